Source: an optimization exercise on an open RTL-to-GDS flow (aim: small area). Production flows keep margins and buffers that such runs may drop.
Only simulation tests tie the RTL to the original design; equivalence was not proved.
Order is by start time. A run may have started before the one above it ended, and the first run may already hold edits.
Some runs may be left out. An edit can pass the tests and still lose a function that they never use.
Power and IR drop assume default switching activity. No driver is modelled on the clock port, so clocking that relies on it looks cheaper here than on a real chip.

`design/flow/run.sh`:
```
#!/bin/bash
# synth_recipe.tcl (not shown) runs the flow's synth.tcl, then flattens the netlist and writes it again
# the make line also repeats each setting of config.mk as NAME=value (left out here)
make -C /OpenROAD-flow-scripts/flow DESIGN_CONFIG=/design/flow/config.mk WORK_HOME=/design/flow/orfs CLKGATE_MAP_FILE= SYNTH_SCRIPT=/design/flow/synth_recipe.tcl finish
```
`design/flow/config.mk`:
```
export PLATFORM = sky130hd
export DESIGN_NAME = fetch_top
export DESIGN_NICKNAME = fetch_top
export VERILOG_FILES = /design/flow/design.v
export SDC_FILE = /design/flow/constraint.sdc
export NUM_CORES = 4
export LEC_CHECK = 0
export CAP_MARGIN = 20
export CORE_MARGIN = 2
export CORE_UTILIZATION = 40
export SLEW_MARGIN = 20
```
`design/flow/constraint.sdc`:
```
create_clock -name core_clock -period 12.0 [get_ports {clock}]
set_input_delay 2.4000 -clock core_clock [delete_from_list [all_inputs] [get_ports {clock}]]
set_output_delay 2.4000 -clock core_clock [all_outputs]
set_load 0.01 [all_outputs]
```
`design/flow/design.v`:
```
package fetch_pkg;
    typedef struct packed {
        logic [32-1:0] addr;
    } icache_req_t;
    typedef struct packed {
        logic                                   valid;
        logic [2*32-1:0]     data;
    } icache_rsp_t;
    typedef struct packed {
        logic                   valid;
        logic [32-1:0]  inst;
        logic [32-1:0]       pc;
        logic [32-1:0]       npc;
    } fetch_slot_t;
    typedef fetch_slot_t [2-1:0] fetch_packet_t;
endpackage
package predict_pkg;
    typedef enum logic [1:0] {
        CTR_STRONG_NT = 2'd0,
        CTR_WEAK_NT   = 2'd1,
        CTR_WEAK_T    = 2'd2,
        CTR_STRONG_T  = 2'd3
    } counter_t;
    typedef struct packed {
        logic               valid;
        logic [32-1:0]   pc;
        logic               taken;
        logic [32-1:0]   target;
    } resolve_t;
    typedef struct packed {
        logic               hit;
        logic               taken;
        logic [32-1:0]   target;
    } lookup_t;
endpackage
`timescale 1ns/1ns
module pipe_reg #(
    parameter int WIDTH = 1
) (
    input  logic     clock,
    input  logic     reset,
    input  logic     load,
    input  logic     flush,
    input  logic [WIDTH-1:0] data_in,
    output logic     valid,
    output logic [WIDTH-1:0] data_out
);
    logic     valid_q;
    logic [WIDTH-1:0] data_q;
    always_ff @(posedge clock) begin
        if (reset) begin
            valid_q <= 1'b0;
        end else if (flush) begin
            valid_q <= 1'b0;
        end else begin
            valid_q <= load;
        end
    end
    always_ff @(posedge clock) begin
        if (load) begin
            data_q <= data_in;
        end
    end
    assign valid = valid_q;
    always_comb begin
        data_out = '0;
        if (valid_q) begin
            data_out = data_q;
        end
    end
endmodule
`timescale 1ns/1ns
module fetch_pc_gen (
    input  logic                                clock,
    input  logic                                reset,
    input  logic                                if_valid,
    input  logic                                icache_valid,
    input  logic                                take_branch,
    input  logic [32-1:0]                    branch_target,
    input  logic [32-1:0]                    predicted_pc,
    output logic                                accept,
    output logic [32-1:0]                    pc,
    output logic [2-1:0][32-1:0]  slot_pc,
    output fetch_pkg::icache_req_t              icache_req
);
    localparam logic [32-1:0] INST_BYTES = 32 / 8;
    logic [32-1:0] pc_q;
    logic [32-1:0] step_pc;
    assign accept = icache_valid && if_valid && !take_branch;
    always_ff @(posedge clock) begin
        if (reset) begin
            pc_q <= '0;
        end else if (take_branch) begin
            pc_q <= branch_target;
        end else if (accept) begin
            pc_q <= predicted_pc;
        end
    end
    assign pc = pc_q;
    always_comb begin
        step_pc = pc_q;
        for (int i = 0; i < 2; i++) begin
            slot_pc[i] = step_pc;
            step_pc    = step_pc + INST_BYTES;
        end
    end
    assign icache_req.addr = {pc_q[32-1:2], 2'b00};
endmodule
`timescale 1ns/1ns
module branch_target_buffer (
    input  logic                                clock,
    input  logic                                reset,
    input  logic [2-1:0][32-1:0]  lookup_pc,
    input  predict_pkg::resolve_t               update,
    output logic [2-1:0]             hit,
    output logic [2-1:0][32-1:0]  target
);
    localparam int IDX_BITS = $clog2(64);
    localparam int TAG_LSB  = 2 + IDX_BITS;
    localparam int HIGH_LSB = 2 + 12;
    logic [10-1:0]    entry_tag    [64];
    logic [12-1:0] entry_target [64];
    logic [64-1:0]     entry_valid;
    logic                    wr_en;
    logic [IDX_BITS-1:0]     wr_idx;
    logic [IDX_BITS-1:0]     rd_idx [2];
    assign wr_en  = update.valid && update.taken;
    assign wr_idx = update.pc[2 +: IDX_BITS];
    always_ff @(posedge clock) begin
        if (reset) begin
            entry_valid <= '0;
        end else if (wr_en) begin
            entry_valid[wr_idx] <= 1'b1;
        end
    end
    always_ff @(posedge clock) begin
        if (wr_en) begin
            entry_tag[wr_idx]    <= update.pc[TAG_LSB +: 10];
            entry_target[wr_idx] <= update.target[2 +: 12];
        end
    end
    always_comb begin
        for (int i = 0; i < 2; i++) begin
            rd_idx[i]   = lookup_pc[i][2 +: IDX_BITS];
            hit[i]      = entry_valid[rd_idx[i]]
                       && (entry_tag[rd_idx[i]] == lookup_pc[i][TAG_LSB +: 10]);
            target[i]   = {lookup_pc[i][32-1:HIGH_LSB], entry_target[rd_idx[i]], 2'b00};
        end
    end
endmodule
`timescale 1ns/1ns
module history_predictor (
    input  logic                                clock,
    input  logic                                reset,
    input  logic [2-1:0][32-1:0]  lookup_pc,
    input  predict_pkg::resolve_t               update,
    output logic [2-1:0]             taken
);
    localparam int IDX_BITS = $clog2(64);
    localparam int PATTERNS = 1 << 3;
    logic [3-1:0]  history [64];
    predict_pkg::counter_t  counters [64][PATTERNS];
    logic [IDX_BITS-1:0]    wr_idx;
    logic [3-1:0]  wr_hist;
    predict_pkg::counter_t  upd_ctr;
    predict_pkg::counter_t  next_ctr;
    logic [IDX_BITS-1:0]    rd_idx [2];
    predict_pkg::counter_t  rd_ctr [2];
    always_comb begin
        wr_idx  = update.pc[2 +: IDX_BITS];
        wr_hist = history[wr_idx];
        upd_ctr = counters[wr_idx][wr_hist];
    end
    always_comb begin
        case (upd_ctr)
            predict_pkg::CTR_STRONG_NT:
                next_ctr = update.taken ? predict_pkg::CTR_WEAK_NT : predict_pkg::CTR_STRONG_NT;
            predict_pkg::CTR_WEAK_NT:
                next_ctr = update.taken ? predict_pkg::CTR_WEAK_T : predict_pkg::CTR_STRONG_NT;
            predict_pkg::CTR_WEAK_T:
                next_ctr = update.taken ? predict_pkg::CTR_STRONG_T : predict_pkg::CTR_WEAK_NT;
            predict_pkg::CTR_STRONG_T:
                next_ctr = update.taken ? predict_pkg::CTR_STRONG_T : predict_pkg::CTR_WEAK_T;
            default:
                next_ctr = upd_ctr;
        endcase
    end
    always_ff @(posedge clock) begin
        if (reset) begin
            for (int e = 0; e < 64; e++) begin
                history[e] <= '0;
                for (int p = 0; p < PATTERNS; p++) begin
                    counters[e][p] <= predict_pkg::CTR_WEAK_NT;
                end
            end
        end else if (update.valid) begin
            counters[wr_idx][wr_hist] <= next_ctr;
            history[wr_idx] <= {wr_hist[3-2:0], update.taken};
        end
    end
    always_comb begin
        for (int i = 0; i < 2; i++) begin
            rd_idx[i] = lookup_pc[i][2 +: IDX_BITS];
            rd_ctr[i] = counters[rd_idx[i]][history[rd_idx[i]]];
            taken[i]  = (rd_ctr[i] == predict_pkg::CTR_WEAK_T)
                     || (rd_ctr[i] == predict_pkg::CTR_STRONG_T);
        end
    end
endmodule
`timescale 1ns/1ns
module fetch_pack (
    input  logic [32-1:0]                            pc,
    input  logic                                        icache_valid,
    input  logic [2*32-1:0]          icache_data,
    input  logic [2-1:0]                     lookup_hit,
    input  logic [2-1:0]                     lookup_taken,
    input  logic [2-1:0][32-1:0]          lookup_target,
    output logic [2-1:0]                     packet_valid,
    output logic [2-1:0][32-1:0]     packet_inst,
    output logic [2-1:0][32-1:0]          packet_pc,
    output logic [2-1:0][32-1:0]          packet_npc,
    output logic [32-1:0]                            predicted_pc
);
    localparam logic [32-1:0] INST_BYTES = 32 / 8;
    always_comb begin
        logic [32-1:0] slot_pc;
        logic             cut;
        logic             pred_taken;
        slot_pc      = pc;
        cut          = 1'b0;
        predicted_pc = '0;
        for (int i = 0; i < 2; i++) begin
            pred_taken = lookup_hit[i] && lookup_taken[i];
            packet_valid[i] = icache_valid && !cut;
            packet_inst[i]  = icache_data[i*32 +: 32];
            packet_pc[i]    = slot_pc;
            packet_npc[i]   = pred_taken ? lookup_target[i] : slot_pc + INST_BYTES;
            if (pred_taken && !cut) begin
                predicted_pc = lookup_target[i];
                cut          = 1'b1;
            end
            slot_pc = slot_pc + INST_BYTES;
        end
        if (!cut) begin
            predicted_pc = slot_pc;
        end
    end
endmodule
`timescale 1ns/1ns
module fetch_top (
    input  logic                                clock,
    input  logic                                reset,
    input  logic                                if_valid,
    input  logic                                take_branch,
    input  logic [32-1:0]                    branch_target,
    input  logic                                icache_rsp_valid,
    input  logic [2*32-1:0]  icache_rsp_data,
    input  logic                                resolve_valid,
    input  logic [32-1:0]                    resolve_pc,
    input  logic                                resolve_taken,
    input  logic [32-1:0]                    resolve_target,
    output logic [32-1:0]                    icache_req_addr,
    output logic [2-1:0]             ib_valid,
    output logic [2*32-1:0]  ib_inst,
    output logic [2*32-1:0]       ib_pc,
    output logic [2*32-1:0]       ib_npc
);
    localparam int PACKET_BITS = 2 * (1 + 32 + 2 * 32);
    localparam int RESOLVE_BITS = 2 + 2 * 32;
    logic                                   accept;
    logic [32-1:0]                       pc;
    logic [32-1:0]                       predicted_pc;
    logic [2-1:0][32-1:0]     slot_pc;
    logic [2-1:0]                btb_hit;
    logic [2-1:0][32-1:0]     btb_target;
    logic [2-1:0]                bht_taken;
    logic [2-1:0]                packet_valid;
    logic [2-1:0][32-1:0] packet_inst;
    logic [2-1:0][32-1:0]     packet_pc;
    logic [2-1:0][32-1:0]     packet_npc;
    fetch_pkg::icache_req_t                 icache_req;
    predict_pkg::resolve_t                  resolve;
    predict_pkg::resolve_t                  resolve_q;
    assign resolve.valid    = resolve_valid;
    assign resolve.pc       = resolve_pc;
    assign resolve.taken    = resolve_taken;
    assign resolve.target   = resolve_target;
    assign icache_req_addr  = icache_req.addr;
    fetch_pc_gen u_pc_gen (
        .clock          (clock),
        .reset          (reset),
        .if_valid       (if_valid),
        .icache_valid   (icache_rsp_valid),
        .take_branch    (take_branch),
        .branch_target  (branch_target),
        .predicted_pc   (predicted_pc),
        .accept         (accept),
        .pc             (pc),
        .slot_pc        (slot_pc),
        .icache_req     (icache_req)
    );
    branch_target_buffer u_btb (
        .clock      (clock),
        .reset      (reset),
        .lookup_pc  (slot_pc),
        .update     (resolve_q),
        .hit        (btb_hit),
        .target     (btb_target)
    );
    history_predictor u_history (
        .clock      (clock),
        .reset      (reset),
        .lookup_pc  (slot_pc),
        .update     (resolve_q),
        .taken      (bht_taken)
    );
    fetch_pack u_pack (
        .pc             (pc),
        .icache_valid   (icache_rsp_valid),
        .icache_data    (icache_rsp_data),
        .lookup_hit     (btb_hit),
        .lookup_taken   (bht_taken),
        .lookup_target  (btb_target),
        .packet_valid   (packet_valid),
        .packet_inst    (packet_inst),
        .packet_pc      (packet_pc),
        .packet_npc     (packet_npc),
        .predicted_pc   (predicted_pc)
    );
    pipe_reg #(
        .WIDTH      (PACKET_BITS)
    ) u_slot_reg (
        .clock      (clock),
        .reset      (reset),
        .load       (accept),
        .flush      (take_branch),
        .data_in    ({packet_valid, packet_inst, packet_pc, packet_npc}),
        .valid      (),
        .data_out   ({ib_valid, ib_inst, ib_pc, ib_npc})
    );
    pipe_reg #(
        .WIDTH      (RESOLVE_BITS)
    ) u_resolve_reg (
        .clock      (clock),
        .reset      (reset),
        .load       (resolve.valid),
        .flush      (1'b0),
        .data_in    (resolve),
        .valid      (),
        .data_out   (resolve_q)
    );
endmodule
```
==> results of run 1 <==
[final cells by class]
| class | count | area, sq um |
|---|---|---|
| Sequential cell | 2949 | 87500 |
| Multi-Input combinational cell | 7612 | 65800 |
| Clock inverter | 185 | 1650 |
| Clock buffer | 395 | 8520 |
| Inverter | 63 | 265 |
| Tap cell | 5242 | 6560 |
| Timing Repair Buffer | 839 | 7950 |
| Antenna cell | 61 | 153 |
| Fill cell | 34900 | 217000 |
[per-layer routing]
metal	part of all wire [%]	wire length (um)	vias up	track usage, %
li1	-	-	48400	-
met3	14	99300	2970	11.1
met4	9.7	68300	52	27.7
met1	33	231000	63800	40.7
met2	43	303000	12000	49.9
met5	0.091	638	-	0.302
[cell usage in the layout (no fill, tap or decap), drive strengths merged, types with 112 or more instances in the layout]
cell	count
a311oi	518
clkbuf	395
a21oi	254
nand2	1261
and2	246
a31oi	112
o311ai	479
clkinv	143
nor3	160
o21ai	592
nor2	544
mux4	951
mux2i	678
clkdlybuf4s50	351
nand3	365
nor2b	112
buf	488
edfxtp	2845
a211oi	228
[cell families after synthesis]
logic type / Yosys count / synth area share [%]
adder cells (fa/ha/maj): 6 / 0.0472
XOR/XNOR: 97 / 0.551
buffers and inverters: 1552 / 4.36
multiplexers: 1733 / 18.5
AND/OR/NAND/NOR: 2986 / 8.62
AO/OA/AOI/OAI: 2788 / 12.9
flip-flops: 2949 / 55.0
other: 1 / 0.00236
[sequential cells by signal, indices dropped and copies added (netlist names), named ones only]
name                   count
u_btb.entry_target       768
u_resolve_reg.data_q      29
u_resolve_reg.valid_q      1
u_slot_reg.data_q        192
u_btb.entry_valid         64
u_history.counters      1024
u_btb.entry_tag          640
u_pc_gen.pc_q             32
u_slot_reg.valid_q         1
u_history.history        192
[stage by stage]
stage	cells	utilization, %
2_1_floorplan	12100	-
3_3_place_gp	16700	42.4
3_5_place_dp	16700	42.4
4_1_cts	17300	45.0
5_1_grt	17300	45.1
6_report	17300	45.1
[final timing paths]
path	from	to	slack (ns)	cells past startpoint
hold reg to reg	u_pc_gen.pc_q[0]$_SDFFE_PP0P_	u_slot_reg.data_q[96]$_DFFE_PP_	0.50	0
setup / recovery	u_pc_gen.pc_q[2]$_SDFFE_PP0N_	u_slot_reg.data_q[63]$_DFFE_PP_	2.07	20
setup reg to reg	u_pc_gen.pc_q[2]$_SDFFE_PP0N_	u_slot_reg.data_q[63]$_DFFE_PP_	2.07	20
hold / removal	u_pc_gen.pc_q[0]$_SDFFE_PP0P_	u_slot_reg.data_q[96]$_DFFE_PP_	0.50	0
[critical path, delay by kind of cell, from the launching register on]
family | cells | cell delay (ns)
xor+xnor | 1 | 0.17
mux | 1 | 0.32
flops | 1 | 0.79
compound gates | 6 | 3.71
fa+ha+maj | 1 | 0.85
buf+inv | 5 | 2.07
simple gates | 6 | 1.51
[report_power, final]
group / internal [mW] / total, mW / switching, mW
registers: 11.4 / 11.6 / 0.172
logic: 1.48 / 5.93 / 4.46
clock network: 5.61 / 9.89 / 4.28
==> impl_metrics.env, run 1 <==
export IMPL_p_total_mw=27.4
export IMPL_cpMostUsedCell="buf_4"
export IMPL_worst_path_max_fanout=78
export IMPL_hold_violations=0
export IMPL_synth_main_ff_cell="edfxtp_1"
export IMPL_ctsResizeCount=0
export IMPL_first_pass_iters=12
export IMPL_area_growth_pct=12.2
export IMPL_yosys_area_top_type="edfxtp_1"
export IMPL_nets=12000
export IMPL_hpwl_mm=431
export IMPL_yosys_warnings=9
export IMPL_synth_area_sq_um=159000
export IMPL_endpoint_kind="flip-flop"
export IMPL_die_area_sq_um=403000
export IMPL_fin_crit_ns=9.93
export IMPL_ys_ff_latch=2949
export IMPL_critPathKind="reg -> reg"
export IMPL_cts_clk_slew_worst_paths_ns=0.06
export IMPL_syn_avg_cell_area_sq_um=13.1
export IMPL_hold_worst_slack_ns=0.496
export IMPL_gp_congestion=1.02
export IMPL_cts_made_buffers=320
export IMPL_cts_root_buf="clkbuf_16"
export IMPL_yosys_top_cells_count="edfxtp_1, nand2_1, mux4_2"
export IMPL_placed_area_sq_um=168000
export IMPL_num_rows=231
export IMPL_cp_slowest_stage_delay_ns=1.10
export IMPL_io_pin_count=393
export IMPL_yosysUniqueCellTypes=110
export IMPL_status="finished clean"
export IMPL_power_density_nw_per_um2=154
export IMPL_cts_hold_buf=0
export IMPL_first_iter_violations=22700
export IMPL_ys_seq_area_share_pct=55.0
export IMPL_grt_antenna_before_repair=67
export IMPL_gr_usage_all_layers_pct=34.0
export IMPL_hp_class="reg -> reg"
export IMPL_synth_most_common_cell="edfxtp_1"
export IMPL_worstPathRequired_ns=12.68
export IMPL_yosys_area_top_type_share_pct=53.7
export IMPL_worstMarginPinSlew_ns=1.38
export IMPL_port_buffers=354
export IMPL_grt_pass1_wl_mm=964
export IMPL_setup_tns_ns=0
export IMPL_cts_buffer_depth=4
export IMPL_final_area_sq_um=178000
export IMPL_synth_area_leaders="edfxtp_1, mux4_2, mux2i_1"
export IMPL_ctsHtreeMaxLevel=5
export IMPL_start_util_pct=40.2
export IMPL_worstPathCellList="inv_2, ha_4, buf_12, mux4_2, nand2_1, and3_1, nor4b_1, nor2_4, a21oi_2, buf_4, a221oi_1, a22o_1, o311a_1, a311oi_2, nor4_1, buf_4, a2111oi_4, buf_4, nand2_1, xnor2_1"
export IMPL_wl_per_cell_um=40.5
export IMPL_netlist_instances=12100
export IMPL_period_share_pct=82.8
export IMPL_wl_mm=702
export IMPL_drv_cap=0
export IMPL_clock_latency_ns=0.95
export IMPL_post_cts_repair_setup_buffers=0
export IMPL_cts_sinks=2949
export IMPL_setup_violations=0
export IMPL_worstPathArrival_ns=10.62
export IMPL_p_leak_nw=51.4
export IMPL_rsz0062_at_grt="no"
export IMPL_crit_path_start_kind="flip-flop"
export IMPL_grt_pass1_vias=122000
export IMPL_fmax_mhz=101
export IMPL_dpl_worst_slack_ns=2.77
export IMPL_via_per_inst=7.33
export IMPL_ys_async_sr_fraction_pct=0
export IMPL_ir_worst_vdd_mv=0.280
export IMPL_crit_slowest_cell="a21oi_2"
export IMPL_finalClockSkew_ns=0.0730
export IMPL_grt_start_max_net_pins=206
export IMPL_max_slew_margin_pct=7.44
export IMPL_vias=127000
export IMPL_die_h_um=634
export IMPL_fin_ws_ns=2.07
export IMPL_die_x_um=634
export IMPL_core_area_sq_um=396000
export IMPL_synth_edff_count=2845
export IMPL_layout_drive_gt1_share_pct=18.7
export IMPL_drv_slew=0
export IMPL_grt_ovfl_total=0
export IMPL_drc=0
export IMPL_postRouteAntennaNets=0
export IMPL_cts_tree="done"
==> run 2, diff against run 1 <==
==> design/flow/design.v (replaced) <==
package fetch_pkg;
    typedef struct packed {
        logic [32-1:0] addr;
    } icache_req_t;
    typedef struct packed {
        logic                                   valid;
        logic [2*32-1:0]     data;
    } icache_rsp_t;
    typedef struct packed {
        logic                   valid;
        logic [32-1:0]  inst;
        logic [32-1:0]       pc;
        logic [32-1:0]       npc;
    } fetch_slot_t;
    typedef fetch_slot_t [2-1:0] fetch_packet_t;
endpackage
package predict_pkg;
    typedef enum logic [1:0] {
        CTR_STRONG_NT = 2'd0,
        CTR_WEAK_NT   = 2'd1,
        CTR_WEAK_T    = 2'd2,
        CTR_STRONG_T  = 2'd3
    } counter_t;
    typedef struct packed {
        logic               valid;
        logic [32-1:0]   pc;
        logic               taken;
        logic [32-1:0]   target;
    } resolve_t;
    typedef struct packed {
        logic               hit;
        logic               taken;
        logic [32-1:0]   target;
    } lookup_t;
endpackage
`timescale 1ns/1ns
module btb_entry (
    input  logic        clock,
    input  logic        wr,
    input  logic        hold,
    input  logic [9:0]  wr_tag,
    input  logic [11:0] wr_tgt,
    output logic        valid,
    output logic [9:0]  tag,
    output logic [11:0] tgt
);
    always_ff @(posedge clock) begin
        valid <= wr | (hold & valid);
        tag   <= ({10{wr}} & wr_tag) | ({10{hold}} & tag);
        tgt   <= ({12{wr}} & wr_tgt) | ({12{hold}} & tgt);
    end
endmodule
`timescale 1ns/1ns
module pred_entry (
    input  logic        clock,
    input  logic        wr,
    input  logic        hold,
    input  logic [19:0] wr_data,
    output logic [19:0] data
);
    always_ff @(posedge clock) begin
        data <= ({20{wr}} & wr_data) | ({20{hold}} & data);
    end
endmodule
`timescale 1ns/1ns
module fetch_top (
    input  logic         clock,
    input  logic         reset,
    input  logic         if_valid,
    input  logic         take_branch,
    input  logic [31:0]  branch_target,
    input  logic         icache_rsp_valid,
    input  logic [63:0]  icache_rsp_data,
    input  logic         resolve_valid,
    input  logic [31:0]  resolve_pc,
    input  logic         resolve_taken,
    input  logic [31:0]  resolve_target,
    output logic [31:0]  icache_req_addr,
    output logic [1:0]   ib_valid,
    output logic [63:0]  ib_inst,
    output logic [63:0]  ib_pc,
    output logic [63:0]  ib_npc
);
    logic        r_valid;
    logic        r_taken;
    logic [5:0]  r_idx;
    logic [9:0]  r_tag;
    logic [11:0] r_tgt;
    always_ff @(posedge clock) begin
        r_valid <= resolve_valid & ~reset;
        r_taken <= resolve_taken;
        r_idx   <= resolve_pc[7:2];
        r_tag   <= resolve_pc[17:8];
        r_tgt   <= resolve_target[13:2];
    end
    logic [63:0] row;
    logic [63:0] row_hold;
    logic [63:0] btb_wr;
    logic [63:0] btb_hold;
    always_comb begin
        for (int j = 0; j < 64; j++) begin
            row[j]      = r_valid & ~reset & (r_idx == 6'(j));
            row_hold[j] = ~row[j] & ~reset;
            btb_wr[j]   = row[j] & r_taken;
            btb_hold[j] = ~btb_wr[j] & ~reset;
        end
    end
    logic [63:0] btb_v;
    logic [63:0][9:0]  btb_tag;
    logic [63:0][11:0] btb_tgt;
    logic [63:0][2:0]  hist;
    logic [63:0] pbit;
    logic [63:0][15:0] ctr;
    logic [2:0]  u_hist;
    logic [15:0] u_row;
    logic [7:0]  u_hdec;
    logic        u_c1, u_c0, u_n1, u_n0, u_p;
    logic [2:0]  u_hnew;
    logic [15:0] u_col;      
    always_comb begin
        u_hist = '0;
        u_row  = '0;
        for (int j = 0; j < 64; j++) begin
            u_hist = u_hist | ({3{row[j]}} & hist[j]);
            u_row  = u_row  | ({16{row[j]}} & ctr[j]);
        end
        for (int h = 0; h < 8; h++)
            u_hdec[h] = (u_hist == 3'(h));
        u_c1 = u_row[2*u_hist+1];
        u_c0 = ~u_row[2*u_hist];
        u_n1 = (u_c1 & u_c0) | (u_c1 & r_taken) | (u_c0 & r_taken);
        u_n0 = (u_c1 & ~u_c0) | (u_c1 & r_taken) | (~u_c0 & r_taken);
        u_hnew = {u_hist[1:0], r_taken};
        u_p = (u_hnew == u_hist) ? u_n1 : u_row[2*u_hnew+1];
        for (int h = 0; h < 8; h++) begin
            u_col[2*h+1] = u_hdec[h] ? u_n1  : u_row[2*h+1];
            u_col[2*h]   = u_hdec[h] ? ~u_n0 : u_row[2*h];
        end
    end
    genvar gj;
    generate
        for (gj = 0; gj < 64; gj++) begin : g_entry
            btb_entry u_btb (
                .clock  (clock),
                .wr     (btb_wr[gj]),
                .hold   (btb_hold[gj]),
                .wr_tag (r_tag),
                .wr_tgt (r_tgt),
                .valid  (btb_v[gj]),
                .tag    (btb_tag[gj]),
                .tgt    (btb_tgt[gj])
            );
            pred_entry u_pred (
                .clock   (clock),
                .wr      (row[gj]),
                .hold    (row_hold[gj]),
                .wr_data ({u_p, u_hnew, u_col}),
                .data    ({pbit[gj], hist[gj], ctr[gj]})
            );
        end
    endgenerate
    logic [29:0] pc;         
    logic [29:0] pc_inc;     
    logic [29:0] pc_fall;    
    logic [4:0]  k_odd, k_even;
    logic [31:0] sel_odd, sel_even;
    logic [23:0] rd_odd, rd_even;    
    logic [9:0]  tag_even;
    logic        hit_odd, hit_even, tk_odd, tk_even;
    logic        tk0, tk1;
    logic [11:0] tgt0, tgt1;
    logic [29:0] pred_pc;
    logic        accept;
    assign pc_inc  = pc + 30'd1;
    assign pc_fall = pc + 30'd2;
    assign k_odd  = pc[5:1];
    assign k_even = pc[5:1] + 5'(pc[0]);
    always_comb begin
        for (int k = 0; k < 32; k++) begin
            sel_odd[k]  = (k_odd == 5'(k));
            sel_even[k] = (k_even == 5'(k));
        end
        rd_odd  = '0;
        rd_even = '0;
        for (int k = 0; k < 32; k++) begin
            rd_even = rd_even | ({24{sel_even[k]}} & {btb_v[2*k], pbit[2*k], btb_tag[2*k], btb_tgt[2*k]});
            rd_odd  = rd_odd  | ({24{sel_odd[k]}}  & {btb_v[2*k+1], pbit[2*k+1], btb_tag[2*k+1], btb_tgt[2*k+1]});
        end
    end
    assign tag_even = pc[15:6] + 10'(pc[5:0] == 6'h3f);
    assign hit_odd  = rd_odd[23]  & (rd_odd[21:12]  == pc[15:6]);
    assign hit_even = rd_even[23] & (rd_even[21:12] == tag_even);
    assign tk_odd   = hit_odd  & rd_odd[22];
    assign tk_even  = hit_even & rd_even[22];
    assign tk0  = pc[0] ? tk_odd  : tk_even;
    assign tk1  = pc[0] ? tk_even : tk_odd;
    assign tgt0 = pc[0] ? rd_odd[11:0]  : rd_even[11:0];
    assign tgt1 = pc[0] ? rd_even[11:0] : rd_odd[11:0];
    always_comb begin
        if (tk0)      pred_pc = {pc[29:12], tgt0};
        else if (tk1) pred_pc = {pc_inc[29:12], tgt1};
        else          pred_pc = pc_fall;
    end
    assign accept = if_valid & icache_rsp_valid & ~take_branch;
    always_ff @(posedge clock) begin
        if (reset)            pc <= '0;
        else if (take_branch) pc <= branch_target[31:2];
        else if (accept)      pc <= pred_pc;
    end
    assign icache_req_addr = {pc, 2'b00};
    logic        o_valid;
    logic [63:0] o_inst;
    logic [29:0] o_pc;
    logic        o_tk0, o_tk1;
    logic [11:0] o_tgt1;
    logic [29:0] o_pc1, o_pc2, o_npc0, o_npc1;
    always_ff @(posedge clock) begin
        o_valid <= accept & ~reset;
        o_inst  <= icache_rsp_data;
        o_pc    <= pc;
        o_tk0   <= tk0;
        o_tk1   <= tk1;
        o_tgt1  <= tgt1;
    end
    assign o_pc1  = o_pc + 30'd1;
    assign o_pc2  = o_pc + 30'd2;
    assign o_npc0 = o_tk0 ? pc : o_pc1;
    assign o_npc1 = ~o_tk1 ? o_pc2 : o_tk0 ? {o_pc1[29:12], o_tgt1} : pc;
    assign ib_valid = {o_valid & ~o_tk0, o_valid};
    assign ib_inst  = {64{o_valid}} & o_inst;
    assign ib_pc    = {64{o_valid}} & {o_pc1, 2'b00, o_pc, 2'b00};
    assign ib_npc   = {64{o_valid}} & {o_npc1, 2'b00, o_npc0, 2'b00};
endmodule
--- a/design/flow/config.mk
+++ b/design/flow/config.mk
@@ -7,5 +7,6 @@
 export LEC_CHECK = 0
 export CAP_MARGIN = 20
 export CORE_MARGIN = 2
-export CORE_UTILIZATION = 40
+export CORE_UTILIZATION = 55
 export SLEW_MARGIN = 20
+export SYNTH_HIERARCHICAL = 1
==> impl_metrics.env, run 2 <==
export IMPL_via_per_inst=7.77
export IMPL_post_cts_repair_setup_buffers=0
export IMPL_hpwl_mm=328
export IMPL_rsz0062_at_grt="no"
export IMPL_wl_mm=555
export IMPL_setup_tns_ns=0
export IMPL_cts_clk_slew_worst_paths_ns=0.06
export IMPL_crit_slowest_cell="mux2i_4"
export IMPL_grt_start_max_net_pins=118
export IMPL_cts_made_buffers=318
export IMPL_ys_ff_latch=2921
export IMPL_max_slew_margin_pct=9.37
export IMPL_layout_cells_non_filler=13500
export IMPL_netlist_instances=10300
export IMPL_grt_pass1_wl_mm=765
export IMPL_worstPathCellList="buf_8, or4b_4, buf_4, nor2_2, a22oi_1, nand4_1, a2111oi_0, nand2_1, nor4_4, mux2i_1, o211ai_1, maj3_1, mux2i_4, buf_4, a22o_1"
export IMPL_postRouteAntennaNets=0
export IMPL_final_common_cell="dfxtp_1"
export IMPL_first_pass_iters=7
export IMPL_yosysUniqueCellTypes=114
export IMPL_die_h_um=461
export IMPL_die_area_sq_um=213000
export IMPL_worstMarginPinSlew_ns=1.35
export IMPL_p_total_mw=20.9
export IMPL_cts_hold_buf=0
export IMPL_grt_ovfl_total=0
export IMPL_cts_buffer_depth=4
export IMPL_drv_slew=0
export IMPL_gr_usage_all_layers_pct=50.2
export IMPL_cts_tree="done"
export IMPL_ys_seq_area_share_pct=50.8
export IMPL_synth_edff_count=0
export IMPL_ir_worst_vdd_mv=0.173
export IMPL_drc=0
export IMPL_gr_usage_met1_pct=60.9
export IMPL_status="finished clean"
export IMPL_power_density_nw_per_um2=159
export IMPL_endpoint_kind="flip-flop"
export IMPL_placed_area_sq_um=121000
export IMPL_largest_register_ffs=1280
export IMPL_area_growth_pct=13.8
export IMPL_period_share_pct=76.6
export IMPL_n_fill_cell=16600
export IMPL_p_leak_nw=48.1
export IMPL_grtUsageMet3_pct=15.6
export IMPL_cpMostUsedCell="buf_4"
export IMPL_yosys_warnings=9
export IMPL_drv_cap=0
export IMPL_setup_violations=0
export IMPL_yosys_area_top_type="dfxtp_1"
export IMPL_port_buffers=344
export IMPL_worstPathRequired_ns=12.89
export IMPL_hp_class="reg -> reg"
export IMPL_largest_register="g_entry.u_pred.data"
export IMPL_worst_path_max_fanout=47
export IMPL_worstPathArrival_ns=10.08
export IMPL_global_route_usage_met2_pct=71.5
export IMPL_cts_sinks=2921
export IMPL_hold_violations=0
export IMPL_cts_root_buf="clkbuf_16"
export IMPL_synth_area_leaders="dfxtp_1, a22o_1, buf_6"
export IMPL_ctsHtreeMaxLevel=5
export IMPL_final_area_sq_um=131000
export IMPL_r2r_slack_ns=3.24
export IMPL_clock_latency_ns=0.97
export IMPL_core_area_sq_um=207000
export IMPL_layout_drive_gt1_share_pct=15.4
export IMPL_yosys_top_cells_count="dfxtp_1, a22o_1, a22oi_1"
export IMPL_reg_top3="g_entry.u_pred.data x1280, g_entry.u_btb.tgt x768, g_entry.u_btb.tag x640"
export IMPL_grt_antenna_before_repair=34
export IMPL_final_cell_mix="dfxtp_1, a22o_1, a22oi_1"
export IMPL_vias=105000
export IMPL_start_util_pct=55.5
export IMPL_synth_main_ff_cell="dfxtp_1"
export IMPL_ctsResizeCount=0
export IMPL_synth_area_sq_um=115000
export IMPL_synth_most_common_cell="dfxtp_1"
export IMPL_num_rows=167
export IMPL_finalClockSkew_ns=0.0464
export IMPL_nets=10600
export IMPL_ys_async_sr_fraction_pct=0
export IMPL_syn_avg_cell_area_sq_um=11.1
export IMPL_gp_congestion=1.01
export IMPL_busiest_layer="met2"
export IMPL_critPathKind="in -> reg"
export IMPL_grt_pass1_vias=97600
export IMPL_place_inst=12900
export IMPL_wl_per_cell_um=41.1
export IMPL_die_x_um=461
export IMPL_cp_slowest_stage_delay_ns=0.81
export IMPL_first_iter_violations=18100
export IMPL_io_pin_count=393
export IMPL_final_util_pct=63.1
export IMPL_fmax_mhz=109
export IMPL_yosys_area_top_type_share_pct=50.8
export IMPL_fin_crit_ns=9.19
export IMPL_crit_path_start_kind="primary input"
[run 2: changes by cell type after synthesis, moves of 214 or more]
| cell | previous run | this run |
|---|---|---|
| o21ai_0 | 590 | 84 |
| mux4_2 | 951 | 14 |
| a311oi_1 | 518 | 11 |
| a22oi_1 | 48 | 595 |
| mux2i_1 | 677 | 144 |
| nand3_1 | 364 | 150 |
| a22o_1 | 5 | 2682 |
| dfxtp_1 | 104 | 2921 |
| o311ai_0 | 385 | 6 |
| nand2_1 | 1260 | 273 |
| clkbuf_1 | 824 | 316 |
| edfxtp_1 | 2845 | 0 |
| buf_6 | 23 | 402 |
[run 2: layer usage]
layer	vias to the layer above	wire length (um)
met3	2637	78800
li1	41200	-
met5	-	187
met2	9742	226000
met4	28	58900
met1	51300	191000
[run 2: logic make-up after synthesis]
| kind of cell | share of synthesized area, % |
|---|---|
| buf+inv | 6.36 |
| flops | 50.8 |
| compound gates | 32.3 |
| other cells | 0.00326 |
| fa+ha+maj | 0.192 |
| mux | 2.23 |
| simple gates | 7.36 |
| xor+xnor | 0.741 |
[run 2: worst paths after layout]
path | end | startpoint | depth (start not counted)
min reg2reg | o_pc[29]$_DFF_P_ | pc[29]$_SDFFE_PP0P_ | 0
max | g_entry[44].u_pred.data[6]$_DFF_P_ | reset | 15
min | o_pc[29]$_DFF_P_ | pc[29]$_SDFFE_PP0P_ | 0
max reg2reg | g_entry[44].u_pred.data[6]$_DFF_P_ | r_idx[0]$_DFF_P_ | 17
[run 2: final cells by class]
class                   count  area [sq um]  area share (%)
clock inverters            79           880           0.672
multi-input cells        6380         51500            39.4
diodes                     34          85.1          0.0650
clock buffers             464          9240            7.05
well taps                2788          3490            2.66
inverters                  34           129          0.0984
flip-flops and latches   2921         58600            44.7
repair buffers            805          7070            5.40
[run 2: worst max-delay path: cells and delay by family]
kind            cells  cell delay (ns)
simple gates        5             2.58
buf+inv             3             1.60
compound gates      4             1.48
mux                 2             1.08
fa+ha+maj           1             0.70
[run 2: per-stage QoR]
step / setup slack [ns] / hold WS [ns]
global placement: 2.52 / 0.437
global route: 2.88 / 0.463
detailed placement: 2.51 / 0.444
floorplan: 2.97 / 0.392
finish: 2.81 / 0.458
CTS: 3.48 / 0.458
[run 2: per-module statistics from Yosys (local to each module, per instance)]
module	times used	flip-flops and latches	cell area [sq um]
fetch_top	1	169	30700
pred_entry	64	20	608
btb_entry	64	23	709
[run 2: power by group]
part / switching [mW] / internal (mW)
Sequential: 0.0888 / 9.74
Combinational: 1.02 / 0.262
Clock: 4.08 / 5.70
==> run 3, diff against run 2 <==
--- a/design/flow/config.mk
+++ b/design/flow/config.mk
@@ -8,5 +8,7 @@
 export CAP_MARGIN = 20
 export CORE_MARGIN = 2
 export CORE_UTILIZATION = 55
+export CTS_CLUSTER_DIAMETER = 100
+export CTS_CLUSTER_SIZE = 20
 export SLEW_MARGIN = 20
 export SYNTH_HIERARCHICAL = 1
==> impl_metrics.env, run 3 <==
export IMPL_yosys_area_top_type="dfxtp_1"
export IMPL_rsz0062_at_grt="no"
export IMPL_ctsHtreeMaxLevel=4
export IMPL_final_cell_mix="dfxtp_1, a22o_1, a22oi_1"
export IMPL_die_area_sq_um=213000
export IMPL_setup_tns_ns=0
export IMPL_cp_top_family="compound AO/OA/AOI/OAI gates"
export IMPL_ctsResizeCount=0
export IMPL_gr_usage_all_layers_pct=49.7
export IMPL_cp_slowest_stage_delay_ns=1.08
export IMPL_hpwl_mm=328
export IMPL_worst_path_max_fanout=47
export IMPL_synth_main_ff_cell="dfxtp_1"
export IMPL_clock_latency_ns=0.89
export IMPL_cts_tree="done"
export IMPL_largest_register_ffs=1280
export IMPL_grt_pass1_vias=95800
export IMPL_synth_area_leaders="dfxtp_1, a22o_1, buf_6"
export IMPL_synth_most_common_cell="dfxtp_1"
export IMPL_wl_mm=549
export IMPL_layout_cells_non_filler=13100
export IMPL_die_h_um=461
export IMPL_first_iter_violations=17800
export IMPL_ys_ff_latch=2921
export IMPL_gp_congestion=1.01
export IMPL_via_per_inst=7.88
export IMPL_area_growth_pct=8.88
export IMPL_reg_top3="g_entry.u_pred.data x1280, g_entry.u_btb.tgt x768, g_entry.u_btb.tag x640"
export IMPL_max_slew_margin_pct=7.21
export IMPL_yosys_area_top_type_share_pct=50.8
export IMPL_postRouteAntennaNets=0
export IMPL_ys_async_sr_fraction_pct=0
export IMPL_hold_violations=0
export IMPL_yosysUniqueCellTypes=114
export IMPL_ir_worst_vdd_mv=0.173
export IMPL_worstPathRequired_ns=12.83
export IMPL_status="finished clean"
export IMPL_p_leak_nw=45.3
export IMPL_port_buffers=344
export IMPL_ys_seq_area_share_pct=50.8
export IMPL_finalClockSkew_ns=0.0395
export IMPL_grt_start_max_net_pins=118
export IMPL_nets=10500
export IMPL_cts_sinks=2921
export IMPL_synth_area_sq_um=115000
export IMPL_worstMarginPinSlew_ns=1.39
export IMPL_worstPathArrival_ns=9.92
export IMPL_start_util_pct=55.5
export IMPL_largest_register="g_entry.u_pred.data"
export IMPL_place_inst=12900
export IMPL_crit_slowest_cell="a221oi_1"
export IMPL_cts_made_buffers=164
export IMPL_drv_slew=0
export IMPL_cts_buffer_depth=3
export IMPL_cts_clk_slew_worst_paths_ns=0.08
export IMPL_core_area_sq_um=207000
export IMPL_yosys_top_cells_count="dfxtp_1, a22o_1, a22oi_1"
export IMPL_hp_class="reg -> reg"
export IMPL_die_x_um=461
export IMPL_grt_pass1_wl_mm=756
export IMPL_worstPathCellList="buf_8, nand4bb_4, buf_4, nor2_2, buf_4, a221oi_1, o2111ai_1, a2111oi_0, o211a_1, mux2i_1, mux2i_1, mux2i_1, maj3_1, mux2i_4, buf_4, a22o_1"
export IMPL_syn_avg_cell_area_sq_um=11.1
export IMPL_fmax_mhz=110
export IMPL_first_pass_iters=10
export IMPL_crit_path_start_kind="primary input"
export IMPL_post_cts_repair_setup_buffers=0
export IMPL_period_share_pct=75.8
export IMPL_vias=104000
export IMPL_drc=0
export IMPL_cts_root_buf="clkbuf_16"
export IMPL_io_pin_count=393
export IMPL_final_common_cell="dfxtp_1"
export IMPL_grt_ovfl_total=0
export IMPL_fin_crit_ns=9.09
export IMPL_cts_hold_buf=0
export IMPL_netlist_instances=10300
export IMPL_synth_edff_count=0
export IMPL_cp_num_buf_inv=4
export IMPL_num_rows=167
export IMPL_layout_drive_gt1_share_pct=13.3
export IMPL_yosys_warnings=9
export IMPL_grt_antenna_before_repair=33
export IMPL_drv_cap=0
export IMPL_endpoint_kind="flip-flop"
export IMPL_power_density_nw_per_um2=136
export IMPL_critPathKind="in -> reg"
export IMPL_wl_per_cell_um=41.8
export IMPL_setup_violations=0
[run 3: cell count changes in the layout (fill, tap and decap cells not counted), moves of 4 or more]
cell,before,now
clkinvlp_4,4,0
diode_2,34,22
clkbuf_16,325,168
clkinv_2,51,2
clkinv_8,0,4
clkbuf_8,58,0
clkbuf_1,81,10
bufinv_16,18,1
[run 3: worst paths after layout]
path                                        start                                  to  slack (ns)  depth (start not counted)
setup / recovery                            reset  g_entry[38].u_pred.data[6]$_DFF_P_        2.91                         16
hold / removal    g_entry[60].u_btb.valid$_DFF_P_     g_entry[60].u_btb.valid$_DFF_P_        0.47                          1
setup reg to reg                 r_idx[0]$_DFF_P_  g_entry[38].u_pred.data[6]$_DFF_P_        3.45                         17
hold reg to reg   g_entry[60].u_btb.valid$_DFF_P_     g_entry[60].u_btb.valid$_DFF_P_        0.47                          1
[run 3: layout make-up]
cell class	count	area [sq um]
Sequential cell	2921	58600
Antenna cell	22	55.1
Tap cell	2788	3490
Fill cell	17100	82200
Multi-Input combinational cell	6380	51500
Clock buffer	178	4240
Clock inverter	13	173
Inverter	34	129
Timing Repair Buffer	808	7090
[run 3: Yosys stat by module (local to each module, per instance)]
module | area, sq um | cells | times used
pred_entry | 608 | 44 | 64
fetch_top | 30700 | 4321 | 1
btb_entry | 709 | 50 | 64
[run 3: power breakdown]
part	switching, mW	internal (mW)	total [mW]	leakage (nW)
Sequential	0.0885	9.72	9.81	23.6
Combinational	1.02	0.262	1.28	19.6
Clock	3.37	2.55	5.92	2.16
Total	4.48	12.5	17.0	45.3
[run 3: metrics by stage]
stage	cell area (sq um)	power, mW	hold slack [ns]	worst slack, ns	util (%)
finish	125000	17.0	0.466	2.91	60.4
global route	125000	17.3	0.470	3.11	60.4
CTS	125000	16.9	0.463	3.42	60.3
detailed placement	121000	11.2	0.444	2.51	58.1
global placement	120000	11.2	0.437	2.52	58.1
floorplan	115000	10.6	0.392	2.97	-
[run 3: logic make-up (layout without fill, tap and decap cells)]
group / Yosys count / count (layout) / share of synthesized area [%]
flops: 2921 / 2921 / 50.8
fa+ha+maj: 18 / 18 / 0.192
other cells: 1 / 32 / 0.00326
simple gates: 1619 / 1619 / 7.36
compound gates: 4411 / 4411 / 32.3
xor+xnor: 93 / 93 / 0.741
mux: 229 / 229 / 2.23
buf+inv: 1045 / 1033 / 6.36
[run 3: per-layer routing]
layer / up-vias / global-route usage [%] / wire [um]
met5: - / 0 / 166
met4: 26 / 43.6 / 59200
met3: 2549 / 14.8 / 76500
met2: 9424 / 70.9 / 223000
met1: 50900 / 60.6 / 190000
li1: 40700 / - / -
==> run 4, diff against run 3 <==
==> design/flow/flow/run.sh (new file) <==
#!/bin/bash
# The standard layout, with single-strength port buffers and a clock
# tree built from larger sink clusters and without dummy loads.
set -euo pipefail
export BUFFER_PORTS_ARGS="-buffer_cell sky130_fd_sc_hd__buf_1"
export CTS_ARGS="-sink_clustering_enable -repair_clock_nets -dont_use_dummy_load -sink_clustering_size 20 -sink_clustering_max_diameter 100"
bash standard.sh > standard_flow.log 2>&1
==> design/flow/standard.sh (new file) <==
#!/bin/bash
# synth_recipe.tcl (not shown) runs the flow's synth.tcl, then flattens the netlist and writes it again
# the make line also repeats each setting of config.mk as NAME=value (left out here)
make -C /OpenROAD-flow-scripts/flow DESIGN_CONFIG=/design/flow/config.mk WORK_HOME=/design/flow/orfs CLKGATE_MAP_FILE= SYNTH_SCRIPT=/design/flow/synth_recipe.tcl "${@:-finish}"
--- a/design/flow/config.mk
+++ b/design/flow/config.mk
@@ -8,7 +8,5 @@
 export CAP_MARGIN = 20
 export CORE_MARGIN = 2
 export CORE_UTILIZATION = 55
-export CTS_CLUSTER_DIAMETER = 100
-export CTS_CLUSTER_SIZE = 20
 export SLEW_MARGIN = 20
 export SYNTH_HIERARCHICAL = 1
removed: design/flow/run.sh
==> impl_metrics.env, run 4 <==
export IMPL_finalClockSkew_ns=0.0708
export IMPL_ys_ff_latch=2921
export IMPL_cts_root_buf="clkbuf_16"
export IMPL_synth_area_sq_um=115000
export IMPL_yosys_warnings=9
export IMPL_seqCellArea_sq_um=58600
export IMPL_reg2reg_from="r_idx[3]$_DFF_P_"
export IMPL_via_per_inst=7.88
export IMPL_first_pass_iters=9
export IMPL_layout_cells_non_filler=13100
export IMPL_cts_clk_slew_worst_paths_ns=0.08
export IMPL_reg2reg_to="g_entry[9].u_pred.data[5]$_DFF_P_"
export IMPL_grt_start_max_net_pins=112
export IMPL_startpoint="reset"
export IMPL_rsz0062_at_grt="no"
export IMPL_hold_worst_slack_ns=0.464
export IMPL_die_h_um=461
export IMPL_ctsHtreeMaxLevel=4
export IMPL_core_area_sq_um=207000
export IMPL_worstPathRequired_ns=12.78
export IMPL_wl_mm=551
export IMPL_clock_latency_ns=0.88
export IMPL_critPathKind="in -> reg"
export IMPL_power_density_nw_per_um2=136
export IMPL_placed_area_sq_um=118000
export IMPL_die_area_sq_um=213000
export IMPL_grt_ovfl_total=0
export IMPL_multiInputGateArea_sq_um=51500
export IMPL_drc=0
export IMPL_wl_per_cell_um=42.0
export IMPL_fin_crit_ns=9.39
export IMPL_reg2reg_depth=17
export IMPL_area_growth_pct=6.83
export IMPL_netlist_instances=10300
export IMPL_setup_violations=0
export IMPL_yosys_top_cells_count="dfxtp_1, a22o_1, a22oi_1"
export IMPL_first_iter_violations=17300
export IMPL_drv_slew=0
export IMPL_hpwl_mm=326
export IMPL_gp_congestion=0.988
export IMPL_final_area_sq_um=123000
export IMPL_worstMarginPinSlew_ns=1.42
export IMPL_place_inst=12900
export IMPL_syn_avg_cell_area_sq_um=11.1
export IMPL_num_rows=167
export IMPL_period_share_pct=78.2
export IMPL_max_slew_margin_pct=5.19
export IMPL_ys_seq_area_share_pct=50.8
export IMPL_final_common_cell="dfxtp_1"
export IMPL_cts_tree="done"
export IMPL_layout_drive_gt1_share_pct=13.0
export IMPL_grt_pass1_vias=95600
export IMPL_start_util_pct=55.5
export IMPL_largest_register="g_entry.u_pred.data"
export IMPL_crit_path_start_kind="primary input"
export IMPL_yosys_area_top_type_share_pct=50.8
export IMPL_hold_violations=0
export IMPL_ir_worst_vdd_mv=0.175
export IMPL_p_leak_nw=44.3
export IMPL_synth_area_leaders="dfxtp_1, a22o_1, buf_6"
export IMPL_synth_edff_count=0
export IMPL_nets=10500
export IMPL_fmax_mhz=107
export IMPL_ys_async_sr_fraction_pct=0
export IMPL_final_util_pct=59.2
export IMPL_io_pin_count=393
export IMPL_reg_top3="g_entry.u_pred.data x1280, g_entry.u_btb.tgt x768, g_entry.u_btb.tag x640"
export IMPL_endpoint_kind="flip-flop"
export IMPL_grt_pass1_wl_mm=756
export IMPL_setup_tns_ns=0
export IMPL_post_cts_repair_setup_buffers=0
export IMPL_largest_register_ffs=1280
export IMPL_yosysUniqueCellTypes=114
export IMPL_cts_sinks=2921
export IMPL_synth_main_ff_cell="dfxtp_1"
export IMPL_n_fill_cell=17400
export IMPL_worstPathArrival_ns=10.17
export IMPL_ctsResizeCount=0
export IMPL_final_cell_mix="dfxtp_1, a22o_1, a22oi_1"
export IMPL_gr_usage_all_layers_pct=49.7
export IMPL_grt_antenna_before_repair=32
export IMPL_yosys_area_top_type="dfxtp_1"
export IMPL_postRouteAntennaNets=0
export IMPL_synth_most_common_cell="dfxtp_1"
export IMPL_status="finished clean"
export IMPL_hp_class="reg -> reg"
export IMPL_cts_hold_buf=0
export IMPL_drv_cap=0
export IMPL_cts_made_buffers=164
export IMPL_die_x_um=461
export IMPL_cts_buffer_depth=3
export IMPL_r2r_slack_ns=3.84
export IMPL_vias=103000
export IMPL_port_buffers=344
export IMPL_worst_path_max_fanout=64
export IMPL_endpoint="g_entry[7].u_pred.data[11]$_DFF_P_"
-- run 4: cell counts after synthesis --
No cell type changed its count.
-- run 4: area by class of cell --
class                   instances  share of cell area (%)
clock buffers                 164                    3.34
repair buffers                798                    4.13
diodes                         21                  0.0428
inverters                      34                   0.105
flip-flops and latches       2921                    47.6
multi-input cells            6380                    41.9
well taps                    2788                    2.84
-- run 4: kinds of logic (layout without fill, tap and decap cells) --
kind of cell | count (synthesis) | count (layout) | synth area share [%]
fa+ha+maj | 18 | 18 | 0.192
xor+xnor | 93 | 93 | 0.741
flops | 2921 | 2921 | 50.8
buf+inv | 1045 | 996 | 6.36
mux | 229 | 229 | 2.23
other cells | 1 | 31 | 0.00326
simple gates | 1619 | 1619 | 7.36
compound gates | 4411 | 4411 | 32.3
-- run 4: routing by layer --
metal / routed length [um] / track usage, %
met1: 191000 / 61.1
met2: 225000 / 71.5
met3: 76800 / 14.4
met4: 57600 / 42.3
met5: 216 / 0
-- run 4: Yosys stat by module, one instance, submodules excluded --
module / cells inside / flip-flops and latches
fetch_top: 4321 / 169
pred_entry: 44 / 20
btb_entry: 50 / 23
-- run 4: worst min-delay path by stage --
stage | startpoint | end | slack [ns] | cells past startpoint
after global routing | g_entry[21].u_btb.tag[1]$_DFF_P_ | g_entry[21].u_btb.tag[1]$_DFF_P_ | 0.48 | 1
after floorplan | pc[10]$_SDFFE_PP0P_ | o_pc[10]$_DFF_P_ | 0.39 | 0
after detailed placement | g_entry[28].u_btb.tag[6]$_DFF_P_ | g_entry[28].u_btb.tag[6]$_DFF_P_ | 0.44 | 1
final | g_entry[28].u_btb.valid$_DFF_P_ | g_entry[28].u_btb.valid$_DFF_P_ | 0.46 | 1
after global placement | g_entry[62].u_btb.valid$_DFF_P_ | g_entry[62].u_btb.valid$_DFF_P_ | 0.44 | 1
after CTS | g_entry[28].u_btb.valid$_DFF_P_ | g_entry[28].u_btb.valid$_DFF_P_ | 0.47 | 1
-- run 4: where the power goes --
group / leakage (nW) / switching (mW) / internal [mW]
combinational: 18.7 / 1.02 / 0.223
clock: 2.02 / 3.28 / 2.43
sequential: 23.6 / 0.0972 / 9.72
-- run 4: stage by stage --
stage                     setup slack, ns  power (mW)
after floorplan                      2.97        10.6
after global placement               2.68        11.2
after detailed placement             2.64        11.2
after CTS                            3.46        16.6
after global routing                 2.84        17.0
final                                2.61        16.8
-- run 4: worst max-delay path, cell delays in order --
cell and delay, ns:
clkbuf_4 0.51, or4b_4 0.84, buf_4 0.56, a21oi_1 0.21
a21oi_1 0.58, nand4_1 0.81, or4_1 1.08, nor2_1 0.20
buf_4 0.22, inv_2 0.34, buf_4 0.44, ha_1 0.28
nand2_1 0.19, mux2i_4 0.25, buf_4 0.77, a22o_1 0.26
==> run 5, diff against run 4 <==
--- a/design/flow/design.v
+++ b/design/flow/design.v
@@ -61,6 +61,47 @@
     always_ff @(posedge clock) begin
         data <= ({20{wr}} & wr_data) | ({20{hold}} & data);
     end
+endmodule
+`timescale 1ns/1ns
+module sel_nor3 (
+    input  logic [2:0] sel,
+    input  logic [2:0] d,
+    output logic       y_n
+);
+    assign y_n = ~|(sel & d);
+endmodule
+module onehot_read #(
+    parameter int N = 2,
+    parameter int W = 1
+) (
+    input  logic [N-1:0]   sel,
+    input  logic [N*W-1:0] words,
+    output logic [W-1:0]   q
+);
+    localparam int G = (N + 2) / 3;
+    logic [3*G-1:0] sel_p;
+    assign sel_p = {{(3*G-N){1'b0}}, sel};
+    genvar b, g;
+    generate
+        for (b = 0; b < W; b++) begin : g_bit
+            logic [3*G-1:0] d_p;
+            logic [G-1:0]   grp_n;
+            for (g = 0; g < N; g++) begin : g_d
+                assign d_p[g] = words[g*W + b];
+            end
+            if (3*G > N) begin : g_pad
+                assign d_p[3*G-1:N] = '0;
+            end
+            for (g = 0; g < G; g++) begin : g_grp
+                sel_nor3 u_grp (
+                    .sel (sel_p[3*g +: 3]),
+                    .d   (d_p[3*g +: 3]),
+                    .y_n (grp_n[g])
+                );
+            end
+            assign q[b] = ~&grp_n;
+        end
+    endgenerate
 endmodule
 `timescale 1ns/1ns
 module fetch_top (
@@ -117,13 +158,17 @@
     logic        u_c1, u_c0, u_n1, u_n0, u_p;
     logic [2:0]  u_hnew;
     logic [15:0] u_col;      
-    always_comb begin
-        u_hist = '0;
-        u_row  = '0;
-        for (int j = 0; j < 64; j++) begin
-            u_hist = u_hist | ({3{row[j]}} & hist[j]);
-            u_row  = u_row  | ({16{row[j]}} & ctr[j]);
-        end
+    logic [64*19-1:0] upd_words;
+    always_comb begin
+        for (int j = 0; j < 64; j++)
+            upd_words[j*19 +: 19] = {hist[j], ctr[j]};
+    end
+    onehot_read #(.N(64), .W(19)) u_upd_read (
+        .sel    (row),
+        .words  (upd_words),
+        .q      ({u_hist, u_row})
+    );
+    always_comb begin
         for (int h = 0; h < 8; h++)
             u_hdec[h] = (u_hist == 3'(h));
         u_c1 = u_row[2*u_hist+1];
@@ -165,6 +210,7 @@
     logic [4:0]  k_odd, k_even;
     logic [31:0] sel_odd, sel_even;
     logic [23:0] rd_odd, rd_even;    
+    logic [32*24-1:0] odd_words, even_words;
     logic [9:0]  tag_even;
     logic        hit_odd, hit_even, tk_odd, tk_even;
     logic        tk0, tk1;
@@ -180,13 +226,21 @@
             sel_odd[k]  = (k_odd == 5'(k));
             sel_even[k] = (k_even == 5'(k));
         end
-        rd_odd  = '0;
-        rd_even = '0;
         for (int k = 0; k < 32; k++) begin
-            rd_even = rd_even | ({24{sel_even[k]}} & {btb_v[2*k], pbit[2*k], btb_tag[2*k], btb_tgt[2*k]});
-            rd_odd  = rd_odd  | ({24{sel_odd[k]}}  & {btb_v[2*k+1], pbit[2*k+1], btb_tag[2*k+1], btb_tgt[2*k+1]});
-        end
-    end
+            even_words[k*24 +: 24] = {btb_v[2*k], pbit[2*k], btb_tag[2*k], btb_tgt[2*k]};
+            odd_words[k*24 +: 24]  = {btb_v[2*k+1], pbit[2*k+1], btb_tag[2*k+1], btb_tgt[2*k+1]};
+        end
+    end
+    onehot_read #(.N(32), .W(24)) u_even_read (
+        .sel    (sel_even),
+        .words  (even_words),
+        .q      (rd_even)
+    );
+    onehot_read #(.N(32), .W(24)) u_odd_read (
+        .sel    (sel_odd),
+        .words  (odd_words),
+        .q      (rd_odd)
+    );
     assign tag_even = pc[15:6] + 10'(pc[5:0] == 6'h3f);
     assign hit_odd  = rd_odd[23]  & (rd_odd[21:12]  == pc[15:6]);
     assign hit_even = rd_even[23] & (rd_even[21:12] == tag_even);
==> design/flow/flow/run.sh (replaced) <==
#!/bin/bash
# The standard layout, with single-strength port buffers and a clock
# tree built from larger sink clusters and without dummy loads; gates off
# the critical paths are sized down after global routing.
set -euo pipefail
export BUFFER_PORTS_ARGS="-buffer_cell sky130_fd_sc_hd__buf_1"
export CTS_ARGS="-sink_clustering_enable -repair_clock_nets -dont_use_dummy_load -sink_clustering_size 20 -sink_clustering_max_diameter 100"
export RECOVER_POWER=100
bash standard.sh > standard_flow.log 2>&1
==> impl_metrics.env, run 5 <==
export IMPL_n_fill_cell=16200
export IMPL_power_density_nw_per_um2=144
export IMPL_ys_ff_latch=2921
export IMPL_placed_area_sq_um=111000
export IMPL_cts_sinks=2921
export IMPL_first_iter_violations=14800
export IMPL_num_rows=162
export IMPL_netlist_instances=8900
export IMPL_vias=88000
export IMPL_crit_path_start_kind="primary input"
export IMPL_final_util_pct=58.8
export IMPL_grt_ovfl_total=0
export IMPL_p_leak_nw=41.8
export IMPL_cts_tree="done"
export IMPL_status="complete, but fails checks"
export IMPL_min_path_cells=0
export IMPL_place_inst=11700
export IMPL_p_total_mw=16.4
export IMPL_fin_crit_ns=10.61
export IMPL_violations="capacitance limit, slew limit"
export IMPL_final_common_cell="dfxtp_1"
export IMPL_reg_top3="g_entry.u_pred.data x1280, g_entry.u_btb.tgt x768, g_entry.u_btb.tag x640"
export IMPL_r2r_slack_ns=2.89
export IMPL_worstPathRequired_ns=12.77
export IMPL_die_x_um=446
export IMPL_wl_mm=393
export IMPL_finalClockSkew_ns=0.0693
export IMPL_post_cts_repair_setup_buffers=0
export IMPL_grt_pass1_wl_mm=565
export IMPL_yosys_area_top_type_share_pct=54.5
export IMPL_hold_violations=0
export IMPL_synth_most_common_cell="dfxtp_1"
export IMPL_ctsHtreeMaxLevel=4
export IMPL_synth_main_ff_cell="dfxtp_1"
export IMPL_synth_edff_count=0
export IMPL_ctsResizeCount=0
export IMPL_ir_worst_vdd_mv=0.163
export IMPL_reg2reg_to="g_entry[37].u_pred.data[1]$_DFF_P_"
export IMPL_cp_top_family="simple AND/OR/NAND/NOR gates"
export IMPL_yosys_top_cells_count="dfxtp_1, a22o_1, a222oi_1"
export IMPL_reg2reg_from="r_idx[4]$_DFF_P_"
export IMPL_min_delay_start="pc[29]$_SDFFE_PP0P_"
export IMPL_hp_class="reg -> reg"
export IMPL_cts_hold_buf=0
export IMPL_endpoint_kind="flip-flop"
export IMPL_io_pin_count=393
export IMPL_crit_slowest_cell="clkbuf_1"
export IMPL_worstPathCellList="clkbuf_1, nand4b_1, clkbuf_1, nor2_2, a222oi_1, nand4_1, nor4_1, nand4_1, mux4_2, mux2_1, maj3_1, o21ai_4, buf_4, a22o_1"
export IMPL_max_slew_margin_pct=-150
export IMPL_clock_latency_ns=0.85
export IMPL_ys_async_sr_fraction_pct=0
export IMPL_largest_register_ffs=1280
export IMPL_via_per_inst=7.40
export IMPL_worstMarginPinSlew_ns=3.76
export IMPL_core_area_sq_um=194000
export IMPL_final_area_sq_um=114000
export IMPL_nets=9535
export IMPL_worstPathArrival_ns=11.38
export IMPL_fin_ws_ns=1.39
export IMPL_yosys_warnings=9
export IMPL_gr_usage_all_layers_pct=37.8
export IMPL_cts_root_buf="clkbuf_16"
export IMPL_cp_num_buf_inv=3
export IMPL_port_buffers=344
export IMPL_critPathKind="in -> reg"
export IMPL_grt_pass1_vias=80500
export IMPL_grt_antenna_before_repair=16
export IMPL_synth_area_leaders="dfxtp_1, a22o_1, a222oi_1"
export IMPL_gp_congestion=0.949
export IMPL_largest_register="g_entry.u_pred.data"
export IMPL_hpwl_mm=251
export IMPL_dpl_worst_slack_ns=2.06
export IMPL_cp_slowest_stage_delay_ns=1.80
export IMPL_ys_seq_area_share_pct=54.5
export IMPL_min_to="o_pc[29]$_DFF_P_"
export IMPL_hold_worst_slack_ns=0.420
export IMPL_setup_tns_ns=0
export IMPL_final_cell_mix="dfxtp_1, a22o_1, a222oi_1"
export IMPL_drc=0
export IMPL_yosysUniqueCellTypes=73
export IMPL_synth_area_sq_um=107000
export IMPL_start_util_pct=55.2
export IMPL_die_area_sq_um=198000
export IMPL_drv_cap=43
export IMPL_drv_slew=1173
export IMPL_first_pass_iters=10
export IMPL_layout_cells_non_filler=11900
export IMPL_postRouteAntennaNets=0
export IMPL_syn_avg_cell_area_sq_um=12.0
export IMPL_rsz0062_at_grt="no"
export IMPL_grt_start_max_net_pins=114
export IMPL_cts_buffer_depth=3
export IMPL_die_h_um=446
export IMPL_cts_made_buffers=164
export IMPL_period_share_pct=88.4
export IMPL_fmax_mhz=94.3
export IMPL_worst_path_max_fanout=46
export IMPL_yosys_area_top_type="dfxtp_1"
export IMPL_area_growth_pct=6.60
export IMPL_reg2reg_depth=13
export IMPL_wl_per_cell_um=33.0
export IMPL_layout_drive_gt1_share_pct=8.56
export IMPL_setup_violations=0
export IMPL_cts_clk_slew_worst_paths_ns=0.09
-- run 5: worst register-to-register path: stages (launching register included) --
cell	delay (ns)
dfxtp_1	0.37
nand4b_1	0.13
clkbuf_1	1.80
nor2_2	0.71
a222oi_1	0.82
nand4_1	0.53
nor4_1	1.21
nand4_1	0.29
mux4_2	0.52
mux2_1	0.34
maj3_1	0.69
o21ai_4	0.65
buf_4	0.66
a22o_1	0.36
-- run 5: layout make-up --
cell class | instances | area, sq um | area share, %
flip-flops and latches | 2921 | 58600 | 51.2
multi-input cells | 5477 | 44400 | 38.9
clock buffers | 164 | 4100 | 3.59
repair buffers | 754 | 3850 | 3.37
well taps | 2542 | 3180 | 2.78
inverters | 34 | 130 | 0.114
diodes | 8 | 20.0 | 0.0175
-- run 5: worst max path at each step --
| stage | to | slack (ns) | start | cells past startpoint |
|---|---|---|---|---|
| finish | g_entry[37].u_pred.data[1]$_DFF_P_ | 1.39 | reset | 14 |
| global route | g_entry[47].u_pred.data[1]$_DFF_P_ | 1.30 | reset | 15 |
| floorplan | g_entry[0].u_pred.data[15]$_DFF_P_ | 0.67 | reset | 14 |
| global placement | g_entry[63].u_pred.data[1]$_DFF_P_ | 2.18 | reset | 16 |
| CTS | g_entry[36].u_pred.data[1]$_DFF_P_ | 2.94 | reset | 16 |
| detailed placement | g_entry[51].u_pred.data[1]$_DFF_P_ | 2.06 | reset | 16 |
-- run 5: where the power goes --
part	switching [mW]	internal, mW
logic	0.828	0.175
registers	0.137	9.73
clock network	3.14	2.43
total	4.11	12.3
-- run 5: logic make-up (layout without fill, tap and decap cells) --
group                    count (synthesis)  after routing  synth area share [%]
AO/OA/AOI/OAI                         3913           3913                  32.8
flip-flops                            2921           2921                  54.5
AND/OR/NAND/NOR                       1228           1228                  5.87
buffers and inverters                  680            952                  5.29
XOR/XNOR                                93             93                 0.760
multiplexers                            43             43                 0.498
adder cells (fa/ha/maj)                 18             18                 0.205
other                                    4            190                0.0140
-- run 5: modules after synthesis, one instance, submodules excluded, a selection --
module	cells	copies in the design	area, sq um
pred_entry	44	64	608
sel_nor3	1	946	10.0
btb_entry	50	64	709
fetch_top	1610	1	11400
-- run 5: metal layers --
| layer | wire [um] | track usage [%] |
|---|---|---|
| met2 | 165000 | 54.3 |
| met4 | 19600 | 17.2 |
| met5 | 67 | 0 |
| met3 | 46400 | 8.78 |
| met1 | 162000 | 53.7 |
==> run 6, diff against run 5 <==
==> design/flow/flow/run.sh (replaced) <==
#!/bin/bash
# The standard layout, with single-strength port buffers and a clock
# tree built from larger sink clusters and without dummy loads.
set -euo pipefail
export BUFFER_PORTS_ARGS="-buffer_cell sky130_fd_sc_hd__buf_1"
export CTS_ARGS="-sink_clustering_enable -repair_clock_nets -dont_use_dummy_load -sink_clustering_size 20 -sink_clustering_max_diameter 100"
bash standard.sh > standard_flow.log 2>&1
==> impl_metrics.env, run 6 <==
export IMPL_worst_path_max_fanout=46
export IMPL_crit_path_start_kind="primary input"
export IMPL_yosysUniqueCellTypes=73
export IMPL_cts_tree="done"
export IMPL_die_area_sq_um=198000
export IMPL_nets=9535
export IMPL_setup_violations=0
export IMPL_final_area_sq_um=115000
export IMPL_synth_area_leaders="dfxtp_1, a22o_1, a222oi_1"
export IMPL_critPathKind="in -> reg"
export IMPL_power_density_nw_per_um2=143
export IMPL_yosys_area_top_type="dfxtp_1"
export IMPL_status="finished clean"
export IMPL_hold_violations=0
export IMPL_port_buffers=344
export IMPL_worstPathArrival_ns=10.05
export IMPL_first_pass_iters=10
export IMPL_worstMarginPinSlew_ns=1.34
export IMPL_hpwl_mm=251
export IMPL_synth_most_common_cell="dfxtp_1"
export IMPL_largest_register="g_entry.u_pred.data"
export IMPL_ctsHtreeMaxLevel=4
export IMPL_cts_clk_slew_worst_paths_ns=0.09
export IMPL_cts_root_buf="clkbuf_16"
export IMPL_cts_hold_buf=0
export IMPL_ys_async_sr_fraction_pct=0
export IMPL_hold_worst_slack_ns=0.418
export IMPL_gp_congestion=0.949
export IMPL_placed_area_sq_um=111000
export IMPL_ctsResizeCount=0
export IMPL_final_common_cell="dfxtp_1"
export IMPL_synth_main_ff_cell="dfxtp_1"
export IMPL_wl_mm=393
export IMPL_final_cell_mix="dfxtp_1, a22o_1, a222oi_1"
export IMPL_clock_latency_ns=0.84
export IMPL_post_cts_repair_setup_buffers=0
export IMPL_period_share_pct=77.3
export IMPL_ys_seq_area_share_pct=54.5
export IMPL_setup_tns_ns=0
export IMPL_first_iter_violations=14800
export IMPL_ir_worst_vdd_mv=0.159
export IMPL_grt_pass1_vias=80500
export IMPL_rsz0062_at_grt="no"
export IMPL_syn_avg_cell_area_sq_um=12.0
export IMPL_core_area_sq_um=194000
export IMPL_grt_start_max_net_pins=114
export IMPL_max_slew_margin_pct=9.88
export IMPL_yosys_warnings=9
export IMPL_drv_cap=0
export IMPL_synth_area_sq_um=107000
export IMPL_cts_made_buffers=164
export IMPL_start_util_pct=55.2
export IMPL_netlist_instances=8900
export IMPL_drv_slew=0
export IMPL_io_pin_count=393
export IMPL_area_growth_pct=7.72
export IMPL_die_h_um=446
export IMPL_yosys_top_cells_count="dfxtp_1, a22o_1, a222oi_1"
export IMPL_grt_pass1_wl_mm=565
export IMPL_gr_usage_all_layers_pct=37.8
export IMPL_die_x_um=446
export IMPL_vias=88100
export IMPL_synth_edff_count=0
export IMPL_endpoint_kind="flip-flop"
export IMPL_layout_drive_gt1_share_pct=11.6
export IMPL_largest_register_ffs=1280
export IMPL_grt_antenna_before_repair=17
export IMPL_num_rows=162
export IMPL_wl_per_cell_um=33.0
export IMPL_fmax_mhz=108
export IMPL_reg_top3="g_entry.u_pred.data x1280, g_entry.u_btb.tgt x768, g_entry.u_btb.tag x640"
export IMPL_p_leak_nw=42.7
export IMPL_hp_class="reg -> reg"
export IMPL_via_per_inst=7.40
export IMPL_drc=0
export IMPL_ys_ff_latch=2921
export IMPL_worstPathRequired_ns=12.77
export IMPL_cts_sinks=2921
export IMPL_yosys_area_top_type_share_pct=54.5
export IMPL_r2r_slack_ns=4.10
export IMPL_fin_crit_ns=9.28
export IMPL_postRouteAntennaNets=0
export IMPL_finalClockSkew_ns=0.0719
export IMPL_grt_ovfl_total=0
export IMPL_cts_buffer_depth=3
run 6: logic make-up (layout without fill, tap and decap cells):
logic type / Yosys count / count (layout) / share of synthesized area [%]
compound gates: 3913 / 3913 / 32.8
flops: 2921 / 2921 / 54.5
simple gates: 1228 / 1228 / 5.87
buf+inv: 680 / 952 / 5.29
xor+xnor: 93 / 93 / 0.760
mux: 43 / 43 / 0.498
fa+ha+maj: 18 / 18 / 0.205
other cells: 4 / 189 / 0.0140
run 6: routing by layer:
layer	GRT usage, %	up-vias	share of wire (%)
met5	0	-	0.017
met4	17.2	12	4.9
met3	8.78	715	12
met2	54.3	5412	42
met1	53.7	44400	41
li1	-	37500	-
run 6: worst paths after layout:
path | endpoint | from | depth (start not counted)
setup / recovery | g_entry[37].u_pred.data[1]$_DFF_P_ | reset | 16
hold / removal | o_pc[29]$_DFF_P_ | pc[29]$_SDFFE_PP0P_ | 0
hold reg to reg | o_pc[29]$_DFF_P_ | pc[29]$_SDFFE_PP0P_ | 0
setup reg to reg | g_entry[37].u_pred.data[1]$_DFF_P_ | r_idx[4]$_DFF_P_ | 14
run 6: worst max-delay path, cell delays in order:
cell	delay (ns)
clkbuf_4	0.15
nand2b_1	0.14
or3b_2	0.79
buf_4	0.45
nor2_2	0.05
buf_4	0.29
a222oi_1	0.43
nand4_1	0.36
nor4_2	0.91
nand4_1	0.83
mux4_2	0.53
mux2_2	0.30
maj3_1	0.71
o21ai_4	0.65
buf_4	0.64
a22o_1	0.26
run 6: modules after synthesis (local to each module, per instance), excerpt:
module,times used,flops+latches
sel_nor3,946,0
btb_entry,64,23
pred_entry,64,20
fetch_top,1,169
run 6: layout make-up:
cell class                      instances  area, sq um
Antenna cell                            7         17.5
Tap cell                             2542         3180
Inverter                               34          130
Timing Repair Buffer                  754         4530
Sequential cell                      2921        58600
Clock buffer                          164         4100
Multi-Input combinational cell       5477        45000
Fill cell                           16000        78900
run 6: power breakdown:
| group | switching (mW) | internal [mW] | total (mW) |
|---|---|---|---|
| Combinational | 0.836 | 0.195 | 1.03 |
| Sequential | 0.137 | 9.73 | 9.87 |
| Clock | 3.15 | 2.43 | 5.58 |
run 6: metrics by stage:
step / setup slack (ns) / std cells / utilization, % / total power, mW
3_5_place_dp: 2.06 / 11700 / 57.2 / 11.1
5_1_grt: 2.58 / 11900 / 59.4 / 16.9
3_3_place_gp: 2.18 / 11700 / 57.2 / 11.1
4_1_cts: 2.94 / 11900 / 59.4 / 16.5
2_1_floorplan: 0.671 / 9078 / - / 10.6
6_report: 2.72 / 11900 / 59.4 / 16.5
==> run 7, diff against run 6 <==
--- a/design/flow/config.mk
+++ b/design/flow/config.mk
@@ -7,6 +7,6 @@
 export LEC_CHECK = 0
 export CAP_MARGIN = 20
 export CORE_MARGIN = 2
-export CORE_UTILIZATION = 55
+export CORE_UTILIZATION = 65
 export SLEW_MARGIN = 20
 export SYNTH_HIERARCHICAL = 1
==> impl_metrics.env, run 7 <==
export IMPL_status="finished clean"
export IMPL_ctsResizeCount=0
export IMPL_hpwl_mm=236
export IMPL_min_to="o_pc[20]$_DFF_P_"
export IMPL_max_slew_margin_pct=11.6
export IMPL_worstPathRequired_ns=12.78
export IMPL_cpMostUsedCell="buf_4"
export IMPL_ctsHtreeMaxLevel=4
export IMPL_multiInputGateArea_sq_um=44800
export IMPL_critPathKind="in -> reg"
export IMPL_min_delay_start="pc[20]$_SDFFE_PP0P_"
export IMPL_start_util_pct=65.2
export IMPL_yosys_warnings=9
export IMPL_ys_async_sr_fraction_pct=0
export IMPL_drc=0
export IMPL_die_h_um=410
export IMPL_min_path_cells=0
export IMPL_grt_ovfl_total=0
export IMPL_worstMarginPinSlew_ns=1.31
export IMPL_final_common_cell="dfxtp_1"
export IMPL_port_buffers=344
export IMPL_cts_buffer_depth=3
export IMPL_synth_area_sq_um=107000
export IMPL_final_cell_mix="dfxtp_1, a22o_1, a222oi_1"
export IMPL_worstPathCellList="clkbuf_4, nand2b_1, or3b_2, buf_4, nor2_2, buf_4, a222oi_1, nand4_1, nor4_1, nand4_1, mux4_2, mux2_2, maj3_1, o21ai_4, buf_4, a22o_1"
export IMPL_yosysUniqueCellTypes=73
export IMPL_yosys_area_top_type="dfxtp_1"
export IMPL_clock_latency_ns=0.86
export IMPL_r2r_slack_ns=4.07
export IMPL_nets=9523
export IMPL_grt_pass1_wl_mm=545
export IMPL_post_cts_repair_setup_buffers=0
export IMPL_synth_area_leaders="dfxtp_1, a22o_1, a222oi_1"
export IMPL_syn_avg_cell_area_sq_um=12.0
export IMPL_grt_start_max_net_pins=110
export IMPL_drv_slew=0
export IMPL_crit_path_start_kind="primary input"
export IMPL_synth_edff_count=0
export IMPL_die_area_sq_um=168000
export IMPL_worst_path_max_fanout=46
export IMPL_period_share_pct=78.4
export IMPL_yosys_area_top_type_share_pct=54.5
export IMPL_largest_register="g_entry.u_pred.data"
export IMPL_hold_violations=0
export IMPL_gr_usage_all_layers_pct=42.3
export IMPL_rsz0062_at_grt="no"
export IMPL_core_area_sq_um=164000
export IMPL_setup_tns_ns=0
export IMPL_postRouteAntennaNets=0
export IMPL_cts_sinks=2921
export IMPL_ir_worst_vdd_mv=0.176
export IMPL_first_pass_iters=11
export IMPL_cts_made_buffers=164
export IMPL_synth_most_common_cell="dfxtp_1"
export IMPL_reg2reg_to="g_entry[11].u_pred.data[7]$_DFF_P_"
export IMPL_area_growth_pct=6.97
export IMPL_p_leak_nw=42.5
export IMPL_cts_tree="done"
export IMPL_synth_main_ff_cell="dfxtp_1"
export IMPL_hp_class="reg -> reg"
export IMPL_reg2reg_depth=14
export IMPL_gp_congestion=0.965
export IMPL_yosys_top_cells_count="dfxtp_1, a22o_1, a222oi_1"
export IMPL_cts_clk_slew_worst_paths_ns=0.09
export IMPL_vias=88700
export IMPL_ys_ff_latch=2921
export IMPL_final_util_pct=69.7
export IMPL_via_per_inst=7.69
export IMPL_finalClockSkew_ns=0.0696
export IMPL_fin_crit_ns=9.40
export IMPL_power_density_nw_per_um2=143
export IMPL_endpoint_kind="flip-flop"
export IMPL_io_pin_count=393
export IMPL_layout_drive_gt1_share_pct=11.3
export IMPL_die_x_um=410
export IMPL_seqCellArea_sq_um=58600
export IMPL_netlist_instances=8900
export IMPL_setup_violations=0
export IMPL_largest_register_ffs=1280
export IMPL_n_fill_cell=12100
export IMPL_ys_seq_area_share_pct=54.5
export IMPL_grt_antenna_before_repair=20
export IMPL_reg2reg_from="r_idx[1]$_DFF_P_"
export IMPL_wl_mm=373
export IMPL_fmax_mhz=106
export IMPL_cts_root_buf="clkbuf_16"
export IMPL_worstPathArrival_ns=10.18
export IMPL_crit_slowest_cell="nor4_1"
export IMPL_cts_hold_buf=0
export IMPL_reg_top3="g_entry.u_pred.data x1280, g_entry.u_btb.tgt x768, g_entry.u_btb.tag x640"
export IMPL_num_rows=149
export IMPL_first_iter_violations=15900
export IMPL_grt_pass1_vias=82000
export IMPL_drv_cap=0
export IMPL_wl_per_cell_um=32.4
export IMPL_cp_slowest_stage_delay_ns=0.96
## run 7: worst max-delay path, delay by kind of cell
kind	cells	cell delay [ns]
AO/OA/AOI/OAI	3	1.16
AND/OR/NAND/NOR	6	3.07
buffers and inverters	4	1.75
adder cells (fa/ha/maj)	1	0.71
multiplexers	2	0.97
## run 7: per-stage QoR
stage	hold WS (ns)	worst slack (ns)	cell area, sq um	instances	power, mW
detailed placement	0.432	2.02	111000	11400	11.0
global placement	0.441	2.14	111000	11400	11.0
finish	0.451	2.60	115000	11500	16.4
global route	0.454	2.48	115000	11500	16.7
CTS	0.445	2.88	115000	11500	16.3
floorplan	0.390	0.671	108000	9078	10.6
## run 7: cells by family after synthesis
family / share of synthesized area [%]
DFF: 54.5
muxes: 0.498
AOI/OAI and AO/OA: 32.8
other: 0.0140
xor gates and xnor gates: 0.760
buffers and inverters: 5.29
and+or+nand+nor: 5.87
adders and majority gates: 0.205
## run 7: report_power, final
group / switching (mW) / leakage, nW / internal, mW
combinational: 0.813 / 16.9 / 0.189
clock: 3.10 / 2.02 / 2.43
sequential: 0.127 / 23.6 / 9.73
total: 4.04 / 42.5 / 12.3
## run 7: worst max-delay path by stage
| stage | start | end | slack (ns) | cells after the start |
|---|---|---|---|---|
| 6_report | reset | g_entry[11].u_pred.data[7]$_DFF_P_ | 2.60 | 16 |
| 5_1_grt | reset | g_entry[55].u_pred.data[19]$_DFF_P_ | 2.48 | 20 |
| 4_1_cts | reset | g_entry[11].u_pred.data[7]$_DFF_P_ | 2.88 | 16 |
| 3_5_place_dp | reset | g_entry[54].u_pred.data[7]$_DFF_P_ | 2.02 | 16 |
| 3_3_place_gp | reset | g_entry[10].u_pred.data[19]$_DFF_P_ | 2.14 | 18 |
| 2_1_floorplan | reset | g_entry[0].u_pred.data[15]$_DFF_P_ | 0.67 | 14 |
## run 7: per-layer routing
layer	up-vias	GRT usage [%]	share of wire, %
li1	37400	-	-
met4	12	27.8	7.7
met2	6156	62.7	43
met5	-	0	0.018
met1	43900	55.3	37
met3	1130	9.99	12
## run 7: area by class of cell
cell class                 instances  area share, %
multi-input combinational       5477           39.1
clock buffer                     164           3.58
inverter                          34          0.113
antenna                            6         0.0131
timing repair buffer             742           3.76
tap                             2189           2.39
sequential                      2921           51.1
## run 7: modules after synthesis, one instance, submodules excluded, excerpt
module | cells inside | times used | flip-flops and latches
fetch_top | 1610 | 1 | 169
sel_nor3 | 1 | 946 | 0
btb_entry | 50 | 64 | 23
pred_entry | 44 | 64 | 20
==> run 8, diff against run 7 <==
==> design/flow/flow/run.sh (replaced) <==
#!/bin/bash
# The standard layout, with single-strength port buffers and a clock
# tree built from larger sink clusters and without dummy loads.
set -euo pipefail
export BUFFER_PORTS_ARGS="-buffer_cell sky130_fd_sc_hd__buf_1"
export CTS_ARGS="-sink_clustering_enable -repair_clock_nets -dont_use_dummy_load -sink_clustering_size 25 -sink_clustering_max_diameter 100"
bash standard.sh > standard_flow.log 2>&1
==> impl_metrics.env, run 8 <==
export IMPL_status="finished clean"
export IMPL_endpoint_kind="flip-flop"
export IMPL_area_growth_pct=6.29
export IMPL_crit_path_start_kind="primary input"
export IMPL_core_area_sq_um=164000
export IMPL_place_inst=11400
export IMPL_critPathKind="in -> reg"
export IMPL_reg_top3="g_entry.u_pred.data x1280, g_entry.u_btb.tgt x768, g_entry.u_btb.tag x640"
export IMPL_synth_edff_count=0
export IMPL_wl_mm=373
export IMPL_yosys_area_top_type_share_pct=54.5
export IMPL_p_total_mw=15.9
export IMPL_synth_main_ff_cell="dfxtp_1"
export IMPL_finalClockSkew_ns=0.0513
export IMPL_drv_slew=0
export IMPL_layout_drive_gt1_share_pct=11.0
export IMPL_cts_hold_buf=0
export IMPL_ir_worst_vdd_mv=0.161
export IMPL_worst_path_max_fanout=46
export IMPL_die_area_sq_um=168000
export IMPL_grt_pass1_vias=81600
export IMPL_ys_seq_area_share_pct=54.5
export IMPL_p_leak_nw=42.2
export IMPL_cts_sinks=2921
export IMPL_period_share_pct=79.8
export IMPL_clock_latency_ns=0.84
export IMPL_gr_usage_all_layers_pct=42.2
export IMPL_ys_async_sr_fraction_pct=0
export IMPL_grt_ovfl_total=0
export IMPL_rsz0062_at_grt="no"
export IMPL_nets=9494
export IMPL_syn_avg_cell_area_sq_um=12.0
export IMPL_final_cell_mix="dfxtp_1, a22o_1, a222oi_1"
export IMPL_yosysUniqueCellTypes=73
export IMPL_largest_register="g_entry.u_pred.data"
export IMPL_wl_per_cell_um=32.4
export IMPL_worstMarginPinSlew_ns=1.30
export IMPL_io_pin_count=393
export IMPL_fin_crit_ns=9.57
export IMPL_cts_clk_slew_worst_paths_ns=0.11
export IMPL_power_density_nw_per_um2=139
export IMPL_ys_ff_latch=2921
export IMPL_grt_pass1_wl_mm=545
export IMPL_fmax_mhz=104
export IMPL_worstPathArrival_ns=10.31
export IMPL_gp_congestion=0.965
export IMPL_die_h_um=410
export IMPL_synth_most_common_cell="dfxtp_1"
export IMPL_grt_antenna_before_repair=15
export IMPL_hold_violations=0
export IMPL_num_rows=149
export IMPL_yosys_warnings=9
export IMPL_via_per_inst=7.69
export IMPL_cts_made_buffers=134
export IMPL_grt_start_max_net_pins=110
export IMPL_cts_tree="done"
export IMPL_first_iter_violations=16000
export IMPL_synth_area_leaders="dfxtp_1, a22o_1, a222oi_1"
export IMPL_cts_root_buf="clkbuf_16"
export IMPL_hpwl_mm=236
export IMPL_post_cts_repair_setup_buffers=0
export IMPL_worstPathRequired_ns=12.74
export IMPL_n_fill_cell=12100
export IMPL_max_slew_margin_pct=12.5
export IMPL_setup_violations=0
export IMPL_hp_class="reg -> reg"
export IMPL_port_buffers=344
export IMPL_setup_tns_ns=0
export IMPL_largest_register_ffs=1280
export IMPL_drv_cap=0
export IMPL_yosys_top_cells_count="dfxtp_1, a22o_1, a222oi_1"
export IMPL_layout_cells_non_filler=11500
export IMPL_drc=0
export IMPL_die_x_um=410
export IMPL_start_util_pct=65.2
export IMPL_first_pass_iters=11
export IMPL_final_common_cell="dfxtp_1"
export IMPL_ctsHtreeMaxLevel=4
export IMPL_ctsResizeCount=0
export IMPL_vias=88500
export IMPL_yosys_area_top_type="dfxtp_1"
export IMPL_cts_buffer_depth=3
export IMPL_synth_area_sq_um=107000
export IMPL_postRouteAntennaNets=0
export IMPL_netlist_instances=8900
==> run 8: logic make-up (layout without fill, tap and decap cells) <==
kind of cell	after synthesis	in the layout	synth area share, %
compound gates	3913	3913	32.8
fa+ha+maj	18	18	0.205
flops	2921	2921	54.5
simple gates	1228	1228	5.87
buf+inv	680	911	5.29
other cells	4	186	0.0140
mux	43	43	0.498
xor+xnor	93	93	0.760
==> run 8: power by group <==
| part | total, mW | leakage (nW) | switching (mW) | internal (mW) |
|---|---|---|---|---|
| Combinational | 1.00 | 16.9 | 0.814 | 0.190 |
| Sequential | 9.86 | 23.6 | 0.127 | 9.74 |
| Clock | 5.01 | 1.65 | 3.00 | 2.01 |
==> run 8: final timing paths <==
path,from,end,slack (ns),cells past startpoint
setup / recovery,reset,g_entry[53].u_pred.data[7]$_DFF_P_,2.43,16
hold / removal,pc[17]$_SDFFE_PP0P_,o_pc[17]$_DFF_P_,0.46,0
setup reg to reg,r_idx[0]$_DFF_P_,g_entry[53].u_pred.data[7]$_DFF_P_,3.94,14
hold reg to reg,pc[17]$_SDFFE_PP0P_,o_pc[17]$_DFF_P_,0.46,0
==> run 8: cell type report <==
class                      instances  area, sq um  area share (%)
inverter                          34          130           0.114
sequential                      2921        58600            51.4
tap                             2189         2740            2.40
multi-input combinational       5477        44800            39.3
timing repair buffer             743         4340            3.81
antenna                            4         10.0         0.00878
clock buffer                     134         3350            2.94
==> run 8: critical path, cell delays in order <==
cell and delay [ns]:
clkbuf_4 0.39, nand2b_1 0.20, or3b_2 0.51, buf_4 0.42
nor2_2 0.26, buf_4 0.33, a222oi_1 0.25, nand4_1 0.44
nor4_1 1.07, nand4_1 0.71, mux4_2 0.68, mux2_2 0.29
maj3_1 0.70, o21ai_4 0.65, buf_4 0.60, a22o_1 0.25
==> run 8: routing by layer <==
| metal | share of wire (%) | global-route usage [%] | up-vias |
|---|---|---|---|
| li1 | - | - | 37300 |
| met1 | 38 | 55.6 | 43900 |
| met2 | 43 | 62.9 | 6092 |
| met3 | 12 | 9.33 | 1071 |
| met4 | 7.6 | 27.0 | 8 |
| met5 | 0.013 | 0 | - |
==> run 8: per-module statistics from Yosys (local to each module, per instance), a selection <==
module,cells inside,times used,flip-flops and latches,cell area (sq um)
fetch_top,1610,1,169,11400
pred_entry,44,64,20,608
btb_entry,50,64,23,709
sel_nor3,1,946,0,10.0
==> run 8: stage by stage <==
| stage | instance area, sq um | worst slack [ns] | hold WS, ns | util [%] |
|---|---|---|---|---|
| CTS | 114000 | 2.83 | 0.450 | 69.3 |
| global placement | 111000 | 2.14 | 0.441 | 67.2 |
| global route | 114000 | 2.32 | 0.461 | 69.3 |
| finish | 114000 | 2.43 | 0.460 | 69.3 |
| floorplan | 108000 | 0.671 | 0.390 | - |
| detailed placement | 111000 | 2.02 | 0.432 | 67.2 |
==> run 9, diff against run 8 <==
--- a/design/flow/config.mk
+++ b/design/flow/config.mk
@@ -7,6 +7,6 @@
 export LEC_CHECK = 0
 export CAP_MARGIN = 20
 export CORE_MARGIN = 2
-export CORE_UTILIZATION = 65
+export CORE_UTILIZATION = 70
 export SLEW_MARGIN = 20
 export SYNTH_HIERARCHICAL = 1
==> impl_metrics.env, run 9 <==
export IMPL_p_int_mw=11.9
export IMPL_cts_buffer_depth=3
export IMPL_endpoint_kind="flip-flop"
export IMPL_drv_slew=0
export IMPL_gr_usage_all_layers_pct=44.6
export IMPL_grt_ovfl_total=0
export IMPL_vias=89400
export IMPL_yosys_area_top_type="dfxtp_1"
export IMPL_netlist_instances=8900
export IMPL_gp_congestion=1.03
export IMPL_finalClockSkew_ns=0.0571
export IMPL_p_switching_mw=3.91
export IMPL_synth_most_common_cell="dfxtp_1"
export IMPL_synth_area_sq_um=107000
export IMPL_synth_comb_area_leader="compound AO/OA/AOI/OAI gates"
export IMPL_wl_mm=367
export IMPL_final_cell_mix="dfxtp_1, a22o_1, a222oi_1"
export IMPL_worstPathRequired_ns=12.73
export IMPL_p_leak_nw=42.1
export IMPL_syn_avg_cell_area_sq_um=12.0
export IMPL_worstMarginPinSlew_ns=1.20
export IMPL_status="finished clean"
export IMPL_final_util_pct=74.7
export IMPL_period_share_pct=79.8
export IMPL_rsz0062_at_grt="no"
export IMPL_grt_pass1_vias=82500
export IMPL_nets=9489
export IMPL_cts_made_buffers=134
export IMPL_ctsHtreeMaxLevel=4
export IMPL_ys_async_sr_fraction_pct=0
export IMPL_die_h_um=395
export IMPL_fin_ws_ns=2.43
export IMPL_cts_tree="done"
export IMPL_synthMuxAreaShare_pct=0.498
export IMPL_io_pin_count=393
export IMPL_fmax_mhz=104
export IMPL_cts_root_buf="clkbuf_16"
export IMPL_cp_slowest_stage_delay_ns=0.96
export IMPL_layout_cells_non_filler=11300
export IMPL_drv_cap=0
export IMPL_synth_main_ff_cell="dfxtp_1"
export IMPL_hpwl_mm=234
export IMPL_multiInputGateArea_sq_um=44800
export IMPL_hp_class="reg -> reg"
export IMPL_worst_path_max_fanout=74
export IMPL_ir_worst_vdd_mv=0.144
export IMPL_worstPathCellList="clkbuf_4, nand2b_1, or3b_2, buf_4, nor2_2, buf_4, a222oi_1, nand4_1, nor4_2, nand4_1, buf_4, mux4_2, mux2_2, maj3_1, o21ai_4, buf_4, a22o_1"
export IMPL_ys_ff_latch=2921
export IMPL_crit_slowest_cell="nor4_2"
export IMPL_seqPwrFrac_pct=62.5
export IMPL_hold_violations=0
export IMPL_final_common_cell="dfxtp_1"
export IMPL_crit_path_start_kind="primary input"
export IMPL_postRouteAntennaNets=0
export IMPL_start_util_pct=70.5
export IMPL_ys_seq_area_share_pct=54.5
export IMPL_die_area_sq_um=156000
export IMPL_max_slew_margin_pct=19.5
export IMPL_cpMostUsedCell="buf_4"
export IMPL_dpl_worst_slack_ns=1.98
export IMPL_critPathKind="in -> reg"
export IMPL_cts_sinks=2921
export IMPL_area_growth_pct=6.01
export IMPL_first_iter_violations=16000
export IMPL_synthAdderAreaFrac_pct=0.205
export IMPL_first_pass_iters=13
export IMPL_place_inst=11200
export IMPL_clock_latency_ns=0.81
export IMPL_via_per_inst=7.88
export IMPL_worstPathArrival_ns=10.30
export IMPL_wl_per_cell_um=32.3
export IMPL_layout_drive_gt1_share_pct=10.9
export IMPL_synth_compound_gate_area_share_pct=32.8
export IMPL_grt_antenna_before_repair=24
export IMPL_drc=0
export IMPL_yosys_top_cells_count="dfxtp_1, a22o_1, a222oi_1"
export IMPL_post_cts_repair_setup_buffers=0
export IMPL_ctsResizeCount=0
export IMPL_largest_register="g_entry.u_pred.data"
export IMPL_synth_area_leaders="dfxtp_1, a22o_1, a222oi_1"
export IMPL_port_buffers=344
export IMPL_p_total_mw=15.8
export IMPL_die_x_um=395
export IMPL_reg_top3="g_entry.u_pred.data x1280, g_entry.u_btb.tgt x768, g_entry.u_btb.tag x640"
export IMPL_yosys_warnings=9
export IMPL_cts_clk_slew_worst_paths_ns=0.09
export IMPL_synth_simple_gate_area_share_pct=5.87
export IMPL_grt_start_max_net_pins=110
export IMPL_yosysUniqueCellTypes=73
export IMPL_p_clk_share_pct=31.4
export IMPL_n_fill_cell=10400
export IMPL_hold_worst_slack_ns=0.468
export IMPL_synth_edff_count=0
export IMPL_cts_hold_buf=0
export IMPL_seqCellArea_sq_um=58600
export IMPL_setup_violations=0
export IMPL_placed_area_sq_um=110000
export IMPL_yosys_area_top_type_share_pct=54.5
export IMPL_switching_share_pct=24.7
export IMPL_grt_pass1_wl_mm=539
export IMPL_combPwrFrac_pct=6.2
export IMPL_num_rows=143
export IMPL_fin_crit_ns=9.57
export IMPL_setup_tns_ns=0
export IMPL_power_density_nw_per_um2=139
export IMPL_yosys_area_share_xor_xnor_pct=0.760
export IMPL_core_area_sq_um=152000
export IMPL_largest_register_ffs=1280
export IMPL_final_area_sq_um=114000
## run 9: worst paths after layout
path | from | end | slack (ns) | depth (start not counted)
max | reset | g_entry[50].u_pred.data[13]$_DFF_P_ | 2.43 | 17
min | g_entry[23].u_btb.valid$_DFF_P_ | g_entry[23].u_btb.valid$_DFF_P_ | 0.47 | 1
max reg2reg | r_idx[1]$_DFF_P_ | g_entry[50].u_pred.data[13]$_DFF_P_ | 4.10 | 15
min reg2reg | g_entry[23].u_btb.valid$_DFF_P_ | g_entry[23].u_btb.valid$_DFF_P_ | 0.47 | 1
## run 9: kinds of logic (layout without fill, tap and decap cells)
logic type               after synthesis  after routing
multiplexers                          43             43
AND/OR/NAND/NOR                     1228           1228
adder cells (fa/ha/maj)               18             18
XOR/XNOR                              93             93
other                                  4            195
buffers and inverters                680            906
AO/OA/AOI/OAI                       3913           3913
flip-flops                          2921           2921
## run 9: cell type report
class                           instances  area share (%)
Multi-Input combinational cell       5477            39.4
Sequential cell                      2921            51.5
Timing Repair Buffer                  738            3.74
Inverter                               34           0.114
Clock buffer                          134            2.95
Tap cell                             2030            2.23
Antenna cell                           13          0.0286
## run 9: power groups by stage
stage	clock (mW)	sequential (mW)	combinational [mW]
after floorplan	0	10.0	0.513
after detailed placement	0	10.1	0.922
final	4.97	9.89	0.978
after global routing	5.29	9.89	1.00
after global placement	0	10.1	0.904
after CTS	4.95	9.88	0.926
## run 9: routing by layer
metal	track usage, %	routed length [um]	up-vias
met3	14.5	56600	1038
met1	60.0	134000	44200
met5	0	140	-
met4	23.7	22300	22
met2	63.9	153000	6772
li1	-	-	37400
## run 9: worst max-delay path: cells and delay by family
kind	cells	cell delay, ns
AO/OA/AOI/OAI	3	1.43
adder cells (fa/ha/maj)	1	0.70
buffers and inverters	5	2.38
multiplexers	2	0.88
AND/OR/NAND/NOR	6	2.24
## run 9: per-module statistics from Yosys (local to each module, per instance), excerpt
module,copies in the design,cells inside,flops+latches,area [sq um]
sel_nor3,946,1,0,10.0
fetch_top,1,1610,169,11400
btb_entry,64,50,23,709
pred_entry,64,44,20,608
==> run 10, diff against run 9 <==
--- a/design/flow/design.v
+++ b/design/flow/design.v
@@ -55,18 +55,20 @@
     input  logic        clock,
     input  logic        wr,
     input  logic        hold,
-    input  logic [19:0] wr_data,
-    output logic [19:0] data
-);
-    always_ff @(posedge clock) begin
-        data <= ({20{wr}} & wr_data) | ({20{hold}} & data);
-    end
-endmodule
-`timescale 1ns/1ns
-module sel_nor3 (
-    input  logic [2:0] sel,
-    input  logic [2:0] d,
-    output logic       y_n
+    input  logic [18:0] wr_data,
+    output logic [18:0] data
+);
+    always_ff @(posedge clock) begin
+        data <= ({19{wr}} & wr_data) | ({19{hold}} & data);
+    end
+endmodule
+`timescale 1ns/1ns
+module sel_nor #(
+    parameter int K = 3
+) (
+    input  logic [K-1:0] sel,
+    input  logic [K-1:0] d,
+    output logic         y_n
 );
     assign y_n = ~|(sel & d);
 endmodule
@@ -78,25 +80,29 @@
     input  logic [N*W-1:0] words,
     output logic [W-1:0]   q
 );
-    localparam int G = (N + 2) / 3;
-    logic [3*G-1:0] sel_p;
-    assign sel_p = {{(3*G-N){1'b0}}, sel};
+    localparam int F = N / 3;
+    localparam int R = N % 3;
+    localparam int G = F + (R > 0 ? 1 : 0);
     genvar b, g;
     generate
         for (b = 0; b < W; b++) begin : g_bit
-            logic [3*G-1:0] d_p;
-            logic [G-1:0]   grp_n;
+            logic [N-1:0] d;
+            logic [G-1:0] grp_n;
             for (g = 0; g < N; g++) begin : g_d
-                assign d_p[g] = words[g*W + b];
+                assign d[g] = words[g*W + b];
             end
-            if (3*G > N) begin : g_pad
-                assign d_p[3*G-1:N] = '0;
+            for (g = 0; g < F; g++) begin : g_grp
+                sel_nor #(.K(3)) u_grp (
+                    .sel (sel[3*g +: 3]),
+                    .d   (d[3*g +: 3]),
+                    .y_n (grp_n[g])
+                );
             end
-            for (g = 0; g < G; g++) begin : g_grp
-                sel_nor3 u_grp (
-                    .sel (sel_p[3*g +: 3]),
-                    .d   (d_p[3*g +: 3]),
-                    .y_n (grp_n[g])
+            if (R > 0) begin : g_rest
+                sel_nor #(.K(R)) u_grp (
+                    .sel (sel[3*F +: R]),
+                    .d   (d[3*F +: R]),
+                    .y_n (grp_n[F])
                 );
             end
             assign q[b] = ~&grp_n;
@@ -154,14 +160,17 @@
     logic [63:0][15:0] ctr;
     logic [2:0]  u_hist;
     logic [15:0] u_row;
-    logic [7:0]  u_hdec;
-    logic        u_c1, u_c0, u_n1, u_n0, u_p;
+    logic        u_c1, u_c0, u_n1, u_n0;
     logic [2:0]  u_hnew;
+    logic [2:0]  u_delta;
+    logic [15:0] u_step;     
     logic [15:0] u_col;      
     logic [64*19-1:0] upd_words;
     always_comb begin
-        for (int j = 0; j < 64; j++)
+        for (int j = 0; j < 64; j++) begin
             upd_words[j*19 +: 19] = {hist[j], ctr[j]};
+            pbit[j] = ctr[j][1];
+        end
     end
     onehot_read #(.N(64), .W(19)) u_upd_read (
         .sel    (row),
@@ -169,18 +178,15 @@
         .q      ({u_hist, u_row})
     );
     always_comb begin
-        for (int h = 0; h < 8; h++)
-            u_hdec[h] = (u_hist == 3'(h));
-        u_c1 = u_row[2*u_hist+1];
-        u_c0 = ~u_row[2*u_hist];
+        u_c1 = u_row[1];
+        u_c0 = ~u_row[0];
         u_n1 = (u_c1 & u_c0) | (u_c1 & r_taken) | (u_c0 & r_taken);
         u_n0 = (u_c1 & ~u_c0) | (u_c1 & r_taken) | (~u_c0 & r_taken);
-        u_hnew = {u_hist[1:0], r_taken};
-        u_p = (u_hnew == u_hist) ? u_n1 : u_row[2*u_hnew+1];
-        for (int h = 0; h < 8; h++) begin
-            u_col[2*h+1] = u_hdec[h] ? u_n1  : u_row[2*h+1];
-            u_col[2*h]   = u_hdec[h] ? ~u_n0 : u_row[2*h];
-        end
+        u_hnew  = {u_hist[1:0], r_taken};
+        u_delta = u_hist ^ u_hnew;
+        u_step  = {u_row[15:2], u_n1, ~u_n0};
+        for (int k = 0; k < 8; k++)
+            u_col[2*k +: 2] = u_step[2*(k ^ int'(u_delta)) +: 2];
     end
     genvar gj;
     generate
@@ -199,8 +205,8 @@
                 .clock   (clock),
                 .wr      (row[gj]),
                 .hold    (row_hold[gj]),
-                .wr_data ({u_p, u_hnew, u_col}),
-                .data    ({pbit[gj], hist[gj], ctr[gj]})
+                .wr_data ({u_hnew, u_col}),
+                .data    ({hist[gj], ctr[gj]})
             );
         end
     endgenerate
--- a/design/flow/config.mk
+++ b/design/flow/config.mk
@@ -7,6 +7,6 @@
 export LEC_CHECK = 0
 export CAP_MARGIN = 20
 export CORE_MARGIN = 2
-export CORE_UTILIZATION = 70
+export CORE_UTILIZATION = 65
 export SLEW_MARGIN = 20
 export SYNTH_HIERARCHICAL = 1
==> impl_metrics.env, run 10 <==
export IMPL_first_iter_violations=15000
export IMPL_yosys_warnings=9
export IMPL_placed_area_sq_um=107000
export IMPL_p_clk_share_pct=32.3
export IMPL_reg_top3="g_entry.u_pred.data x1216, g_entry.u_btb.tgt x768, g_entry.u_btb.tag x640"
export IMPL_via_per_inst=7.78
export IMPL_power_density_nw_per_um2=137
export IMPL_nets=9150
export IMPL_setup_violations=0
export IMPL_cts_sinks=2857
export IMPL_port_buffers=344
export IMPL_first_pass_iters=10
export IMPL_cp_slowest_stage_delay_ns=0.87
export IMPL_largest_register_ffs=1216
export IMPL_p_switching_mw=3.54
export IMPL_crit_path_start_kind="primary input"
export IMPL_hold_violations=0
export IMPL_crit_slowest_cell="nor4_1"
export IMPL_grt_ovfl_total=0
export IMPL_hp_class="reg -> reg"
export IMPL_endpoint_kind="flip-flop"
export IMPL_reg2reg_from="pc[3]$_SDFFE_PP0P_"
export IMPL_drv_slew=0
export IMPL_grt_start_max_net_pins=104
export IMPL_n_fill_cell=12100
export IMPL_startpoint="reset"
export IMPL_synth_most_common_cell="dfxtp_1"
export IMPL_layout_drive_gt1_share_pct=10.7
export IMPL_setup_tns_ns=0
export IMPL_synth_area_leaders="dfxtp_1, a22o_1, a222oi_1"
export IMPL_fin_crit_ns=8.80
export IMPL_switching_share_pct=23.4
export IMPL_grt_pass1_vias=80500
export IMPL_syn_avg_cell_area_sq_um=12.1
export IMPL_worst_path_max_fanout=76
export IMPL_postRouteAntennaNets=0
export IMPL_yosys_top_cells_count="dfxtp_1, a22o_1, a222oi_1"
export IMPL_reg2reg_depth=16
export IMPL_wl_mm=368
export IMPL_fin_ws_ns=3.20
export IMPL_gp_congestion=0.988
export IMPL_yosys_area_top_type="dfxtp_1"
export IMPL_final_common_cell="dfxtp_1"
export IMPL_drv_cap=0
export IMPL_rsz0062_at_grt="no"
export IMPL_hpwl_mm=230
export IMPL_start_util_pct=65.4
export IMPL_period_share_pct=73.3
export IMPL_worstMarginPinSlew_ns=1.26
export IMPL_combPwrFrac_pct=4.0
export IMPL_clock_latency_ns=0.81
export IMPL_final_area_sq_um=111000
export IMPL_die_x_um=408
export IMPL_gr_usage_all_layers_pct=41.9
export IMPL_cts_made_buffers=132
export IMPL_synth_area_sq_um=106000
export IMPL_synth_edff_count=0
export IMPL_max_slew_margin_pct=15.3
export IMPL_die_h_um=408
export IMPL_drc=0
export IMPL_r2r_slack_ns=4.83
export IMPL_num_rows=148
export IMPL_finalClockSkew_ns=0.0694
export IMPL_seqPwrFrac_pct=63.7
export IMPL_area_growth_pct=4.27
export IMPL_worstPathRequired_ns=12.69
export IMPL_fmax_mhz=114
export IMPL_synth_main_ff_cell="dfxtp_1"
export IMPL_cts_buffer_depth=3
export IMPL_yosysUniqueCellTypes=65
export IMPL_wl_per_cell_um=33.0
export IMPL_dpl_worst_slack_ns=2.32
export IMPL_cts_hold_buf=0
export IMPL_post_cts_repair_setup_buffers=0
export IMPL_die_area_sq_um=167000
export IMPL_ir_worst_vdd_mv=0.160
export IMPL_endpoint="g_entry[36].u_pred.data[2]$_DFF_P_"
export IMPL_ctsResizeCount=0
export IMPL_p_leak_nw=40.9
export IMPL_ys_async_sr_fraction_pct=0
export IMPL_largest_register="g_entry.u_pred.data"
export IMPL_core_area_sq_um=162000
export IMPL_yosys_area_top_type_share_pct=53.9
export IMPL_p_int_mw=11.6
export IMPL_grt_antenna_before_repair=23
export IMPL_cts_clk_slew_worst_paths_ns=0.09
export IMPL_final_cell_mix="dfxtp_1, a22o_1, a222oi_1"
export IMPL_ctsHtreeMaxLevel=4
export IMPL_grt_pass1_wl_mm=537
export IMPL_worstPathCellList="clkbuf_4, clkinv_1, buf_4, nand2_1, nor2_1, nand2_1, buf_4, nor2_4, buf_4, a222oi_1, nand4_1, nor4_1, nand4_1, buf_4, inv_1, nor2_1, nor2_1, buf_4, mux2i_1, mux2i_1, nand2_1, nand2_2, buf_4, a22o_1"
export IMPL_reg2reg_to="pc[28]$_SDFFE_PP0P_"
export IMPL_status="finished clean"
export IMPL_cts_root_buf="clkbuf_16"
export IMPL_ys_seq_area_share_pct=53.9
export IMPL_critPathKind="in -> reg"
export IMPL_cts_tree="done"
export IMPL_ys_ff_latch=2857
export IMPL_netlist_instances=8754
export IMPL_io_pin_count=393
export IMPL_worstPathArrival_ns=9.49
export IMPL_vias=86800
export IMPL_cpMostUsedCell="buf_4"
run 10: cell types whose count changed after synthesis, moves of 61 or more:
cell,previous run,this run
buf_6,387,448
a22o_1,2560,2496
nor3_1,92,23
dfxtp_1,2921,2857
buf_2,136,9
buf_8,0,64
a222oi_1,946,879
run 10: routing by layer:
metal,share of wire (%),global-route usage [%]
met4,6.5,23.7
met1,38,55.8
met3,12,9.66
met2,43,62.6
met5,0.031,0
run 10: area by class of cell:
type                       count  area (sq um)  area share (%)
tap                         2175          2720            2.46
antenna                       10          25.0          0.0226
timing repair buffer         715          4080            3.69
sequential                  2857         57300            51.8
inverter                      23          86.3          0.0780
multi-input combinational   5242         43200            39.0
clock buffer                 132          3300            2.98
run 10: logic make-up after synthesis:
| family | Yosys count | share of synthesized area (%) |
|---|---|---|
| compound gates | 3818 | 32.4 |
| flops | 2857 | 53.9 |
| simple gates | 1237 | 5.86 |
| buf+inv | 664 | 6.25 |
| xor+xnor | 100 | 0.825 |
| mux | 65 | 0.627 |
| fa+ha+maj | 12 | 0.141 |
| other cells | 1 | 0.00353 |
run 10: worst min-delay path by stage:
stage                                          startpoint                              end  slack (ns)  cells after the start
final                                 pc[20]$_SDFFE_PP0P_                 o_pc[20]$_DFF_P_        0.45                      0
after detailed placement  g_entry[45].u_btb.valid$_DFF_P_  g_entry[45].u_btb.valid$_DFF_P_        0.45                      1
after global placement    g_entry[41].u_btb.valid$_DFF_P_  g_entry[41].u_btb.valid$_DFF_P_        0.44                      1
after global routing       g_entry[9].u_btb.valid$_DFF_P_   g_entry[9].u_btb.valid$_DFF_P_        0.48                      1
after CTS                             pc[20]$_SDFFE_PP0P_                 o_pc[20]$_DFF_P_        0.46                      0
after floorplan                       pc[10]$_SDFFE_PP0P_                 o_pc[10]$_DFF_P_        0.39                      0
run 10: worst max-delay path, delay by kind of cell:
| family | cells | cell delay [ns] |
|---|---|---|
| AOI/OAI and AO/OA | 2 | 0.70 |
| muxes | 2 | 0.38 |
| buffers and inverters | 9 | 2.55 |
| and+or+nand+nor | 11 | 3.29 |
run 10: power by group through the flow:
| stage | combinational (mW) | clock [mW] | sequential (mW) |
|---|---|---|---|
| floorplan | 0.369 | 0 | 9.81 |
| global route | 0.619 | 5.22 | 9.66 |
| finish | 0.606 | 4.89 | 9.65 |
| CTS | 0.579 | 4.90 | 9.64 |
| detailed placement | 0.578 | 0 | 9.86 |
| global placement | 0.572 | 0 | 9.86 |
run 10: metrics by stage:
stage | std cells | power (mW) | hold WS, ns | util, %
floorplan | 8763 | 10.2 | 0.390 | -
global placement | 11000 | 10.4 | 0.443 | 66.1
detailed placement | 11000 | 10.4 | 0.449 | 66.1
CTS | 11100 | 15.1 | 0.464 | 68.1
global route | 11100 | 15.5 | 0.479 | 68.1
finish | 11200 | 15.2 | 0.454 | 68.2
run 10: modules after synthesis, one instance, submodules excluded, excerpt:
module	area, sq um	cells inside	flip-flops and latches
fetch_top	11200	1595	169
btb_entry	709	50	23
pred_entry	596	42	19
==> run 11, diff against run 10 <==
--- a/design/flow/design.v
+++ b/design/flow/design.v
@@ -98,7 +98,13 @@
                     .y_n (grp_n[g])
                 );
             end
-            if (R > 0) begin : g_rest
+            if (R == 2) begin : g_rest3
+                sel_nor #(.K(3)) u_grp (
+                    .sel (sel[N-3 +: 3]),
+                    .d   (d[N-3 +: 3]),
+                    .y_n (grp_n[F])
+                );
+            end else if (R == 1) begin : g_rest
                 sel_nor #(.K(R)) u_grp (
                     .sel (sel[3*F +: R]),
                     .d   (d[3*F +: R]),
==> impl_metrics.env, run 11 <==
export IMPL_area_growth_pct=4.12
export IMPL_setup_violations=0
export IMPL_die_h_um=408
export IMPL_max_slew_margin_pct=13.9
export IMPL_first_pass_iters=11
export IMPL_worstPathRequired_ns=12.74
export IMPL_cts_sinks=2857
export IMPL_largest_register_ffs=1216
export IMPL_ys_ff_latch=2857
export IMPL_grt_pass1_vias=80000
export IMPL_critPathKind="in -> reg"
export IMPL_hold_violations=0
export IMPL_seqCellArea_sq_um=57300
export IMPL_grt_ovfl_total=0
export IMPL_worstPathArrival_ns=11.05
export IMPL_worst_path_max_fanout=76
export IMPL_p_total_mw=15.2
export IMPL_wl_per_cell_um=33.6
export IMPL_cts_root_buf="clkbuf_16"
export IMPL_dpl_worst_slack_ns=1.45
export IMPL_status="finished clean"
export IMPL_final_cell_mix="dfxtp_1, a22o_1, a222oi_1"
export IMPL_crit_path_start_kind="primary input"
export IMPL_layout_drive_gt1_share_pct=9.91
export IMPL_largest_register="g_entry.u_pred.data"
export IMPL_synth_edff_count=0
export IMPL_final_area_sq_um=110000
export IMPL_nets=9131
export IMPL_yosys_warnings=9
export IMPL_grt_start_max_net_pins=129
export IMPL_yosysUniqueCellTypes=64
export IMPL_io_pin_count=393
export IMPL_final_util_pct=68.0
export IMPL_vias=86400
export IMPL_postRouteAntennaNets=0
export IMPL_die_x_um=408
export IMPL_drv_cap=0
export IMPL_fin_ws_ns=1.69
export IMPL_cts_clk_slew_worst_paths_ns=0.10
export IMPL_yosys_area_top_type="dfxtp_1"
export IMPL_gp_congestion=1.03
export IMPL_synth_most_common_cell="dfxtp_1"
export IMPL_gr_usage_all_layers_pct=42.8
export IMPL_cts_hold_buf=0
export IMPL_reg2reg_from="pc[0]$_SDFFE_PP0P_"
export IMPL_placed_area_sq_um=107000
export IMPL_period_share_pct=85.9
export IMPL_min_delay_start="g_entry[56].u_btb.valid$_DFF_P_"
export IMPL_yosys_top_cells_count="dfxtp_1, a22o_1, a222oi_1"
export IMPL_grt_antenna_before_repair=35
export IMPL_core_area_sq_um=162000
export IMPL_cts_tree="done"
export IMPL_synth_area_sq_um=106000
export IMPL_synth_area_leaders="dfxtp_1, a22o_1, a222oi_1"
export IMPL_drv_slew=0
export IMPL_synth_main_ff_cell="dfxtp_1"
export IMPL_startpoint="reset"
export IMPL_reg_top3="g_entry.u_pred.data x1216, g_entry.u_btb.tgt x768, g_entry.u_btb.tag x640"
export IMPL_netlist_instances=8754
export IMPL_cts_buffer_depth=3
export IMPL_start_util_pct=65.3
export IMPL_die_area_sq_um=166000
export IMPL_via_per_inst=7.76
export IMPL_endpoint_kind="flip-flop"
export IMPL_setup_tns_ns=0
export IMPL_yosys_area_top_type_share_pct=53.9
export IMPL_hpwl_mm=236
export IMPL_multiInputGateArea_sq_um=43000
export IMPL_hp_class="reg -> reg"
export IMPL_p_leak_nw=40.8
export IMPL_n_fill_cell=12300
export IMPL_worstMarginPinSlew_ns=1.28
export IMPL_power_density_nw_per_um2=137
export IMPL_port_buffers=344
export IMPL_ctsHtreeMaxLevel=4
export IMPL_grt_pass1_wl_mm=543
export IMPL_post_cts_repair_setup_buffers=0
export IMPL_ys_async_sr_fraction_pct=0
export IMPL_syn_avg_cell_area_sq_um=12.1
export IMPL_fin_crit_ns=10.31
export IMPL_final_common_cell="dfxtp_1"
export IMPL_layout_cells_non_filler=11100
export IMPL_drc=0
export IMPL_cts_made_buffers=132
export IMPL_ys_seq_area_share_pct=53.9
export IMPL_finalClockSkew_ns=0.0517
export IMPL_wl_mm=374
export IMPL_place_inst=11000
export IMPL_num_rows=148
export IMPL_ctsResizeCount=0
export IMPL_clock_latency_ns=0.84
export IMPL_rsz0062_at_grt="no"
export IMPL_ir_worst_vdd_mv=0.170
export IMPL_first_iter_violations=15600
export IMPL_fmax_mhz=97.0
export IMPL_hold_worst_slack_ns=0.470
[run 11: changes by cell type after synthesis, sizes merged]
cell	delta
a222oi	+48
a22oi	-48
[run 11: where the power goes]
group          leakage, nW  switching (mW)  internal, mW
clock network         1.63            2.93          1.98
logic                 16.1           0.469         0.117
registers             23.1           0.156          9.51
total                 40.8            3.56          11.6
[run 11: per-module statistics from Yosys, one instance, submodules excluded, excerpt]
module	copies in the design	flops+latches	cells inside	area, sq um
btb_entry	64	23	50	709
pred_entry	64	19	42	596
fetch_top	1	169	1595	11200
[run 11: worst paths after layout]
path	endpoint	slack [ns]	cells after the start
setup / recovery	g_entry[36].u_pred.data[1]$_DFF_P_	1.69	22
hold / removal	g_entry[56].u_btb.valid$_DFF_P_	0.47	1
setup reg to reg	pc[26]$_SDFFE_PP0P_	4.17	17
hold reg to reg	g_entry[56].u_btb.valid$_DFF_P_	0.47	1
[run 11: worst max-delay path, stage by stage]
cell and delay, ns:
clkbuf_4 0.46, clkinv_1 0.78, nand2_1 0.35, or3_1 0.68
buf_4 0.39, nor2_2 0.13, buf_4 0.27, a222oi_1 0.41
nand4_1 0.29, nor4_1 1.04, nand4_1 0.17, buf_4 0.43
inv_1 0.19, nor2_1 0.08, nor2_1 0.57, buf_4 0.29
mux2i_1 0.11, nand2_1 0.08, o21ai_0 0.23, o21ai_4 0.81
buf_4 0.56, a22o_1 0.23
[run 11: cell type report]
cell class | instances | share of cell area [%]
tap | 2175 | 2.46
multi-input combinational | 5242 | 39.0
timing repair buffer | 696 | 3.59
inverter | 23 | 0.0782
clock buffer | 132 | 2.99
sequential | 2857 | 51.9
antenna | 12 | 0.0272
[run 11: routing by layer]
| metal | global-route usage [%] | vias up | wire (um) |
|---|---|---|---|
| li1 | - | 36400 | - |
| met1 | 52.4 | 42700 | 134000 |
| met2 | 64.9 | 5931 | 164000 |
| met3 | 9.10 | 1324 | 39900 |
| met4 | 35.3 | 24 | 36600 |
| met5 | 0 | - | 213 |
[run 11: cells by family after synthesis]
kind of cell    count (synthesis)  synth area share, %
compound gates               3818                 32.3
xor+xnor                      100                0.826
fa+ha+maj                      12                0.142
buf+inv                       664                 6.26
flops                        2857                 53.9
mux                            65                0.628
other cells                     1              0.00354
simple gates                 1237                 5.87
==> run 12, diff against run 11 <==
==> design/flow/flow/run.sh (replaced) <==
#!/bin/bash
# The standard layout, with single-strength port buffers and a clock
# tree built from larger sink clusters and without dummy loads.
set -euo pipefail
export BUFFER_PORTS_ARGS="-buffer_cell sky130_fd_sc_hd__buf_1"
export CTS_ARGS="-sink_clustering_enable -repair_clock_nets -dont_use_dummy_load -sink_clustering_size 28 -sink_clustering_max_diameter 100"
bash standard.sh > standard_flow.log 2>&1
==> impl_metrics.env, run 12 <==
export IMPL_die_area_sq_um=166000
export IMPL_status="finished clean"
export IMPL_clock_latency_ns=0.80
export IMPL_synth_edff_count=0
export IMPL_synth_most_common_cell="dfxtp_1"
export IMPL_hold_worst_slack_ns=0.473
export IMPL_reg_top3="g_entry.u_pred.data x1216, g_entry.u_btb.tgt x768, g_entry.u_btb.tag x640"
export IMPL_yosysUniqueCellTypes=64
export IMPL_grt_ovfl_total=0
export IMPL_wl_mm=374
export IMPL_endpoint_kind="flip-flop"
export IMPL_largest_register="g_entry.u_pred.data"
export IMPL_dpl_worst_slack_ns=1.45
export IMPL_yosys_top_cells_count="dfxtp_1, a22o_1, a222oi_1"
export IMPL_ctsHtreeMaxLevel=3
export IMPL_finalClockSkew_ns=0.0589
export IMPL_worst_path_max_fanout=76
export IMPL_synth_area_sq_um=106000
export IMPL_core_area_sq_um=162000
export IMPL_start_util_pct=65.3
export IMPL_reg2reg_to="pc[26]$_SDFFE_PP0P_"
export IMPL_n_fill_cell=12300
export IMPL_io_pin_count=393
export IMPL_area_growth_pct=3.67
export IMPL_via_per_inst=7.77
export IMPL_hp_class="reg -> reg"
export IMPL_yosys_warnings=9
export IMPL_cts_tree="done"
export IMPL_worstMarginPinSlew_ns=1.28
export IMPL_cts_clk_slew_worst_paths_ns=0.11
export IMPL_drv_cap=0
export IMPL_final_cell_mix="dfxtp_1, a22o_1, a222oi_1"
export IMPL_max_slew_margin_pct=13.8
export IMPL_hold_violations=0
export IMPL_crit_path_start_kind="primary input"
export IMPL_die_x_um=408
export IMPL_cts_hold_buf=0
export IMPL_critPathKind="in -> reg"
export IMPL_setup_violations=0
export IMPL_seqCellArea_sq_um=57300
export IMPL_ys_async_sr_fraction_pct=0
export IMPL_reg2reg_depth=18
export IMPL_ys_ff_latch=2857
export IMPL_drc=0
export IMPL_cp_slowest_stage_delay_ns=1.05
export IMPL_nets=9111
export IMPL_rsz0062_at_grt="no"
export IMPL_ir_worst_vdd_mv=0.130
export IMPL_r2r_slack_ns=4.14
export IMPL_gp_congestion=1.03
export IMPL_cts_made_buffers=112
export IMPL_wl_per_cell_um=33.6
export IMPL_fin_ws_ns=1.72
export IMPL_post_cts_repair_setup_buffers=0
export IMPL_layout_drive_gt1_share_pct=9.73
export IMPL_multiInputGateArea_sq_um=43000
export IMPL_min_to="g_entry[2].u_btb.valid$_DFF_P_"
export IMPL_syn_avg_cell_area_sq_um=12.1
export IMPL_fin_crit_ns=10.28
export IMPL_p_leak_nw=40.5
export IMPL_vias=86400
export IMPL_ys_seq_area_share_pct=53.9
export IMPL_min_path_cells=1
export IMPL_grt_pass1_wl_mm=543
export IMPL_drv_slew=0
export IMPL_worstPathArrival_ns=11.00
export IMPL_cts_sinks=2857
export IMPL_postRouteAntennaNets=0
export IMPL_port_buffers=344
export IMPL_worstPathRequired_ns=12.72
export IMPL_grt_start_max_net_pins=129
export IMPL_cpMostUsedCell="buf_4"
export IMPL_synth_main_ff_cell="dfxtp_1"
export IMPL_first_iter_violations=15600
export IMPL_final_common_cell="dfxtp_1"
export IMPL_hpwl_mm=236
export IMPL_min_delay_start="g_entry[2].u_btb.valid$_DFF_P_"
export IMPL_largest_register_ffs=1216
export IMPL_yosys_area_top_type_share_pct=53.9
export IMPL_cts_root_buf="clkbuf_16"
export IMPL_setup_tns_ns=0
export IMPL_ctsResizeCount=0
export IMPL_synth_area_leaders="dfxtp_1, a22o_1, a222oi_1"
export IMPL_fmax_mhz=97.3
export IMPL_gr_usage_all_layers_pct=42.7
export IMPL_grt_pass1_vias=80000
export IMPL_power_density_nw_per_um2=135
export IMPL_first_pass_iters=14
export IMPL_num_rows=148
export IMPL_reg2reg_from="pc[0]$_SDFFE_PP0P_"
export IMPL_period_share_pct=85.7
export IMPL_cts_buffer_depth=3
export IMPL_grt_antenna_before_repair=31
export IMPL_die_h_um=408
export IMPL_netlist_instances=8754
export IMPL_yosys_area_top_type="dfxtp_1"
export IMPL_crit_slowest_cell="nor4_1"
export IMPL_worstPathCellList="clkbuf_4, clkinv_1, nand2_1, nor2_1, nand2_1, nor2_4, buf_4, a222oi_1, nand4_1, nor4_1, nand4_1, buf_4, inv_1, nor2_1, nor2_1, buf_4, mux2i_1, nand2_1, o21ai_0, o21ai_4, buf_4, a22o_1"
==> run 12: cell counts after synthesis <==
No cell type changed its count.
==> run 12: per-stage QoR <==
step	std cells	area [sq um]	total power, mW	util (%)
final	11100	110000	14.8	67.7
after global routing	11100	110000	15.1	67.7
after CTS	11100	110000	14.8	67.6
after detailed placement	11000	107000	10.4	65.9
after global placement	11000	107000	10.4	65.9
after floorplan	8763	106000	10.2	-
==> run 12: layout make-up <==
| cell class | instances | share of cell area (%) |
|---|---|---|
| Timing Repair Buffer | 696 | 3.61 |
| Multi-Input combinational cell | 5242 | 39.1 |
| Antenna cell | 16 | 0.0364 |
| Sequential cell | 2857 | 52.1 |
| Clock buffer | 112 | 2.55 |
| Tap cell | 2175 | 2.48 |
| Inverter | 23 | 0.0785 |
==> run 12: power by group <==
part	switching (mW)	internal, mW
Sequential	0.157	9.51
Clock	2.87	1.67
Combinational	0.470	0.117
==> run 12: worst max-delay path by stage <==
| stage | startpoint | end | cells after the start |
|---|---|---|---|
| after floorplan | reset | g_entry[0].u_pred.data[11]$_DFF_P_ | 16 |
| after global placement | reset | g_entry[47].u_pred.data[1]$_DFF_P_ | 22 |
| after global routing | reset | g_entry[59].u_pred.data[1]$_DFF_P_ | 22 |
| after detailed placement | reset | g_entry[36].u_pred.data[1]$_DFF_P_ | 22 |
| final | reset | g_entry[59].u_pred.data[1]$_DFF_P_ | 22 |
| after CTS | reset | g_entry[59].u_pred.data[1]$_DFF_P_ | 22 |
==> run 12: per-layer routing <==
layer / up-vias / wire length, um / track usage [%]
met5: - / 137 / 0
met3: 1201 / 40200 / 8.72
li1: 36400 / - / -
met1: 42800 / 134000 / 52.5
met4: 12 / 35000 / 34.2
met2: 6034 / 165000 / 65.2
==> run 12: modules after synthesis, one instance, submodules excluded, a selection <==
module      flops+latches  times used  cells  cell area, sq um
fetch_top             169           1   1595             11200
pred_entry             19          64     42               596
btb_entry              23          64     50               709
==> run 12: worst max-delay path, delay by kind of cell <==
kind            cells  cell delay (ns)
simple gates       10             3.59
compound gates      4             1.74
mux                 1             0.11
buf+inv             7             3.04
==> run 12: logic make-up after synthesis <==
kind of cell	Yosys count	share of synthesized area, %
buf+inv	664	6.26
fa+ha+maj	12	0.142
simple gates	1237	5.87
other cells	1	0.00354
flops	2857	53.9
xor+xnor	100	0.826
mux	65	0.628
compound gates	3818	32.3

==> re-timing with driven ports <==
How much do the figures lean on ideal ports? The routed layouts below were timed once more, with nothing changed but the port constraints.
Step 1, drivers: a clkbuf_16 drives clock and a buf_2 each remaining input, both assumed.
Step 2 moves the port delays by t, midway between the first and last clock arrival at a register: inputs arrive t later, outputs are due t later. That takes back most of the time a late clock gives input paths.
Slacks: no drivers / after step 1 / after step 2; pairs: no drivers / after step 1.
run | shift t [ns] | setup WS [ns] | clock arrival spread, ns
run 1 | 1.022 | 2.068 / 2.068 / 2.068 | 0.074 / 0.074
run 2 | 1.047 | 2.811 / 2.862 / 1.815 | 0.051 / 0.051
run 3 | 0.969 | 2.906 / 2.957 / 1.988 | 0.044 / 0.044
run 4 | 0.949 | 2.612 / 2.692 / 1.743 | 0.081 / 0.081
run 5 | 0.915 | 1.392 / 1.470 / 0.554 | 0.070 / 0.069
run 6 | 0.906 | 2.719 / 2.798 / 1.892 | 0.072 / 0.072
run 7 | 0.917 | 2.597 / 2.656 / 1.739 | 0.070 / 0.070
run 8 | 0.903 | 2.427 / 2.486 / 1.583 | 0.054 / 0.054
run 9 | 0.870 | 2.429 / 2.496 / 1.626 | 0.062 / 0.062
run 10 | 0.862 | 3.202 / 3.252 / 2.390 | 0.070 / 0.070
run 11 | 0.903 | 1.687 / 1.741 / 0.838 | 0.052 / 0.052
run 12 | 0.865 | 1.718 / 1.777 / 0.911 | 0.061 / 0.061
The setup slack of run 2, which loses most, moves by +0.051 ns with the drivers and by -0.996 ns with both steps.
